Background: an optimization exercise with open tools, aiming at small area and a short achievable clock period. Do not read the settings as production practice. At most, simulation tests tie the RTL to the original design; equivalence was not proved. Order is by start time. A run may have started before the one above it ended, and the first run may already hold edits. The series may have gaps, and a smaller design here may also do less where the tests do not look. The RTL of runs 2 to 4 and 7 was laid out without a check of its function. The flow treats the clock pin as an ideal source, which a real chip does not have.

--- flow/design.v ---
package spi_ram_pkg;
  localparam int MEM_DEPTH_DEF = 256;
  localparam int ADDR_SIZE_DEF = 8;
  typedef enum logic [1:0] {
    OP_WR_ADDR = 2'b00,
    OP_WR_DATA = 2'b01,
    OP_RD_ADDR = 2'b10,
    OP_RD_DATA = 2'b11
  } opcode_e;
  typedef enum logic [1:0] {
    ST_NONE  = 2'b00,
    ST_WR_OK = 2'b01,
    ST_RD_OK = 2'b10,
    ST_BOTH  = 2'b11
  } seq_state_e;
endpackage
module spi_ram_array #(
  parameter int DEPTH = 256,
  parameter int AW    = 8
) (
  input  logic          clk,
  input  logic          we_i,
  input  logic [AW-1:0] waddr_i,
  input  logic [7:0]    wdata_i,
  input  logic          re_i,
  input  logic [AW-1:0] raddr_i,
  output logic [7:0]    rdata_o
);
  logic [7:0] mem_q [DEPTH];
  always_ff @(posedge clk) begin
    if (we_i) mem_q[waddr_i] <= wdata_i;
    if (re_i) rdata_o <= mem_q[raddr_i];
  end
endmodule
module spi_ram_ctrl #(
  parameter int MEM_DEPTH = spi_ram_pkg::MEM_DEPTH_DEF,
  parameter int ADDR_SIZE = spi_ram_pkg::ADDR_SIZE_DEF
) (
  input  logic       clk,
  input  logic       rst_n,
  input  logic [9:0] din,
  input  logic       rx_valid,
  output logic [7:0] dout,
  output logic       tx_valid,
  output logic       cmd_err
);
  if (MEM_DEPTH != 2 ** ADDR_SIZE) begin : g_depth_chk
    $error("spi_ram_ctrl: MEM_DEPTH must equal 2**ADDR_SIZE");
  end
  spi_ram_pkg::seq_state_e state_q;
  spi_ram_pkg::seq_state_e state_d;
  logic [ADDR_SIZE-1:0] wr_addr_q, wr_addr_d, rd_addr_q, rd_addr_d;
  logic live_q, rd_seen_q, tx_valid_q, cmd_err_q;
  logic accept, wr_ok, rd_ok, do_wr, do_rd, bad_cmd;
  logic [7:0] rdata;
  spi_ram_pkg::opcode_e op;
  assign accept  = rx_valid && live_q;
  assign op      = spi_ram_pkg::opcode_e'(din[9:8]);
  assign wr_ok   = state_q[0];
  assign rd_ok   = state_q[1];
  assign do_wr   = accept && op == spi_ram_pkg::OP_WR_DATA && wr_ok;
  assign do_rd   = accept && op == spi_ram_pkg::OP_RD_DATA && rd_ok;
  assign bad_cmd = accept && ((op == spi_ram_pkg::OP_WR_DATA && !wr_ok) || (op == spi_ram_pkg::OP_RD_DATA && !rd_ok));
  always_comb begin
    state_d = state_q;
    if (accept && op == spi_ram_pkg::OP_WR_ADDR) state_d = rd_ok ? spi_ram_pkg::ST_BOTH : spi_ram_pkg::ST_WR_OK;
    if (accept && op == spi_ram_pkg::OP_RD_ADDR) state_d = wr_ok ? spi_ram_pkg::ST_BOTH : spi_ram_pkg::ST_RD_OK;
  end
  assign wr_addr_d = (accept && op == spi_ram_pkg::OP_WR_ADDR) ? din[ADDR_SIZE-1:0] : wr_addr_q;
  assign rd_addr_d = (accept && op == spi_ram_pkg::OP_RD_ADDR) ? din[ADDR_SIZE-1:0] : rd_addr_q;
  always_ff @(posedge clk or negedge rst_n) begin
    if (!rst_n) begin
      state_q    <= spi_ram_pkg::ST_NONE;
      wr_addr_q  <= '0;
      rd_addr_q  <= '0;
      live_q     <= 1'b0;
      rd_seen_q  <= 1'b0;
      tx_valid_q <= 1'b0;
      cmd_err_q  <= 1'b0;
    end else begin
      state_q    <= state_d;
      wr_addr_q  <= wr_addr_d;
      rd_addr_q  <= rd_addr_d;
      live_q     <= 1'b1;
      rd_seen_q  <= rd_seen_q || do_rd;
      tx_valid_q <= do_rd;
      cmd_err_q  <= bad_cmd;
    end
  end
  spi_ram_array #(.DEPTH(MEM_DEPTH), .AW(ADDR_SIZE)) u_array (
    .clk    (clk),
    .we_i   (do_wr),
    .waddr_i(wr_addr_q),
    .wdata_i(din[7:0]),
    .re_i   (do_rd),
    .raddr_i(rd_addr_q),
    .rdata_o(rdata)
  );
  assign dout     = rd_seen_q ? rdata : 8'h00;
  assign tx_valid = tx_valid_q;
  assign cmd_err  = cmd_err_q;
endmodule
--- flow/run.sh ---
#!/bin/bash
# synth_recipe.tcl (not shown) runs the flow's synth.tcl, then flattens the netlist and writes it again
# the make line also repeats each setting of config.mk as NAME=value (left out here)
make -C /OpenROAD-flow-scripts/flow DESIGN_CONFIG=/design/flow/config.mk WORK_HOME=/design/flow/orfs CLKGATE_MAP_FILE= SYNTH_SCRIPT=/design/flow/synth_recipe.tcl finish
--- flow/config.mk ---
export PLATFORM = sky130hd
export DESIGN_NAME = spi_ram_ctrl
export DESIGN_NICKNAME = spi_ram_ctrl
export VERILOG_FILES = /design/flow/design.v
export SDC_FILE = /design/flow/constraint.sdc
export NUM_CORES = 4
export LEC_CHECK = 0
export CAP_MARGIN = 20
export CORE_MARGIN = 2
export CORE_UTILIZATION = 40
export SLEW_MARGIN = 20
--- flow/constraint.sdc ---
create_clock -name core_clock -period 4.4 [get_ports {clk}]
set_input_delay 0.8800 -clock core_clock [delete_from_list [all_inputs] [get_ports {clk}]]
set_output_delay 0.8800 -clock core_clock [all_outputs]
set_load 0.01 [all_outputs]
==> flow_summary.json, run 1 <==
{
  "run_status": "timing/DRC/antenna clean",
  "clock_path_buffers": 3,
  "min_period_over_period": 0.908,
  "drv_slew": 0,
  "cap_viol_max_count": 0,
  "seq_area_frac_synth": 0.769,
  "htreeDepth": 4,
  "num_rows": 165,
  "r2r_slack_ns": 0.41,
  "cts_tree": "done",
  "hold_path.class": "flop to flop",
  "firstDrtPassIters": 5,
  "synth_edf_count": 2056,
  "grt_max_degree": 130,
  "via_count": 41300,
  "syn_avg_cell_area_um2": 20.6,
  "cp.required_ns": 4.96,
  "crit_fanout": 36,
  "ant_nets": 0,
  "finalClockSkew_ns": 0.0466,
  "port_buffers": 22,
  "drtIter0Drc": 5508,
  "worstPathArrival_ns": 4.55,
  "grt_usage": 0.211,
  "initial_core_util": 0.402,
  "crit_path_cell_trace": "nand2b_2 > buf_4 > o22ai_1 > a2111oi_0 > o311ai_0 > nor3_1 > nor4_1",
  "hold_violations": 0,
  "cp-end-kind": "flop",
  "synth_top_area_share": 0.762,
  "grt_pass1_vias": 41500,
  "drt-total-wl_um": 218000,
  "synth_fp_nets": 3938,
  "cts_buffers": 203,
  "netlist_instances": 3925,
  "netlist_area_um2": 81000,
  "design.die.area_um2": 206000,
  "async_flop_share": 0.0106,
  "cp-startpoint": "rd_addr_q[1]",
  "vias_per_cell": 5.75,
  "clk_pin_slew_worst_paths_ns": 0.07,
  "cts-root-buf": "clkbuf_16",
  "drc": 0,
  "syn_to_final_growth_pct": 15.2,
  "slowest_delay_ns": 0.85,
  "antenna_found_initial": 5,
  "start_kind": "flop",
  "die_h_um": 454,
  "io_pins": 23,
  "grt_pass1_wl_um": 310000,
  "dpl.hpwl_um": 136000,
  "ys_ff_latch": 2078,
  "ctsResizeCount": 0,
  "drive_gt1_frac": 0.262,
  "worst_path_dominant_cell_family": "simple AND/OR/NAND/NOR gates",
  "critical_path_class": "flop to flop",
  "final.setup.tns_ns": 0,
  "period_needed_ns": 3.99,
  "worst-path-buf-inv": 1,
  "rsz0062_at_grt": "no",
  "setup_violations": 0,
  "synthFlopType": "edfxtp_1",
  "reg2reg_from": "rd_addr_q[1]",
  "netlist_top_cells_count": "edfxtp_1, mux4_2, nor2_1",
  "synth.distinct_cells": 57,
  "slowest_stage": "dfrtp_4",
  "routedWlPerCell_um": 30.3,
  "routabilityCongestion": 0.866,
  "yosysMostFrequentCell": "edfxtp_1",
  "fin_nets": 4351,
  "clock_latency_ns": 0.85,
  "yosys.area.top_type": "edfxtp_1",
  "cts_num_sinks": 2078,
  "grt_overflow": 0,
  "min_from": "state_q[1]",
  "yosysWarnings": 2,
  "worstMarginPinSlew_ns": 1.23,
  "fmax_mhz": 250,
  "chipWidth_um": 454,
  "synthTopCellsByArea": "edfxtp_1, mux4_2, mux2i_1",
  "fp.coreArea_um2": 202000,
  "postCtsSetupRepairBufs": 0,
  "slew_headroom": 0.172
}
path summary, 6_finish.rpt:
check                                endpoint  depth (start not counted)
max in group asynchronous          state_q[1]                          3
min in group asynchronous        wr_addr_q[1]                          2
hold reg to reg                    state_q[1]                          1
setup / recovery           u_array.rdata_o[5]                          7
hold / removal                     state_q[1]                          1
setup reg to reg           u_array.rdata_o[5]                          7
layer usage:
| metal | share of wire | vias to the layer above | global-route usage | wire, µm |
|---|---|---|---|---|
| met2 | 0.48 | 1958 | 0.337 | 105000 |
| met3 | 0.080 | 325 | 0.0387 | 17400 |
| met5 | 0.000037 | - | 0 | 8 |
| li1 | - | 17200 | - | - |
| met1 | 0.41 | 21900 | 0.292 | 88800 |
| met4 | 0.032 | 2 | 0.0688 | 6890 |
flip-flops by register name, summed over array words and instances, names as in the netlist:
name	cells
live_q	1
u_array.mem_q	2048
rd_seen_q	1
state_q	2
u_array.rdata_o	8
rd_addr_q	8
cmd_err_q	1
tx_valid_q	1
wr_addr_q	8
placed cells by master (no fill, tap or decap), types with 17 or more instances in the layout:
cell type | Yosys | final
edfxtp_1 | 2056 | 2056
mux4_2 | 414 | 414
buf_4 | 18 | 381
nor2_1 | 287 | 287
mux2i_1 | 248 | 248
clkbuf_16 | 0 | 205
nand2_1 | 83 | 82
o22ai_1 | 82 | 82
o221ai_1 | 62 | 62
a21oi_1 | 53 | 53
clkbuf_1 | 93 | 48
clkinv_1 | 0 | 47
mux2_2 | 40 | 40
clkinv_2 | 0 | 38
a22oi_1 | 36 | 36
buf_12 | 1 | 33
nand3_1 | 34 | 30
nor3_1 | 29 | 29
and2_1 | 29 | 29
o21ai_0 | 27 | 27
nor2b_1 | 22 | 22
a221oi_1 | 19 | 19
bufinv_16 | 0 | 19
a211oi_1 | 18 | 18
nor4_1 | 19 | 17
dfrtp_1 | 22 | 17
cell families (layout without fill, tap and decap cells):
| logic type | after synthesis | after routing | synth area share |
|---|---|---|---|
| DFF | 2078 | 2078 | 0.769 |
| muxes | 702 | 702 | 0.151 |
| and+or+nand+nor | 546 | 546 | 0.0300 |
| AOI/OAI and AO/OA | 361 | 361 | 0.0315 |
| buffers and inverters | 237 | 824 | 0.0181 |
| other | 1 | 3 | 0.0000463 |
cell type report:
class / count / area, µm²
fillers: 16800 / 108000
flip-flops and latches: 2078 / 62300
multi-input cells: 1610 / 17300
clock buffers: 256 / 5350
repair buffers: 437 / 3780
well taps: 2672 / 3340
clock inverters: 123 / 1180
inverters: 8 / 31.3
diodes: 2 / 5.00
metrics by stage:
| step | instance area, µm² | setup slack, ns | util | hold WS [ns] | std cells |
|---|---|---|---|---|---|
| finish | 93300 | 0.406 | 0.462 | 0.467 | 7186 |
| global route | 93300 | 0.211 | 0.462 | 0.491 | 7184 |
| CTS | 93300 | 0.432 | 0.462 | 0.473 | 7184 |
| detailed placement | 86700 | 0.479 | 0.430 | 0.460 | 6804 |
| global placement | 86700 | 0.451 | 0.430 | 0.454 | 6804 |
| floorplan | 81000 | 1.66 | - | 0.431 | 3925 |
timing repair:
action,4_1_cts,5_1_grt
endpoints found under the hold margin,2,0
setup endpoints to repair,0,0
hold buffers,1,0
Power of run 1 is not shown: the default activity estimate is doubtful for this run.
==> inputs of run 2 (changes only) <==
==> flow/design.v (replaced) <==
package spi_ram_pkg;
  localparam int MEM_DEPTH_DEF = 256;
  localparam int ADDR_SIZE_DEF = 8;
  typedef enum logic [1:0] {
    OP_WR_ADDR = 2'b00,
    OP_WR_DATA = 2'b01,
    OP_RD_ADDR = 2'b10,
    OP_RD_DATA = 2'b11
  } opcode_e;
  typedef enum logic [1:0] {
    ST_NONE  = 2'b00,
    ST_WR_OK = 2'b01,
    ST_RD_OK = 2'b10,
    ST_BOTH  = 2'b11
  } seq_state_e;
endpackage
module spi_ram_array (
  input  logic        clk,
  input  logic        we_i,
  input  logic [15:0] wsel_hi_i,
  input  logic [15:0] wsel_lo_i,
  input  logic [7:0]  wdata_i,
  input  logic [15:0] rsel_hi_i,
  input  logic [15:0] rsel_lo_i,
  output logic [7:0]  rdata_o
);
  logic [7:0]  mem_q [256];
  logic [15:0] we_hi;
  logic [7:0]  grp [16];
  assign we_hi = wsel_hi_i & {16{we_i}};
  always_ff @(posedge clk) begin
    for (int r = 0; r < 256; r++) begin
      if (we_hi[r/16] && wsel_lo_i[r%16]) mem_q[r] <= wdata_i;
    end
  end
  always_comb begin
    for (int h = 0; h < 16; h++) begin
      grp[h] = '0;
      for (int l = 0; l < 16; l++) grp[h] = grp[h] | (mem_q[h*16+l] & {8{rsel_lo_i[l]}});
    end
    rdata_o = '0;
    for (int h = 0; h < 16; h++) rdata_o = rdata_o | (grp[h] & {8{rsel_hi_i[h]}});
  end
endmodule
module spi_ram_ctrl (
  input  logic       clk,
  input  logic       rst_n,
  input  logic [9:0] din,
  input  logic       rx_valid,
  output logic [7:0] dout,
  output logic       tx_valid,
  output logic       cmd_err
);
  logic live_q, wr_ok_q, rd_ok_q, tx_valid_q, cmd_err_q;
  logic [15:0] wsel_hi_q, wsel_lo_q, rsel_hi_q, rsel_lo_q;
  logic [15:0] din_hi_oh, din_lo_oh;
  logic [7:0] rdata, dout_q;
  logic accept, ld_wa, ld_ra, wr_cmd, rd_cmd, do_wr, do_rd, bad_cmd;
  assign accept  = rx_valid && live_q;
  assign ld_wa   = accept && din[9:8] == spi_ram_pkg::OP_WR_ADDR;
  assign ld_ra   = accept && din[9:8] == spi_ram_pkg::OP_RD_ADDR;
  assign wr_cmd  = accept && din[9:8] == spi_ram_pkg::OP_WR_DATA;
  assign rd_cmd  = accept && din[9:8] == spi_ram_pkg::OP_RD_DATA;
  assign do_wr   = wr_cmd && wr_ok_q;
  assign do_rd   = rd_cmd && rd_ok_q;
  assign bad_cmd = (wr_cmd && !wr_ok_q) || (rd_cmd && !rd_ok_q);
  always_comb begin
    for (int i = 0; i < 16; i++) begin
      din_hi_oh[i] = din[7:4] == 4'(i);
      din_lo_oh[i] = din[3:0] == 4'(i);
    end
  end
  always_ff @(posedge clk) begin
    if (ld_wa) begin
      wsel_hi_q <= din_hi_oh;
      wsel_lo_q <= din_lo_oh;
    end
    if (ld_ra) begin
      rsel_hi_q <= din_hi_oh;
      rsel_lo_q <= din_lo_oh;
    end
  end
  always_ff @(posedge clk or negedge rst_n) begin
    if (!rst_n) begin
      live_q     <= 1'b0;
      wr_ok_q    <= 1'b0;
      rd_ok_q    <= 1'b0;
      tx_valid_q <= 1'b0;
      cmd_err_q  <= 1'b0;
      dout_q     <= 8'h00;
    end else begin
      live_q     <= 1'b1;
      wr_ok_q    <= wr_ok_q || ld_wa;
      rd_ok_q    <= rd_ok_q || ld_ra;
      tx_valid_q <= do_rd;
      cmd_err_q  <= bad_cmd;
      if (do_rd) dout_q <= rdata;
    end
  end
  spi_ram_array u_array (
    .clk      (clk),
    .we_i     (do_wr),
    .wsel_hi_i(wsel_hi_q),
    .wsel_lo_i(wsel_lo_q),
    .wdata_i  (din[7:0]),
    .rsel_hi_i(rsel_hi_q),
    .rsel_lo_i(rsel_lo_q),
    .rdata_o  (rdata)
  );
  assign dout     = dout_q;
  assign tx_valid = tx_valid_q;
  assign cmd_err  = cmd_err_q;
endmodule
--- a/flow/config.mk
+++ b/flow/config.mk
@@ -7,5 +7,7 @@
 export LEC_CHECK = 0
+export ABC_CLOCK_PERIOD_IN_PS = 2400
 export CAP_MARGIN = 20
 export CORE_MARGIN = 2
-export CORE_UTILIZATION = 40
+export CORE_UTILIZATION = 60
+export SETUP_SLACK_MARGIN = 2.0
 export SLEW_MARGIN = 20
==> flow_summary.json, run 2 <==
{
  "run_status": "timing/DRC/antenna clean",
  "worstHoldPathCells": 1,
  "slowest_delay_ns": 0.41,
  "cts_buffers": 202,
  "netlist_instances": 3986,
  "chipWidth_um": 364,
  "hold_path.class": "input pin to flop",
  "grt_pass1_vias": 42600,
  "dpl.hpwl_um": 135000,
  "drive_gt1_frac": 0.236,
  "num_rows": 132,
  "vias_per_cell": 7.57,
  "finalClockSkew_ns": 0.0331,
  "io_pins": 23,
  "cp-startpoint": "rsel_lo_q[6]",
  "r2r_slack_ns": 1.70,
  "largest_register": "u_array.mem_q",
  "synth_edf_count": 2112,
  "cap_viol_max_count": 0,
  "grt_max_degree": 111,
  "fmax_mhz": 371,
  "rr_worst_depth": 9,
  "critical_path_class": "flop to flop",
  "slew_headroom": 0.160,
  "initial_core_util": 0.603,
  "crit_fanout": 10,
  "regArea_um2": 63800,
  "worstMarginPinSlew_ns": 1.26,
  "worst-path-buf-inv": 3,
  "clock_path_buffers": 3,
  "setup_violations": 0,
  "slowest_stage": "edfxtp_1",
  "antenna_found_initial": 30,
  "fp.coreArea_um2": 129000,
  "yosys.area.top_type": "edfxtp_1",
  "syn_avg_cell_area_um2": 19.5,
  "reg2reg_from": "rsel_lo_q[6]",
  "utilization": 0.698,
  "die_h_um": 364,
  "min_period_over_period": 0.613,
  "routedWlPerCell_um": 41.3,
  "ant_nets": 0,
  "cts_tree": "done",
  "drtIter0Drc": 8679,
  "rsz0062_at_grt": "yes",
  "fin_nets": 4104,
  "most-common-layout-cells": "edfxtp_1, a22o_1, a221oi_1",
  "period_needed_ns": 2.70,
  "drv_slew": 0,
  "final_common_cell": "edfxtp_1",
  "grt_pass1_wl_um": 334000,
  "worstPathArrival_ns": 3.40,
  "cp-end-kind": "flop",
  "design.die.area_um2": 132000,
  "worst_path_dominant_cell_family": "compound AO/OA/AOI/OAI gates",
  "hold_violations": 0,
  "nFillCells": 7853,
  "synth.distinct_cells": 25,
  "port_buffers": 22,
  "postCtsHoldBufs": 0,
  "yosysWarnings": 4,
  "routabilityCongestion": 0.960,
  "crit_end": "dout_q[5]",
  "cts_num_sinks": 2125,
  "r2r-end": "dout_q[5]",
  "cts-root-buf": "clkbuf_16",
  "grt_usage": 0.367,
  "ys_ff_latch": 2125,
  "multi_input_area_um2": 14400,
  "htreeDepth": 4,
  "clk_pin_slew_worst_paths_ns": 0.07,
  "drc": 0,
  "yosysMostFrequentCell": "edfxtp_1",
  "async_flop_share": 0.00612,
  "synth_top_area_share": 0.816,
  "via_count": 45700,
  "netlist_area_um2": 77700,
  "synthTopCellsByArea": "edfxtp_1, a221oi_1, a22o_1",
  "final.setup.tns_ns": 0,
  "largest_reg_flops": 2048,
  "seq_area_frac_synth": 0.820,
  "crit_path_cell_trace": "buf_6 > buf_16 > buf_4 > a22o_1 > a221oi_1 > nand4_1 > a22oi_2 > and4_4 > a31oi_1",
  "grt_overflow": 0,
  "start_kind": "flop",
  "clock_latency_ns": 0.85,
  "syn_to_final_growth_pct": 15.8,
  "firstDrtPassIters": 6,
  "synth_fp_nets": 3999,
  "synthFlopType": "edfxtp_1",
  "crit_cells": 9,
  "cp.required_ns": 5.10,
  "drt-total-wl_um": 249000,
  "netlist_top_cells_count": "edfxtp_1, a221oi_1, a22o_1"
}
## run 2: kinds of logic (layout without fill, tap and decap cells)
logic type	after synthesis	in the layout	share of synthesized area
flip-flops	2125	2125	0.820
AO/OA/AOI/OAI	1096	1096	0.122
AND/OR/NAND/NOR	463	463	0.0365
buffers and inverters	301	573	0.0210
other	1	38	0.0000482
## run 2: worst reg2reg max path, delay by kind of cell, from the launching register on
kind            cells  cell delay [ns]
compound gates      4             1.02
buf+inv             3             0.51
flops               1             0.41
simple gates        2             0.60
## run 2: worst min path at each step
| stage | startpoint | to | slack [ns] |
|---|---|---|---|
| floorplan | rd_ok_q | rd_ok_q | 0.44 |
| global placement | rd_ok_q | rd_ok_q | 0.45 |
| detailed placement | rd_ok_q | rd_ok_q | 0.48 |
| CTS | din[5] | u_array.mem_q[225][5] | 0.42 |
| global route | din[5] | u_array.mem_q[234][5] | 0.43 |
| finish | din[5] | u_array.mem_q[234][5] | 0.45 |
## run 2: metal layers
| metal | GRT usage | vias to the layer above | wire, µm |
|---|---|---|---|
| li1 | - | 17700 | - |
| met1 | 0.537 | 23500 | 92600 |
| met2 | 0.538 | 4026 | 112000 |
| met3 | 0.0961 | 545 | 34700 |
| met4 | 0.139 | 4 | 10200 |
| met5 | 0 | - | 24 |
## run 2: timing repair
item                                    4_1_cts  5_1_grt
gates cloned                                 20       10
pin swaps                                    68       64
setup buffers                                31       12
gates resized for setup                     295      347
endpoints found under the setup margin      943     1763
## run 2: stage by stage
stage | area (µm²) | setup slack, ns | instances | hold slack [ns]
2_1_floorplan | 77800 | 2.02 | 3986 | 0.440
3_3_place_gp | 79800 | 0.958 | 5554 | 0.454
3_5_place_dp | 79800 | 1.01 | 5556 | 0.477
4_1_cts | 88600 | 1.80 | 5978 | 0.417
5_1_grt | 90000 | 1.73 | 6014 | 0.431
6_report | 90000 | 1.70 | 6037 | 0.452
## run 2: final cells by class
class | count | area share
Clock inverter | 134 | 0.0158
Clock buffer | 237 | 0.0595
Antenna cell | 37 | 0.00103
Sequential cell | 2125 | 0.708
Timing Repair Buffer | 202 | 0.0319
Multi-Input combinational cell | 1560 | 0.159
Tap cell | 1742 | 0.0242
Power of run 2 is not shown: the default activity estimate is doubtful for this run.
==> inputs of run 3 (changes only) <==
--- a/flow/design.v
+++ b/flow/design.v
@@ -22,5 +22,4 @@
   input  logic [7:0]  wdata_i,
-  input  logic [15:0] rsel_hi_i,
   input  logic [15:0] rsel_lo_i,
-  output logic [7:0]  rdata_o
+  output logic [127:0] grp_o
 );
@@ -28,3 +27,2 @@
   logic [15:0] we_hi;
-  logic [7:0]  grp [16];
   assign we_hi = wsel_hi_i & {16{we_i}};
@@ -37,7 +35,5 @@
     for (int h = 0; h < 16; h++) begin
-      grp[h] = '0;
-      for (int l = 0; l < 16; l++) grp[h] = grp[h] | (mem_q[h*16+l] & {8{rsel_lo_i[l]}});
+      grp_o[h*8 +: 8] = '0;
+      for (int l = 0; l < 16; l++) grp_o[h*8 +: 8] = grp_o[h*8 +: 8] | (mem_q[h*16+l] & {8{rsel_lo_i[l]}});
     end
-    rdata_o = '0;
-    for (int h = 0; h < 16; h++) rdata_o = rdata_o | (grp[h] & {8{rsel_hi_i[h]}});
   end
@@ -54,6 +50,9 @@
   logic live_q, wr_ok_q, rd_ok_q, tx_valid_q, cmd_err_q;
-  logic [15:0] wsel_hi_q, wsel_lo_q, rsel_hi_q, rsel_lo_q;
+  logic [15:0] wsel_hi, wsel_lo, rsel_hi_q, rsel_lo_q, rsel_lo_d;
   logic [15:0] din_hi_oh, din_lo_oh;
-  logic [7:0] rdata, dout_q;
-  logic accept, ld_wa, ld_ra, wr_cmd, rd_cmd, do_wr, do_rd, bad_cmd;
+  logic [7:0] wr_addr_q;
+  logic [127:0] grp_d, grp_q;
+  logic [7:0] rd_grp, rd_byte, byp_q, dout_q;
+  logic same_q, same_d, byp_hit_q;
+  logic accept, ld_ra_any, ld_wa, ld_ra, wr_cmd, rd_cmd, do_wr, do_rd, bad_cmd;
   assign accept  = rx_valid && live_q;
@@ -70,13 +69,17 @@
       din_lo_oh[i] = din[3:0] == 4'(i);
+      wsel_hi[i]   = wr_addr_q[7:4] == 4'(i);
+      wsel_lo[i]   = wr_addr_q[3:0] == 4'(i);
     end
   end
+  always_comb begin
+    same_d = same_q;
+    if (ld_wa) same_d = |(din_hi_oh & rsel_hi_q) && |(din_lo_oh & rsel_lo_q);
+    if (ld_ra) same_d = din[7:0] == wr_addr_q;
+  end
+  assign ld_ra_any = rx_valid && din[9:8] == spi_ram_pkg::OP_RD_ADDR;
+  assign rsel_lo_d = ld_ra_any ? din_lo_oh : rsel_lo_q;
   always_ff @(posedge clk) begin
-    if (ld_wa) begin
-      wsel_hi_q <= din_hi_oh;
-      wsel_lo_q <= din_lo_oh;
-    end
-    if (ld_ra) begin
-      rsel_hi_q <= din_hi_oh;
-      rsel_lo_q <= din_lo_oh;
-    end
+    if (ld_wa) wr_addr_q <= din[7:0];
+    byp_q <= din[7:0];
+    grp_q <= grp_d;
   end
@@ -89,2 +92,6 @@
       cmd_err_q  <= 1'b0;
+      rsel_hi_q  <= '0;
+      rsel_lo_q  <= '0;
+      same_q     <= 1'b0;
+      byp_hit_q  <= 1'b0;
       dout_q     <= 8'h00;
@@ -96,3 +103,7 @@
       cmd_err_q  <= bad_cmd;
-      if (do_rd) dout_q <= rdata;
+      if (ld_ra) rsel_hi_q <= din_hi_oh;
+      if (ld_ra) rsel_lo_q <= din_lo_oh;
+      same_q     <= same_d;
+      byp_hit_q  <= do_wr && same_q;
+      if (do_rd) dout_q <= rd_byte;
     end
@@ -102,9 +113,13 @@
     .we_i     (do_wr),
-    .wsel_hi_i(wsel_hi_q),
-    .wsel_lo_i(wsel_lo_q),
+    .wsel_hi_i(wsel_hi),
+    .wsel_lo_i(wsel_lo),
     .wdata_i  (din[7:0]),
-    .rsel_hi_i(rsel_hi_q),
-    .rsel_lo_i(rsel_lo_q),
-    .rdata_o  (rdata)
+    .rsel_lo_i(rsel_lo_d),
+    .grp_o    (grp_d)
   );
+  always_comb begin
+    rd_grp = '0;
+    for (int h = 0; h < 16; h++) rd_grp = rd_grp | (grp_q[h*8 +: 8] & {8{rsel_hi_q[h]}});
+  end
+  assign rd_byte = byp_hit_q ? byp_q : rd_grp;
   assign dout     = dout_q;
--- a/flow/config.mk
+++ b/flow/config.mk
@@ -7,7 +7,10 @@
 export LEC_CHECK = 0
-export ABC_CLOCK_PERIOD_IN_PS = 2400
+export ABC_CLOCK_PERIOD_IN_PS = 2200
 export CAP_MARGIN = 20
 export CORE_MARGIN = 2
-export CORE_UTILIZATION = 60
+export CORE_UTILIZATION = 50
+export CTS_CLUSTER_DIAMETER = 80
+export CTS_CLUSTER_SIZE = 30
 export SETUP_SLACK_MARGIN = 2.0
 export SLEW_MARGIN = 20
+export TNS_END_PERCENT = 20
==> flow_summary.json, run 3 <==
{
  "synth.distinct_cells": 48,
  "synthTopCellsByArea": "edfxtp_1, a22o_1, a221oi_1",
  "final.setup.tns_ns": 0,
  "largest_register": "u_array.mem_q",
  "grt_usage": 0.330,
  "fp.coreArea_um2": 159000,
  "cts_tree": "done",
  "drt-total-wl_um": 273000,
  "ys_ff_latch": 2239,
  "hold_path.class": "input pin to async pin",
  "grtUsageMet1": 0.468,
  "grt_pass1_wl_um": 372000,
  "grt_use_met2": 0.484,
  "setup_violations": 0,
  "grt_max_degree": 177,
  "path_common_cell": "buf_4",
  "synth_top_area_share": 0.771,
  "drtIter0Drc": 8202,
  "fin_nets": 4640,
  "htreeDepth": 3,
  "die_h_um": 404,
  "synth_fp_nets": 4271,
  "postCtsHoldBufs": 0,
  "routedWlPerCell_um": 40.3,
  "most-common-layout-cells": "edfxtp_1, a22o_1, buf_4",
  "syn_to_final_growth_pct": 16.5,
  "dpl.hpwl_um": 138000,
  "clock_latency_ns": 0.78,
  "grt_pass1_vias": 44200,
  "slowest_stage": "nor4bb_4",
  "finalClockSkew_ns": 0.0518,
  "netlist_top_cells_count": "edfxtp_1, a22o_1, a221oi_1",
  "cts-root-buf": "clkbuf_16",
  "busiest_layer": "met2",
  "cts_buffers": 97,
  "io_pins": 23,
  "drive_gt1_frac": 0.228,
  "netlist_area_um2": 80100,
  "clk_pin_slew_worst_paths_ns": 0.11,
  "slowest_delay_ns": 0.63,
  "syn_avg_cell_area_um2": 18.8,
  "start_kind": "input pin",
  "final_common_cell": "edfxtp_1",
  "critical_path_class": "input pin to flop",
  "dpl.cell_count": 6399,
  "chipWidth_um": 404,
  "netlist_instances": 4258,
  "met3_usage": 0.0916,
  "vias_per_cell": 7.00,
  "slew_headroom": 0.155,
  "reg_top3": "u_array.mem_q x2048, grp_q x128",
  "initial_core_util": 0.505,
  "utilization": 0.588,
  "yosysMostFrequentCell": "edfxtp_1",
  "clock_path_buffers": 3,
  "stdcell_count": 6787,
  "min_period_over_period": 0.616,
  "place_ws_ns": 0.0900,
  "nFillCells": 11400,
  "grt_overflow": 0,
  "yosysWarnings": 3,
  "ant_nets": 0,
  "num_rows": 146,
  "worstPathArrival_ns": 3.37,
  "firstDrtPassIters": 6,
  "rsz0062_at_grt": "yes",
  "period_needed_ns": 2.71,
  "antenna_found_initial": 9,
  "via_count": 47500,
  "crit_path_cell_trace": "buf_12 > nor4bb_4 > buf_4 > mux2_4 > a221oi_1 > buf_4 > nand4_1",
  "fmax_mhz": 369,
  "hold_violations": 0,
  "routabilityCongestion": 0.893,
  "run_status": "timing/DRC/antenna clean",
  "yosys.area.top_type": "edfxtp_1",
  "synth_edf_count": 2056,
  "largest_reg_flops": 2048,
  "worst_path_dominant_cell_family": "simple AND/OR/NAND/NOR gates",
  "cp.required_ns": 5.06,
  "worstMarginPinSlew_ns": 1.27,
  "cp-end-kind": "flop",
  "cap_viol_max_count": 0,
  "fin_ws_ns": 1.69,
  "crit_fanout": 69,
  "port_buffers": 22,
  "worst-path-buf-inv": 3,
  "design.die.area_um2": 163000,
  "drv_slew": 0,
  "synthFlopType": "edfxtp_1",
  "cts_num_sinks": 2239,
  "drc": 0,
  "async_flop_share": 0.0210,
  "seq_area_frac_synth": 0.819
}
run 3: cell count changes after synthesis, sizes merged, moves of 40 or more:
cell / change
and3: -253
dfxtp: +136
clkbuf: +40
nand2: +46
nor2: +235
a22oi: -64
edfxtp: -56
run 3: area by class of cell:
| cell class | instances | area, µm² | area share |
|---|---|---|---|
| tap | 2072 | 2590 | 0.0278 |
| clock inverter | 54 | 641 | 0.00687 |
| timing repair buffer | 528 | 5480 | 0.0587 |
| multi-input combinational | 1755 | 16300 | 0.175 |
| inverter | 6 | 22.5 | 0.000241 |
| sequential | 2239 | 65600 | 0.704 |
| antenna | 6 | 15.0 | 0.000161 |
| clock buffer | 127 | 2620 | 0.0281 |
run 3: worst register-to-register path: cells and delay by family (launching register included):
family / cells / cell delay (ns)
DFF: 1 / 0.67
AOI/OAI and AO/OA: 3 / 1.05
and+or+nand+nor: 1 / 0.49
muxes: 1 / 0.27
run 3: logic make-up (layout without fill, tap and decap cells):
kind of cell,Yosys count,after routing,share of synthesized area
AOI/OAI and AO/OA,1134,1134,0.124
DFF,2239,2239,0.819
muxes,44,88,0.00631
xor gates and xnor gates,8,8,0.000875
and+or+nand+nor,524,524,0.0317
other,1,7,0.0000468
buffers and inverters,308,715,0.0180
run 3: final timing paths:
check	start	end	slack [ns]	depth (start not counted)
max	din[3]	grp_q[86]	1.69	7
max reg2reg	rsel_hi_q[11]	dout_q[0]	1.77	5
min reg2reg	u_array.mem_q[108][6]	grp_q[54]	0.47	2
min in group core_clock	din[9]	cmd_err_q	0.44	3
max in group asynchronous	rst_n	rsel_hi_q[13]	3.67	2
min	rst_n	rsel_lo_q[11]	0.23	2
run 3: metrics by stage:
step | cell area (µm²) | hold slack [ns]
final | 93300 | 0.234
after global routing | 93300 | 0.298
after detailed placement | 85200 | 0.446
after floorplan | 80600 | 0.426
after CTS | 92600 | 0.240
after global placement | 85200 | 0.449
run 3: what timing repair did:
item	CTS	global route
setup buffers	112	24
gates resized for setup	340	78
setup endpoints to repair	2136	1975
gates cloned	61	4
pin swaps	42	10
run 3: metal layers:
layer	routed length [µm]	up-vias
met4	13400	10
met2	120000	3508
met5	66	-
li1	-	18800
met1	103000	24700
met3	36400	525
Power of run 3 is not shown: the default activity estimate is doubtful for this run.
==> inputs of run 4 (changes only) <==
--- a/flow/design.v
+++ b/flow/design.v
@@ -50,5 +50,4 @@
   logic live_q, wr_ok_q, rd_ok_q, tx_valid_q, cmd_err_q;
-  logic [15:0] wsel_hi, wsel_lo, rsel_hi_q, rsel_lo_q, rsel_lo_d;
+  logic [15:0] wsel_hi_q, wsel_lo_q, rsel_hi_q, rsel_lo_q, rsel_lo_d;
   logic [15:0] din_hi_oh, din_lo_oh;
-  logic [7:0] wr_addr_q;
   logic [127:0] grp_d, grp_q;
@@ -69,4 +68,2 @@
       din_lo_oh[i] = din[3:0] == 4'(i);
-      wsel_hi[i]   = wr_addr_q[7:4] == 4'(i);
-      wsel_lo[i]   = wr_addr_q[3:0] == 4'(i);
     end
@@ -76,3 +73,3 @@
     if (ld_wa) same_d = |(din_hi_oh & rsel_hi_q) && |(din_lo_oh & rsel_lo_q);
-    if (ld_ra) same_d = din[7:0] == wr_addr_q;
+    if (ld_ra) same_d = |(din_hi_oh & wsel_hi_q) && |(din_lo_oh & wsel_lo_q);
   end
@@ -81,3 +78,2 @@
   always_ff @(posedge clk) begin
-    if (ld_wa) wr_addr_q <= din[7:0];
     byp_q <= din[7:0];
@@ -92,2 +88,4 @@
       cmd_err_q  <= 1'b0;
+      wsel_hi_q  <= '0;
+      wsel_lo_q  <= '0;
       rsel_hi_q  <= '0;
@@ -103,2 +101,6 @@
       cmd_err_q  <= bad_cmd;
+      if (ld_wa) begin
+        wsel_hi_q <= din_hi_oh;
+        wsel_lo_q <= din_lo_oh;
+      end
       if (ld_ra) rsel_hi_q <= din_hi_oh;
@@ -113,4 +115,4 @@
     .we_i     (do_wr),
-    .wsel_hi_i(wsel_hi),
-    .wsel_lo_i(wsel_lo),
+    .wsel_hi_i(wsel_hi_q),
+    .wsel_lo_i(wsel_lo_q),
     .wdata_i  (din[7:0]),
--- a/flow/config.mk
+++ b/flow/config.mk
@@ -13,3 +13,3 @@
 export CTS_CLUSTER_SIZE = 30
-export SETUP_SLACK_MARGIN = 2.0
+export SETUP_SLACK_MARGIN = 1.9
 export SLEW_MARGIN = 20
==> flow_summary.json, run 4 <==
{
  "clk_pin_slew_worst_paths_ns": 0.12,
  "drt-total-wl_um": 245000,
  "netlist_top_cells_count": "edfxtp_1, a221oi_1, a22o_1",
  "num_rows": 148,
  "most-common-layout-cells": "edfxtp_1, a22o_1, a221oi_1",
  "grt_max_degree": 199,
  "ys_ff_latch": 2263,
  "finalClockSkew_ns": 0.0420,
  "chipWidth_um": 408,
  "synth_top_area_share": 0.753,
  "fp.coreArea_um2": 162000,
  "grtUsageMet1": 0.417,
  "async_flop_share": 0.0349,
  "via_count": 46000,
  "grt_use_met2": 0.445,
  "grt_overflow": 0,
  "cts-root-buf": "clkbuf_16",
  "routabilityCongestion": 0.881,
  "final_common_cell": "edfxtp_1",
  "vias_per_cell": 6.88,
  "syn_to_final_growth_pct": 9.24,
  "drv_slew": 0,
  "initial_core_util": 0.503,
  "postCtsHoldBufs": 0,
  "synthFlopType": "edfxtp_1",
  "cp-startpoint": "rsel_hi_q[6]",
  "largest_reg_flops": 2048,
  "ant_nets": 0,
  "drc": 0,
  "cap_viol_max_count": 0,
  "min_period_over_period": 0.608,
  "nFillCells": 12400,
  "cts_tree": "done",
  "cts_buffers": 100,
  "worst-path-buf-inv": 0,
  "clock_latency_ns": 0.80,
  "fmax_mhz": 374,
  "io_pins": 23,
  "drtIter0Drc": 7241,
  "setup_violations": 0,
  "fin_nets": 4423,
  "synth.distinct_cells": 43,
  "htreeDepth": 3,
  "netlist_area_um2": 81600,
  "slew_headroom": 0.241,
  "yosysMostFrequentCell": "edfxtp_1",
  "synthTopCellsByArea": "edfxtp_1, a221oi_1, a22o_1",
  "largest_register": "u_array.mem_q",
  "rsz0062_at_grt": "yes",
  "port_buffers": 22,
  "cp-end-kind": "flop",
  "crit_path_cell_trace": "a22o_1 > a221oi_1 > a31oi_1 > a21oi_1 > o21ai_0",
  "reg2reg_from": "rsel_hi_q[6]",
  "routedWlPerCell_um": 36.6,
  "design.die.area_um2": 166000,
  "clock_path_buffers": 3,
  "final.setup.tns_ns": 0,
  "hold_violations": 0,
  "yosys.area.top_type": "edfxtp_1",
  "dpl.hpwl_um": 143000,
  "run_status": "timing/DRC/antenna clean",
  "crit_fanout": 10,
  "start_kind": "flop",
  "grt_pass1_vias": 43200,
  "worstPathArrival_ns": 3.33,
  "grt_pass1_wl_um": 342000,
  "synth_fp_nets": 4438,
  "synth_edf_count": 2048,
  "worst_path_dominant_cell_family": "compound AO/OA/AOI/OAI gates",
  "reg_top3": "u_array.mem_q x2048, grp_q x128",
  "busiest_layer": "met2",
  "critical_path_class": "flop to flop",
  "firstDrtPassIters": 6,
  "worstMarginPinSlew_ns": 1.14,
  "die_h_um": 408,
  "yosysWarnings": 3,
  "met3_usage": 0.0550,
  "period_needed_ns": 2.67,
  "grt_usage": 0.289,
  "cp.required_ns": 5.05,
  "slowest_delay_ns": 0.69,
  "netlist_instances": 4425,
  "seq_area_frac_synth": 0.811,
  "cts_num_sinks": 2263,
  "slowest_stage": "dfrtp_1",
  "syn_avg_cell_area_um2": 18.4,
  "hold_path.class": "input pin to async pin",
  "drive_gt1_frac": 0.0984,
  "antenna_found_initial": 16
}
==> run 4: changes by cell type in the layout (fill, tap and decap cells not counted), sizes merged, moves of 20 or more <==
cell	before	now
buf	507	202
and3	3	266
nor2	262	11
o21ai	13	97
mux2	75	2
nand2	52	119
dfrtp	47	79
a22oi	0	21
diode	6	26
==> run 4: timing repair <==
item | in CTS | in global routing
setup buffers | 27 | 2
endpoints found under the setup margin | 2160 | 140
gates cloned | 5 | 0
pin swaps | 10 | 1
resized for setup | 51 | 2
==> run 4: final cells by class <==
cell class	instances	area, µm²	area share
flip-flops and latches	2263	66200	0.743
inverters	4	15.0	0.000168
repair buffers	218	2560	0.0287
clock buffers	130	2690	0.0301
clock inverters	55	722	0.00810
multi-input cells	1823	14200	0.159
well taps	2175	2720	0.0305
diodes	26	65.1	0.000730
==> run 4: layer usage <==
metal	part of all wire	wire [µm]
met4	0.034	8230
met2	0.46	113000
met1	0.40	98800
met3	0.10	25000
met5	0.00020	50
==> run 4: kinds of logic (layout without fill, tap and decap cells) <==
group           count (synthesis)  in the layout  share of synthesized area
buf+inv                       340            407                     0.0208
mux                             7              7                   0.000889
flops                        2263           2263                      0.811
simple gates                  578            578                     0.0404
compound gates               1236           1237                      0.127
other cells                     1             27                  0.0000459
==> run 4: worst paths after layout <==
kind                                      end  slack, ns  depth (start not counted)
worst max-delay path                dout_q[1]       1.73                          5
worst min-delay path            rsel_lo_q[10]       0.16                          1
worst max register to register      dout_q[1]       1.73                          5
worst min register to register     grp_q[116]       0.47                          2
max in group asynchronous        rsel_hi_q[3]       3.31                          2
min in group core_clock              byp_q[1]       0.46                          1
==> run 4: through the flow <==
stage	util	instance area (µm²)	hold slack [ns]	cells	setup slack, ns
floorplan	-	81600	0.426	4425	2.00
global placement	0.523	85000	0.458	6449	0.576
detailed placement	0.523	85000	0.459	6449	0.539
CTS	0.548	89100	0.137	6666	1.80
global route	0.549	89100	0.194	6668	1.77
finish	0.549	89200	0.157	6694	1.73
Power of run 4 is not shown: the default activity estimate is doubtful for this run.
==> inputs of run 5 (changes only) <==
--- a/flow/design.v
+++ b/flow/design.v
@@ -53,4 +53,4 @@
   logic [127:0] grp_d, grp_q;
-  logic [7:0] rd_grp, rd_byte, byp_q, dout_q;
-  logic same_q, same_d, byp_hit_q;
+  logic [7:0] rd_grp, rd_byte, pdat_q, pdat2_q, dout_q;
+  logic pend_q, same_q, same_d, pend_same, hit1_q, hit2_q;
   logic accept, ld_ra_any, ld_wa, ld_ra, wr_cmd, rd_cmd, do_wr, do_rd, bad_cmd;
@@ -71,5 +71,6 @@
   always_comb begin
-    same_d = same_q;
+    pend_same = same_q;
+    if (ld_ra) pend_same = |(din_hi_oh & wsel_hi_q) && |(din_lo_oh & wsel_lo_q);
+    same_d = pend_same;
     if (ld_wa) same_d = |(din_hi_oh & rsel_hi_q) && |(din_lo_oh & rsel_lo_q);
-    if (ld_ra) same_d = |(din_hi_oh & wsel_hi_q) && |(din_lo_oh & wsel_lo_q);
   end
@@ -78,4 +79,12 @@
   always_ff @(posedge clk) begin
-    byp_q <= din[7:0];
-    grp_q <= grp_d;
+    if (ld_wa) begin
+      wsel_hi_q <= din_hi_oh;
+      wsel_lo_q <= din_lo_oh;
+    end
+    pend_q  <= do_wr;
+    pdat_q  <= din[7:0];
+    pdat2_q <= pdat_q;
+    hit1_q  <= do_wr && same_q;
+    hit2_q  <= pend_q && pend_same;
+    grp_q   <= grp_d;
   end
@@ -88,4 +97,2 @@
       cmd_err_q  <= 1'b0;
-      wsel_hi_q  <= '0;
-      wsel_lo_q  <= '0;
       rsel_hi_q  <= '0;
@@ -93,3 +100,2 @@
       same_q     <= 1'b0;
-      byp_hit_q  <= 1'b0;
       dout_q     <= 8'h00;
@@ -101,10 +107,7 @@
       cmd_err_q  <= bad_cmd;
-      if (ld_wa) begin
-        wsel_hi_q <= din_hi_oh;
-        wsel_lo_q <= din_lo_oh;
+      if (ld_ra) begin
+        rsel_hi_q <= din_hi_oh;
+        rsel_lo_q <= din_lo_oh;
       end
-      if (ld_ra) rsel_hi_q <= din_hi_oh;
-      if (ld_ra) rsel_lo_q <= din_lo_oh;
       same_q     <= same_d;
-      byp_hit_q  <= do_wr && same_q;
       if (do_rd) dout_q <= rd_byte;
@@ -114,6 +117,6 @@
     .clk      (clk),
-    .we_i     (do_wr),
+    .we_i     (pend_q),
     .wsel_hi_i(wsel_hi_q),
     .wsel_lo_i(wsel_lo_q),
-    .wdata_i  (din[7:0]),
+    .wdata_i  (pdat_q),
     .rsel_lo_i(rsel_lo_d),
@@ -125,3 +128,3 @@
   end
-  assign rd_byte = byp_hit_q ? byp_q : rd_grp;
+  assign rd_byte = hit1_q ? pdat_q : hit2_q ? pdat2_q : rd_grp;
   assign dout     = dout_q;
==> flow_summary.json, run 5 <==
{
  "synth.distinct_cells": 49,
  "drv_slew": 0,
  "fin_nets": 4414,
  "reg_top3": "u_array.mem_q x2048, grp_q x128",
  "antenna_found_initial": 33,
  "crit_fanout": 11,
  "rsz0062_at_grt": "yes",
  "grt_pass1_vias": 42800,
  "syn_to_final_growth_pct": 9.24,
  "netlist_top_cells_count": "edfxtp_1, a221oi_1, a22o_1",
  "hold_violations": 0,
  "syn_avg_cell_area_um2": 18.8,
  "hold_path.class": "input pin to async pin",
  "most-common-layout-cells": "edfxtp_1, a22o_1, a221oi_1",
  "cp-end-kind": "flop",
  "slowest_stage": "edfxtp_1",
  "finalClockSkew_ns": 0.0516,
  "port_buffers": 22,
  "synth_fp_nets": 4382,
  "yosys.area.top_type": "edfxtp_1",
  "vias_per_cell": 6.84,
  "rr_worst_depth": 2,
  "synthFlopType": "edfxtp_1",
  "reg2reg_from": "wsel_lo_q[3]",
  "clk_pin_slew_worst_paths_ns": 0.12,
  "start_kind": "flop",
  "num_rows": 148,
  "final.setup.tns_ns": 0,
  "dpl.hpwl_um": 149000,
  "min_period_over_period": 0.596,
  "r2r_slack_ns": 1.78,
  "grt_usage": 0.288,
  "cap_viol_max_count": 0,
  "worstMarginPinSlew_ns": 1.27,
  "cts_tree": "done",
  "fp.coreArea_um2": 163000,
  "largest_register": "u_array.mem_q",
  "ys_ff_latch": 2273,
  "clock_latency_ns": 0.78,
  "cts_buffers": 97,
  "r2r-end": "u_array.mem_q[51][2]",
  "synth_top_area_share": 0.762,
  "postCtsHoldBufs": 0,
  "initial_core_util": 0.504,
  "htreeDepth": 3,
  "via_count": 45700,
  "async_flop_share": 0.0202,
  "routedWlPerCell_um": 36.8,
  "design.die.area_um2": 167000,
  "netlist_area_um2": 82000,
  "run_status": "timing/DRC/antenna clean",
  "crit_path_cell_trace": "buf_4 > and3_1",
  "setup_violations": 0,
  "critical_path_class": "flop to flop",
  "drive_gt1_frac": 0.110,
  "drt-total-wl_um": 246000,
  "grt_max_degree": 137,
  "yosysMostFrequentCell": "edfxtp_1",
  "synth_edf_count": 2080,
  "cp.required_ns": 4.79,
  "worstPathArrival_ns": 3.02,
  "netlist_instances": 4369,
  "grt_overflow": 0,
  "fmax_mhz": 381,
  "io_pins": 23,
  "chipWidth_um": 409,
  "clock_path_buffers": 3,
  "drtIter0Drc": 7151,
  "die_h_um": 409,
  "seq_area_frac_synth": 0.811,
  "synthTopCellsByArea": "edfxtp_1, a221oi_1, a22o_1",
  "cts_num_sinks": 2273,
  "largest_reg_flops": 2048,
  "drc": 0,
  "period_needed_ns": 2.62,
  "final_common_cell": "edfxtp_1",
  "firstDrtPassIters": 6,
  "slowest_delay_ns": 1.21,
  "grt_pass1_wl_um": 341000,
  "ant_nets": 0,
  "yosysWarnings": 3,
  "routabilityCongestion": 0.917,
  "slew_headroom": 0.150,
  "cts-root-buf": "clkbuf_16"
}
[run 5: changes by cell type after synthesis, moves of 22 or more]
| cell | change |
|---|---|
| edfxtp_1 | +32 |
| dfrtp_1 | -33 |
| o21ai_0 | -60 |
| clkbuf_1 | -29 |
| nand2_1 | -51 |
| buf_6 | +22 |
[run 5: what timing repair did]
item	4_1_cts	5_1_grt
gates resized for setup	75	24
pin swaps	10	0
setup buffers	20	3
endpoints found under the setup margin	153	100
endpoints found under the hold margin	0	0
cloned	4	0
[run 5: worst max-delay path, delay by kind of cell (launching register included)]
family | cells | cell delay, ns
and+or+nand+nor | 1 | 0.57
buffers and inverters | 1 | 0.44
DFF | 1 | 1.21
[run 5: layout make-up]
cell class	instances	area (µm²)
flip-flops and latches	2273	66600
well taps	2175	2720
repair buffers	260	2830
clock buffers	133	2660
inverters	23	90.1
multi-input cells	1746	14100
diodes	21	52.6
fillers	12300	73200
clock inverters	48	520
[run 5: kinds of logic after synthesis]
group,synth area share
muxes,0.00468
other,0.0000457
buffers and inverters,0.0228
and+or+nand+nor,0.0383
AOI/OAI and AO/OA,0.123
DFF,0.811
[run 5: through the flow]
stage | setup slack [ns] | util | instance area, µm² | cells | hold WS, ns
after floorplan | 0.134 | - | 82000 | 4369 | 0.426
after global placement | 0.477 | 0.526 | 85700 | 6449 | 0.451
after detailed placement | 0.478 | 0.526 | 85700 | 6449 | 0.451
after CTS | 1.78 | 0.550 | 89500 | 6654 | 0.195
after global routing | 1.78 | 0.550 | 89600 | 6660 | 0.242
final | 1.78 | 0.550 | 89600 | 6679 | 0.212
[run 5: worst max-delay path by stage]
stage                       startpoint                    to  slack, ns  depth (start not counted)
after floorplan              pdat_q[6]   u_array.mem_q[0][6]       0.13                          0
after global placement          din[9]             grp_q[88]       0.48                         10
after detailed placement        din[9]             grp_q[73]       0.48                          9
after CTS                    dout_q[3]               dout[3]       1.78                          1
after global routing      wsel_lo_q[5]                hit2_q       1.78                          7
final                     wsel_lo_q[3]  u_array.mem_q[51][2]       1.78                          2
[run 5: per-layer routing]
metal	wire (µm)	track usage	vias up
li1	-	-	18600
met1	98600	0.425	24000
met2	113000	0.438	2787
met3	26300	0.0520	338
met4	7960	0.0919	8
met5	52	0	-
Power of run 5 is not shown: the default activity estimate is doubtful for this run.
==> inputs of run 6 (changes only) <==
==> flow/flow/run.sh (new file) <==
#!/bin/bash
# Standard layout (standard.sh, standard synthesis included), with two changes:
# - ports are buffered with buf_4 instead of the resizer's default pick (clkdlybuf4s50_1,
#   a delay cell), so input and output paths do not start or end on a slow buffer;
# - timing repair may swap a cell for one of another footprint (MATCH_CELL_FOOTPRINT=0).
set -euo pipefail
bash standard.sh "BUFFER_PORTS_ARGS=-buffer_cell sky130_fd_sc_hd__buf_4" MATCH_CELL_FOOTPRINT=0 finish > standard_flow.log 2>&1
==> flow/standard.sh (new file) <==
#!/bin/bash
# synth_recipe.tcl (not shown) runs the flow's synth.tcl, then flattens the netlist and writes it again
# the make line also repeats each setting of config.mk as NAME=value (left out here)
make -C /OpenROAD-flow-scripts/flow DESIGN_CONFIG=/design/flow/config.mk WORK_HOME=/design/flow/orfs CLKGATE_MAP_FILE= SYNTH_SCRIPT=/design/flow/synth_recipe.tcl "${@:-finish}"
removed: flow/run.sh
==> flow_summary.json, run 6 <==
{
  "port_buffers": 22,
  "fp.coreArea_um2": 163000,
  "vias_per_cell": 6.89,
  "synthFlopType": "edfxtp_1",
  "final.setup.tns_ns": 0,
  "clock_latency_ns": 0.80,
  "via_count": 45700,
  "nFillCells": 12400,
  "htreeDepth": 3,
  "drive_gt1_frac": 0.102,
  "cts_tree": "done",
  "largest_register": "u_array.mem_q",
  "initial_core_util": 0.504,
  "wl_met2_um": 110000,
  "design.die.area_um2": 167000,
  "slowest_delay_ns": 0.70,
  "met3WireLength_um": 26400,
  "regArea_um2": 66600,
  "dpl.hpwl_um": 143000,
  "ant_nets": 0,
  "syn_to_final_growth_pct": 8.74,
  "reg_top3": "u_array.mem_q x2048, grp_q x128",
  "grt_pass1_vias": 42600,
  "slew_headroom": 0.184,
  "synthTopCellsByArea": "edfxtp_1, a221oi_1, a22o_1",
  "netlist_instances": 4369,
  "largest_reg_flops": 2048,
  "routabilityCongestion": 0.999,
  "slowest_stage": "a221oi_1",
  "clock_path_buffers": 3,
  "hold_path.class": "input pin to async pin",
  "clk_pin_slew_worst_paths_ns": 0.11,
  "min_period_over_period": 0.604,
  "run_status": "timing/DRC/antenna clean",
  "drv_slew": 0,
  "synth_fp_nets": 4382,
  "worstPathArrival_ns": 3.33,
  "async_flop_share": 0.0202,
  "top_layer": "met5",
  "netlist_top_cells_count": "edfxtp_1, a221oi_1, a22o_1",
  "synth.distinct_cells": 49,
  "cts-root-buf": "clkbuf_16",
  "yosysWarnings": 3,
  "yosysMostFrequentCell": "edfxtp_1",
  "grt_usage": 0.286,
  "die_h_um": 409,
  "most-common-layout-cells": "edfxtp_1, a22o_1, a221oi_1",
  "finalClockSkew_ns": 0.0560,
  "grt_pass1_wl_um": 339000,
  "crit_path_cell_trace": "a22o_1 > a221oi_1 > nand4_1 > mux2i_1 > o211ai_1 > o21a_1",
  "netlist_area_um2": 82000,
  "final_common_cell": "edfxtp_1",
  "grt_overflow": 0,
  "cp-end-kind": "flop",
  "fmax_mhz": 376,
  "drc": 0,
  "grt_max_degree": 169,
  "syn_avg_cell_area_um2": 18.8,
  "rsz0062_at_grt": "yes",
  "drt-total-wl_um": 244000,
  "cts_num_sinks": 2273,
  "multi_input_area_um2": 13900,
  "yosys.area.top_type": "edfxtp_1",
  "crit_fanout": 10,
  "postCtsHoldBufs": 0,
  "cap_viol_max_count": 0,
  "routedWlPerCell_um": 36.7,
  "io_pins": 23,
  "cts_buffers": 105,
  "chipWidth_um": 409,
  "firstDrtPassIters": 6,
  "period_needed_ns": 2.66,
  "ys_ff_latch": 2273,
  "worstMarginPinSlew_ns": 1.22,
  "critical_path_class": "flop to flop",
  "seq_area_frac_synth": 0.811,
  "synth_edf_count": 2080,
  "antenna_found_initial": 22,
  "num_rows": 148,
  "fin_nets": 4366,
  "start_kind": "flop",
  "setup_violations": 0,
  "drtIter0Drc": 7305,
  "synth_top_area_share": 0.762,
  "wl_met1_um": 98700,
  "hold_violations": 0,
  "cp.required_ns": 5.07
}
run 6: changes by cell type in the layout (fill, tap and decap cells not counted), sizes merged, moves of 3 or more:
cell and change:
dlygate4sd2 -4, bufinv +3, clkinvlp +8, clkinv +15
dlymetal6s2s -9, clkdlybuf4s50 -3, clkbuf -13, buf -34
run 6: worst paths after layout:
| check | from | end | slack [ns] | cells after the start |
|---|---|---|---|---|
| max in group asynchronous | rst_n | rsel_hi_q[13] | 3.68 | 1 |
| worst max-delay path | rsel_hi_q[10] | dout_q[3] | 1.74 | 6 |
| worst min register to register | u_array.mem_q[146][2] | grp_q[74] | 0.48 | 2 |
| min in group core_clock | din[1] | pdat_q[1] | 0.30 | 1 |
| worst max register to register | rsel_hi_q[10] | dout_q[3] | 1.74 | 6 |
| worst min-delay path | rst_n | cmd_err_q | 0.11 | 1 |
run 6: logic make-up (layout without fill, tap and decap cells):
| group | after synthesis | after routing | share of synthesized area |
|---|---|---|---|
| buf+inv | 352 | 426 | 0.0228 |
| compound gates | 1170 | 1170 | 0.123 |
| mux | 35 | 35 | 0.00468 |
| other cells | 1 | 21 | 0.0000457 |
| flops | 2273 | 2273 | 0.811 |
| simple gates | 538 | 539 | 0.0383 |
run 6: per-stage QoR:
stage / instances / hold slack (ns) / setup WS (ns) / instance area [µm²] / utilization
floorplan: 4369 / 0.426 / 0.134 / 82000 / -
global placement: 6380 / 0.448 / 0.682 / 84900 / 0.522
detailed placement: 6382 / 0.455 / 0.636 / 85000 / 0.522
CTS: 6592 / 0.132 / 1.72 / 88800 / 0.545
global route: 6623 / 0.162 / 1.82 / 89100 / 0.548
finish: 6639 / 0.108 / 1.74 / 89200 / 0.548
run 6: what timing repair did:
| action | CTS | global route |
|---|---|---|
| pin swaps | 2 | 8 |
| setup endpoints to repair | 169 | 180 |
| resized for setup | 4 | 22 |
| cloned | 1 | 0 |
| setup buffers | 11 | 24 |
run 6: layout make-up:
| class | instances | share of cell area |
|---|---|---|
| clock inverter | 76 | 0.0110 |
| antenna | 20 | 0.000561 |
| multi-input combinational | 1745 | 0.156 |
| timing repair buffer | 205 | 0.0242 |
| sequential | 2273 | 0.747 |
| tap | 2175 | 0.0305 |
| clock buffer | 122 | 0.0304 |
| inverter | 23 | 0.00101 |
run 6: layer usage:
layer	global-route usage	vias up
met1	0.421	24000
met4	0.0989	22
li1	-	18500
met3	0.0591	374
met5	0	-
met2	0.426	2843
run 6: worst max-delay path: cells and delay by family (launching register included):
kind,cells,cell delay [ns]
AND/OR/NAND/NOR,1,0.28
AO/OA/AOI/OAI,4,1.38
multiplexers,1,0.24
flip-flops,1,0.64
Power of run 6 is not shown: the default activity estimate is doubtful for this run.
==> inputs of run 7 (changes only) <==
--- a/flow/design.v
+++ b/flow/design.v
@@ -18,3 +18,2 @@
   input  logic        clk,
-  input  logic        we_i,
   input  logic [15:0] wsel_hi_i,
@@ -26,7 +25,5 @@
   logic [7:0]  mem_q [256];
-  logic [15:0] we_hi;
-  assign we_hi = wsel_hi_i & {16{we_i}};
   always_ff @(posedge clk) begin
     for (int r = 0; r < 256; r++) begin
-      if (we_hi[r/16] && wsel_lo_i[r%16]) mem_q[r] <= wdata_i;
+      if (wsel_hi_i[r/16] && wsel_lo_i[r%16]) mem_q[r] <= wdata_i;
     end
@@ -51,3 +48,3 @@
   logic [15:0] wsel_hi_q, wsel_lo_q, rsel_hi_q, rsel_lo_q, rsel_lo_d;
-  logic [15:0] din_hi_oh, din_lo_oh;
+  logic [15:0] din_hi_oh, din_lo_oh, pw_hi_q, pw_lo_q;
   logic [127:0] grp_d, grp_q;
@@ -84,2 +81,4 @@
     pend_q  <= do_wr;
+    pw_hi_q <= wsel_hi_q & {16{do_wr}};
+    pw_lo_q <= wsel_lo_q & {16{do_wr}};
     pdat_q  <= din[7:0];
@@ -117,5 +116,4 @@
     .clk      (clk),
-    .we_i     (pend_q),
-    .wsel_hi_i(wsel_hi_q),
-    .wsel_lo_i(wsel_lo_q),
+    .wsel_hi_i(pw_hi_q),
+    .wsel_lo_i(pw_lo_q),
     .wdata_i  (pdat_q),
==> flow_summary.json, run 7 <==
{
  "synthTopCellsByArea": "edfxtp_1, a221oi_1, a22o_1",
  "antenna_found_initial": 19,
  "synth.distinct_cells": 48,
  "grt_pass1_wl_um": 336000,
  "htreeDepth": 3,
  "clk_pin_slew_worst_paths_ns": 0.11,
  "async_flop_share": 0.0200,
  "clock_path_buffers": 3,
  "grt_pass1_vias": 42400,
  "io_pins": 23,
  "yosysWarnings": 3,
  "run_status": "timing/DRC/antenna clean",
  "grt_max_degree": 113,
  "chipWidth_um": 410,
  "slew_headroom": 0.186,
  "r2r_slack_ns": 1.71,
  "final.setup.tns_ns": 0,
  "hold_slack_ns": 0.142,
  "netlist_top_cells_count": "edfxtp_1, a221oi_1, a22o_1",
  "rsz0062_at_grt": "yes",
  "seq_area_frac_synth": 0.816,
  "fp.coreArea_um2": 163000,
  "routabilityCongestion": 0.866,
  "grt_overflow": 0,
  "setup_violations": 0,
  "crit_fanout": 10,
  "worstMarginPinSlew_ns": 1.22,
  "most-common-layout-cells": "edfxtp_1, a22o_1, a221oi_1",
  "largest_register": "u_array.mem_q",
  "final_common_cell": "edfxtp_1",
  "postCtsHoldBufs": 0,
  "finalClockSkew_ns": 0.0419,
  "cts_tree": "done",
  "cap_viol_max_count": 0,
  "synth_edf_count": 2080,
  "drt-total-wl_um": 240000,
  "fmax_mhz": 372,
  "place_ws_ns": 0.615,
  "reg2reg_from": "rsel_hi_q[6]",
  "period_needed_ns": 2.69,
  "synth_fp_nets": 4425,
  "ys_ff_latch": 2305,
  "rr_worst_depth": 6,
  "syn_avg_cell_area_um2": 18.7,
  "design.die.area_um2": 168000,
  "cp-end-kind": "flop",
  "num_rows": 148,
  "worstPathArrival_ns": 3.36,
  "via_count": 45100,
  "drc": 0,
  "fin_nets": 4387,
  "ant_nets": 0,
  "clock_latency_ns": 0.78,
  "initial_core_util": 0.505,
  "drive_gt1_frac": 0.0888,
  "synth_top_area_share": 0.758,
  "dpl.hpwl_um": 138000,
  "r2r-end": "dout_q[4]",
  "netlist_instances": 4412,
  "syn_to_final_growth_pct": 8.41,
  "die_h_um": 410,
  "reg_top3": "u_array.mem_q x2048, grp_q x128",
  "netlist_area_um2": 82400,
  "cts_num_sinks": 2305,
  "critical_path_class": "flop to flop",
  "port_buffers": 22,
  "cts-root-buf": "clkbuf_16",
  "cp.required_ns": 5.07,
  "firstDrtPassIters": 8,
  "hold_violations": 0,
  "min_period_over_period": 0.611,
  "synthFlopType": "edfxtp_1",
  "fin_ws_ns": 1.71,
  "largest_reg_flops": 2048,
  "yosys.area.top_type": "edfxtp_1",
  "start_kind": "flop",
  "hold_path.class": "input pin to async pin",
  "yosysMostFrequentCell": "edfxtp_1",
  "cts_buffers": 101,
  "nFillCells": 12500,
  "vias_per_cell": 6.76,
  "grt_usage": 0.283,
  "routedWlPerCell_um": 36.0,
  "drv_slew": 0,
  "drtIter0Drc": 6918
}
-- run 7: cell types whose count changed after synthesis, sizes merged, moves of 9 or more --
cell / before / now
a21oi: 5 / 19
and3: 256 / 2
a22o: 544 / 512
a22oi: 0 / 50
nand2: 68 / 59
o211ai: 9 / 0
clkbuf: 128 / 114
and2: 2 / 291
dfxtp: 147 / 179
buf: 201 / 185
a221oi: 549 / 515
nor3: 9 / 18
-- run 7: logic make-up after synthesis --
kind of cell           after synthesis  synth area share
DFF                               2305             0.816
AOI/OAI and AO/OA                 1164             0.120
and+or+nand+nor                    587            0.0419
other                                1         0.0000455
buffers and inverters              323            0.0179
muxes                               32           0.00431
-- run 7: worst max-delay path by stage --
stage	from	to	slack, ns	cells past startpoint
floorplan	din[9]	same_q	0.60	2
global placement	din[8]	grp_q[41]	0.62	10
detailed placement	din[8]	grp_q[41]	0.61	10
CTS	rsel_hi_q[1]	dout_q[5]	1.63	6
global route	rsel_hi_q[14]	dout_q[1]	1.77	6
finish	rsel_hi_q[6]	dout_q[4]	1.71	6
-- run 7: final cells by class --
class	count	area [µm²]	share of cell area
sequential	2305	67300	0.753
multi-input combinational	1786	14000	0.157
inverter	24	90.1	0.00101
timing repair buffer	156	1760	0.0197
tap	2175	2720	0.0305
clock buffer	134	2720	0.0304
clock inverter	53	677	0.00758
antenna	44	110	0.00123
-- run 7: metal layers --
| layer | part of all wire | GRT usage |
|---|---|---|
| met3 | 0.10 | 0.0529 |
| met4 | 0.028 | 0.0869 |
| met2 | 0.46 | 0.433 |
| met5 | 0.00023 | 0 |
| met1 | 0.40 | 0.415 |
-- run 7: timing repair --
item,CTS,global route
setup buffers,9,7
endpoints found under the setup margin,117,112
pin swaps,4,6
cloned,2,0
resized for setup,7,18
-- run 7: worst max-delay path: stages, from the launching register on --
cell and delay [ns]:
dfrtp_2 0.54, a222oi_1 0.88, nand3_1 0.28, a2111oi_2 0.35, nor3_1 0.11, a21oi_2 0.29
a21oi_1 0.12
-- run 7: stage by stage --
stage | instances | instance area [µm²] | utilization
2_1_floorplan | 4412 | 82400 | -
5_1_grt | 6637 | 89200 | 0.547
3_3_place_gp | 6427 | 85500 | 0.524
4_1_cts | 6626 | 89100 | 0.546
3_5_place_dp | 6428 | 85500 | 0.524
6_report | 6677 | 89300 | 0.548
Power of run 7 is not shown: the default activity estimate is doubtful for this run.
==> inputs of run 8 (changes only) <==
--- a/flow/design.v
+++ b/flow/design.v
@@ -18,2 +18,3 @@
   input  logic        clk,
+  input  logic        we_i,
   input  logic [15:0] wsel_hi_i,
@@ -25,5 +26,7 @@
   logic [7:0]  mem_q [256];
+  logic [15:0] we_hi;
+  assign we_hi = wsel_hi_i & {16{we_i}};
   always_ff @(posedge clk) begin
     for (int r = 0; r < 256; r++) begin
-      if (wsel_hi_i[r/16] && wsel_lo_i[r%16]) mem_q[r] <= wdata_i;
+      if (we_hi[r/16] && wsel_lo_i[r%16]) mem_q[r] <= wdata_i;
     end
@@ -48,3 +51,3 @@
   logic [15:0] wsel_hi_q, wsel_lo_q, rsel_hi_q, rsel_lo_q, rsel_lo_d;
-  logic [15:0] din_hi_oh, din_lo_oh, pw_hi_q, pw_lo_q;
+  logic [15:0] din_hi_oh, din_lo_oh;
   logic [127:0] grp_d, grp_q;
@@ -81,4 +84,2 @@
     pend_q  <= do_wr;
-    pw_hi_q <= wsel_hi_q & {16{do_wr}};
-    pw_lo_q <= wsel_lo_q & {16{do_wr}};
     pdat_q  <= din[7:0];
@@ -116,4 +117,5 @@
     .clk      (clk),
-    .wsel_hi_i(pw_hi_q),
-    .wsel_lo_i(pw_lo_q),
+    .we_i     (pend_q),
+    .wsel_hi_i(wsel_hi_q),
+    .wsel_lo_i(wsel_lo_q),
     .wdata_i  (pdat_q),
==> flow/flow/run.sh (replaced) <==
#!/bin/bash
# Standard layout (standard.sh, standard synthesis included), with three changes:
# - ports are buffered with buf_4 instead of the resizer's default pick (clkdlybuf4s50_1,
#   a delay cell), so input and output paths do not start or end on a slow buffer;
# - timing repair may swap a cell for one of another footprint (MATCH_CELL_FOOTPRINT=0);
# - after CTS, flow/post_cts.tcl runs one more setup repair with a larger margin.
set -euo pipefail
bash standard.sh "BUFFER_PORTS_ARGS=-buffer_cell sky130_fd_sc_hd__buf_4" MATCH_CELL_FOOTPRINT=0 \
  "POST_CTS_TCL=$PWD/flow/post_cts.tcl" finish > standard_flow.log 2>&1
==> flow/flow/post_cts.tcl (new file) <==
# Extra setup repair after CTS: aim past the flow's own margin, over every violating endpoint,
# then legalise the placement again.
set_dont_use $::env(DONT_USE_CELLS)
estimate_parasitics -placement
repair_timing -setup -setup_margin 2.3 -repair_tns 100 -verbose
detailed_placement
check_placement -verbose
==> flow_summary.json, run 8 <==
{
  "hold_violations": 0,
  "met3_usage": 0.0709,
  "busiest_layer": "met2",
  "critical_path_class": "flop to flop",
  "period_needed_ns": 2.35,
  "grt_max_degree": 146,
  "run_status": "timing/DRC/antenna clean",
  "crit_cells": 6,
  "largest_reg_flops": 2048,
  "initial_core_util": 0.504,
  "crit_fanout": 6,
  "min_period_over_period": 0.535,
  "via_count": 47000,
  "netlist_instances": 4369,
  "start_kind": "flop",
  "clock_latency_ns": 0.80,
  "yosysMostFrequentCell": "edfxtp_1",
  "muxShareOfSynthArea": 0.00468,
  "synthTopCellsByArea": "edfxtp_1, a221oi_1, a22o_1",
  "syn_avg_cell_area_um2": 18.8,
  "worstPathArrival_ns": 3.03,
  "num_rows": 148,
  "cts_tree": "done",
  "routabilityCongestion": 0.999,
  "ant_nets": 0,
  "cp-end-kind": "flop",
  "vias_per_cell": 7.01,
  "place_ws_ns": 0.636,
  "r2r_slack_ns": 2.05,
  "yosys.area.top_type": "edfxtp_1",
  "drv_slew": 0,
  "reg_top3": "u_array.mem_q x2048, grp_q x128",
  "finalClockSkew_ns": 0.0545,
  "drt-total-wl_um": 258000,
  "port_buffers": 22,
  "dpl.hpwl_um": 143000,
  "final_common_cell": "edfxtp_1",
  "crit_path_cell_trace": "a22o_1 > a221oi_2 > nand4_1 > mux2i_2 > o211ai_1 > o21a_1",
  "worst_path_dominant_cell_family": "compound AO/OA/AOI/OAI gates",
  "yosysWarnings": 3,
  "post_dp_cell_area_um2": 85000,
  "io_pins": 23,
  "cap_viol_max_count": 0,
  "drtIter0Drc": 8215,
  "fin_ws_ns": 2.05,
  "synth_comb_area_leader": "compound AO/OA/AOI/OAI gates",
  "drive_gt1_frac": 0.165,
  "slowest_delay_ns": 0.58,
  "clk_pin_slew_worst_paths_ns": 0.12,
  "setup_violations": 0,
  "firstDrtPassIters": 6,
  "grt_usage": 0.304,
  "synth_xor_xnor_area_share": 0,
  "hold_path.class": "input pin to async pin",
  "grt_use_met2": 0.449,
  "async_flop_share": 0.0202,
  "grt_pass1_wl_um": 357000,
  "fmax_mhz": 425,
  "netlist_area_um2": 82000,
  "grt_pass1_vias": 43600,
  "nFillCells": 12200,
  "worst-path-buf-inv": 0,
  "cts_num_sinks": 2273,
  "synth-simple-area-share": 0.0383,
  "reg2reg_from": "rsel_hi_q[0]",
  "netlist_top_cells_count": "edfxtp_1, a221oi_1, a22o_1",
  "synthAdderAreaFrac": 0,
  "fin_nets": 4444,
  "r2r-end": "dout_q[0]",
  "synth_top_area_share": 0.762,
  "chipWidth_um": 409,
  "synth.distinct_cells": 49,
  "final.setup.tns_ns": 0,
  "grt_overflow": 0,
  "synth_edf_count": 2080,
  "synth_compound_area_frac": 0.123,
  "grtUsageMet1": 0.445,
  "ys_ff_latch": 2273,
  "rsz0062_at_grt": "no",
  "worstMarginPinSlew_ns": 1.11,
  "slew_headroom": 0.258,
  "slowest_stage": "dfrtp_4",
  "rr_worst_depth": 6,
  "routedWlPerCell_um": 38.5,
  "antenna_found_initial": 21,
  "hold_slack_ns": 0.119,
  "die_h_um": 409,
  "seq_area_frac_synth": 0.811,
  "fin_area_um2": 91600,
  "synthFlopType": "edfxtp_1",
  "syn_to_final_growth_pct": 11.7,
  "drc": 0,
  "fp.coreArea_um2": 163000,
  "largest_register": "u_array.mem_q",
  "cp.required_ns": 5.08,
  "design.die.area_um2": 167000,
  "synth_fp_nets": 4382,
  "most-common-layout-cells": "edfxtp_1, a22o_1, a221oi_1"
}
-- run 8: cell types whose count changed after synthesis, sizes merged, moves of 16 or more --
cell	before	now
and3	2	256
dfxtp	179	147
buf	185	201
a22oi	50	0
and2	291	2
a221oi	515	549
a22o	512	544
-- run 8: worst register-to-register path, cell delays in order (launching register included) --
cell and delay [ns]:
dfrtp_4 0.58, a22o_1 0.28, a221oi_2 0.56, nand4_1 0.24, mux2i_2 0.32, o211ai_1 0.13, o21a_1 0.14
-- run 8: kinds of logic (layout without fill, tap and decap cells) --
group                  Yosys count  count (layout)
multiplexers                    35              35
other                            1              13
flip-flops                    2273            2273
buffers and inverters          352             504
AO/OA/AOI/OAI                 1170            1170
AND/OR/NAND/NOR                538             539
-- run 8: layout make-up --
type / instances / area, µm² / area share
clock inverter: 76 / 981 / 0.0107
clock buffer: 122 / 2710 / 0.0296
inverter: 23 / 93.8 / 0.00102
sequential: 2273 / 66600 / 0.727
timing repair buffer: 283 / 3430 / 0.0375
multi-input combinational: 1745 / 15100 / 0.164
antenna: 12 / 30.0 / 0.000328
tap: 2175 / 2720 / 0.0297
-- run 8: metrics by stage --
step | instances | util
2_1_floorplan | 4369 | -
3_3_place_gp | 6380 | 0.522
3_5_place_dp | 6382 | 0.522
5_1_grt | 6699 | 0.563
6_report | 6709 | 0.563
-- run 8: worst max path at each step --
stage / from / end
2_1_floorplan: pdat_q[6] / u_array.mem_q[0][6]
3_3_place_gp: din[8] / grp_q[124]
3_5_place_dp: din[8] / grp_q[3]
5_1_grt: dout_q[4] / dout[4]
6_report: rsel_hi_q[0] / dout_q[0]
-- run 8: metal layers --
| metal | vias to the layer above | wire length (µm) | part of all wire |
|---|---|---|---|
| li1 | 18700 | - | - |
| met1 | 24600 | 102000 | 0.40 |
| met2 | 3240 | 115000 | 0.44 |
| met3 | 482 | 31000 | 0.12 |
| met4 | 18 | 10100 | 0.039 |
| met5 | - | 121 | 0.00047 |
Power of run 8 is not shown: the default activity estimate is doubtful for this run.
==> inputs of run 9 (changes only) <==
--- a/flow/config.mk
+++ b/flow/config.mk
@@ -10,3 +10,3 @@
 export CORE_MARGIN = 2
-export CORE_UTILIZATION = 50
+export CORE_UTILIZATION = 62
 export CTS_CLUSTER_DIAMETER = 80
==> flow_summary.json, run 9 <==
{
  "run_status": "timing/DRC/antenna clean",
  "drt-total-wl_um": 243000,
  "drv_slew": 0,
  "ys_ff_latch": 2273,
  "yosysWarnings": 3,
  "most-common-layout-cells": "edfxtp_1, a22o_1, a221oi_1",
  "via_count": 46200,
  "async_flop_share": 0.0202,
  "yosys.area.top_type": "edfxtp_1",
  "die_h_um": 368,
  "grt_pass1_vias": 42500,
  "io_pins": 23,
  "fmax_mhz": 407,
  "fp.coreArea_um2": 131000,
  "fin_nets": 4379,
  "grt_usage": 0.358,
  "worstMarginPinSlew_ns": 0.970,
  "rsz0062_at_grt": "no",
  "crit_fanout": 64,
  "hold_path.class": "input pin to async pin",
  "drtIter0Drc": 8008,
  "netlist_top_cells_count": "edfxtp_1, a221oi_1, a22o_1",
  "hold_slack_ns": 0.160,
  "routabilityCongestion": 0.957,
  "synth.distinct_cells": 49,
  "rr_worst_depth": 2,
  "setup_violations": 0,
  "final.setup.tns_ns": 0,
  "syn_avg_cell_area_um2": 18.8,
  "dpl.cell_count": 5964,
  "finalClockSkew_ns": 0.0441,
  "clk_pin_slew_worst_paths_ns": 0.11,
  "seq_area_frac_synth": 0.811,
  "ant_nets": 0,
  "cp.required_ns": 5.01,
  "drc": 0,
  "drive_gt1_frac": 0.126,
  "yosysMostFrequentCell": "edfxtp_1",
  "cp-end-kind": "flop",
  "critical_path_class": "input pin to flop",
  "grt_max_degree": 133,
  "cts_tree": "done",
  "routedWlPerCell_um": 38.9,
  "chipWidth_um": 368,
  "nFillCells": 8676,
  "netlist_area_um2": 82000,
  "firstDrtPassIters": 5,
  "grt_overflow": 0,
  "worstPathArrival_ns": 3.07,
  "met3_usage": 0.0634,
  "synth_edf_count": 2080,
  "slew_headroom": 0.353,
  "synth_fp_nets": 4382,
  "cp-startpoint": "din[2]",
  "min_period_over_period": 0.559,
  "netlist_instances": 4369,
  "synthTopCellsByArea": "edfxtp_1, a221oi_1, a22o_1",
  "largest_register": "u_array.mem_q",
  "initial_core_util": 0.624,
  "place_ws_ns": 1.01,
  "grt_pass1_wl_um": 338000,
  "synthFlopType": "edfxtp_1",
  "final_common_cell": "edfxtp_1",
  "period_needed_ns": 2.46,
  "reg2reg_from": "wsel_lo_q[10]",
  "grt_use_met2": 0.535,
  "dpl.hpwl_um": 143000,
  "num_rows": 133,
  "syn_to_final_growth_pct": 8.77,
  "clock_latency_ns": 0.77,
  "cap_viol_max_count": 0,
  "r2r_slack_ns": 2.18,
  "stdcell_count": 6243,
  "synth_top_area_share": 0.762,
  "vias_per_cell": 7.40,
  "grtUsageMet1": 0.546,
  "r2r-end": "u_array.mem_q[74][5]",
  "reg_top3": "u_array.mem_q x2048, grp_q x128",
  "port_buffers": 22,
  "largest_reg_flops": 2048,
  "hold_violations": 0,
  "fin_ws_ns": 1.94,
  "design.die.area_um2": 135000,
  "cts_num_sinks": 2273,
  "start_kind": "input pin",
  "busiest_layer": "met1",
  "antenna_found_initial": 18
}
-- run 9: cell counts after synthesis --
Identical to the previous run, type by type.
-- run 9: worst max-delay path by stage --
stage	slack [ns]	endpoint
3_3_place_gp	0.96	grp_q[50]
3_5_place_dp	1.01	grp_q[28]
6_report	1.94	grp_q[45]
5_1_grt	1.95	grp_q[45]
2_1_floorplan	0.13	u_array.mem_q[0][6]
-- run 9: metal layers --
layer  wire length (µm)  part of all wire  vias up
met4               7450             0.031        8
met5                 55           0.00023        -
li1                   -                 -    18600
met2             111000              0.46     3074
met3              27200              0.11      383
met1              96500              0.40    24100
-- run 9: area by class of cell --
class / count / area [µm²] / share of cell area
antenna: 40 / 100 / 0.00112
inverter: 23 / 93.8 / 0.00105
clock buffer: 135 / 2600 / 0.0292
sequential: 2273 / 66600 / 0.747
tap: 1755 / 2200 / 0.0246
clock inverter: 45 / 582 / 0.00652
timing repair buffer: 227 / 2630 / 0.0295
multi-input combinational: 1745 / 14400 / 0.161
-- run 9: cell families (layout without fill, tap and decap cells) --
family                 after synthesis  count (layout)  synth area share
AO/OA/AOI/OAI                     1170            1171             0.123
AND/OR/NAND/NOR                    538             538            0.0383
multiplexers                        35              35           0.00468
buffers and inverters              352             430            0.0228
flip-flops                        2273            2273             0.811
other                                1              41         0.0000457
-- run 9: stage by stage --
stage	utilization	instance area, µm²
floorplan	-	82000
global placement	0.642	84400
detailed placement	0.642	84400
global route	0.678	89100
finish	0.679	89200
-- run 9: worst max-delay path, stage by stage --
cell and delay, ns:
buf_6 0.18, and2b_1 0.28, nand3_1 0.21, o21ai_4 0.14, buf_16 0.23, a22o_1 0.30
a221oi_1 0.52, nand4_1 0.17
Power of run 9 is not shown: the default activity estimate is doubtful for this run.
==> inputs of run 10 (changes only) <==
--- a/flow/config.mk
+++ b/flow/config.mk
@@ -10,6 +10,6 @@
 export CORE_MARGIN = 2
-export CORE_UTILIZATION = 62
+export CORE_UTILIZATION = 50
 export CTS_CLUSTER_DIAMETER = 80
 export CTS_CLUSTER_SIZE = 30
-export SETUP_SLACK_MARGIN = 1.9
+export SETUP_SLACK_MARGIN = 2.3
 export SLEW_MARGIN = 20
==> flow_summary.json, run 10 <==
{
  "run_status": "timing/DRC/antenna clean",
  "syn_to_final_growth_pct": 12.6,
  "synthTopCellsByArea": "edfxtp_1, a221oi_1, a22o_1",
  "setup_violations": 0,
  "slew_headroom": 0.243,
  "grt_pass1_vias": 42900,
  "cp.required_ns": 3.52,
  "post_dp_cell_area_um2": 85200,
  "vias_per_cell": 6.95,
  "slowest_stage": "dfrtp_2",
  "async_flop_share": 0.0202,
  "port_buffers": 22,
  "die_h_um": 409,
  "worst-path-buf-inv": 1,
  "worstMarginPinSlew_ns": 1.14,
  "ys_ff_latch": 2273,
  "fp.coreArea_um2": 163000,
  "utilization": 0.567,
  "via_count": 47100,
  "reg2reg_from": "pend_q",
  "ant_nets": 0,
  "netlist_top_cells_count": "edfxtp_1, a221oi_1, a22o_1",
  "fin_area_um2": 92400,
  "finalClockSkew_ns": 0.0529,
  "synth.distinct_cells": 49,
  "drt-total-wl_um": 261000,
  "fmax_mhz": 438,
  "final.setup.tns_ns": 0,
  "reg_top3": "u_array.mem_q x2048, grp_q x128",
  "grt_usage": 0.296,
  "r2r_slack_ns": 2.25,
  "synth_fp_nets": 4382,
  "grt_overflow": 0,
  "routabilityCongestion": 0.901,
  "crit_fanout": 2,
  "synth_edf_count": 2080,
  "dpl.hpwl_um": 145000,
  "start_kind": "flop",
  "grt_max_degree": 122,
  "syn_avg_cell_area_um2": 18.8,
  "seq_area_frac_synth": 0.811,
  "clock_latency_ns": 0.80,
  "slowest_delay_ns": 0.48,
  "largest_register": "u_array.mem_q",
  "grt_pass1_wl_um": 349000,
  "yosysMostFrequentCell": "edfxtp_1",
  "netlist_area_um2": 82000,
  "largest_reg_flops": 2048,
  "num_rows": 148,
  "drive_gt1_frac": 0.187,
  "synth_top_area_share": 0.762,
  "worst_path_dominant_cell_family": "flip-flops",
  "crit_path_cell_trace": "buf_6",
  "cap_viol_max_count": 0,
  "rr_worst_depth": 2,
  "min_period_over_period": 0.519,
  "initial_core_util": 0.504,
  "synthFlopType": "edfxtp_1",
  "r2r-end": "u_array.mem_q[151][4]",
  "design.die.area_um2": 167000,
  "drv_slew": 0,
  "final_common_cell": "edfxtp_1",
  "yosysWarnings": 3,
  "drc": 0,
  "cts_tree": "done",
  "period_needed_ns": 2.28,
  "clk_pin_slew_worst_paths_ns": 0.11,
  "critical_path_class": "flop to output port",
  "worstPathArrival_ns": 1.40,
  "cts_num_sinks": 2273,
  "cp-end-kind": "output port",
  "hold_path.class": "input pin to async pin",
  "firstDrtPassIters": 6,
  "chipWidth_um": 409,
  "netlist_instances": 4369,
  "fin_nets": 4496,
  "rsz0062_at_grt": "yes",
  "most-common-layout-cells": "edfxtp_1, a22o_1, a221oi_1",
  "yosys.area.top_type": "edfxtp_1",
  "hold_violations": 0,
  "routedWlPerCell_um": 38.6,
  "drtIter0Drc": 6971,
  "io_pins": 23,
  "antenna_found_initial": 24
}
-- run 10: cell type report --
type	count	area, µm²
Clock buffer	128	2730
Inverter	23	90.1
Tap cell	2175	2720
Clock inverter	66	802
Multi-Input combinational cell	1744	15100
Sequential cell	2273	66600
Timing Repair Buffer	338	4220
Fill cell	12200	70400
Antenna cell	32	80.1
-- run 10: logic make-up (layout without fill, tap and decap cells) --
logic type	count (synthesis)	after routing	synth area share
flops	2273	2273	0.811
simple gates	538	538	0.0383
compound gates	1170	1170	0.123
buf+inv	352	555	0.0228
other cells	1	33	0.0000457
mux	35	35	0.00468
-- run 10: through the flow --
stage | hold slack [ns] | instances | worst slack [ns]
floorplan | 0.426 | 4369 | 1.90
global placement | 0.458 | 6389 | 0.958
detailed placement | 0.457 | 6392 | 0.941
global route | 0.164 | 6753 | 2.09
finish | 0.126 | 6779 | 2.12
-- run 10: metal layers --
| layer | share of wire | vias up | wire [µm] | global-route usage |
|---|---|---|---|---|
| met4 | 0.035 | 12 | 9150 | 0.0907 |
| met2 | 0.46 | 3113 | 119000 | 0.450 |
| met1 | 0.39 | 24800 | 103000 | 0.435 |
| met5 | 0.00033 | - | 85 | 0 |
| met3 | 0.12 | 395 | 30200 | 0.0577 |
| li1 | - | 18800 | - | - |
-- run 10: worst max path at each step --
stage              start                   to  cells after the start
2_1_floorplan  pdat_q[6]  u_array.mem_q[0][6]                      0
6_report       dout_q[5]              dout[5]                      1
3_5_place_dp      din[8]           grp_q[126]                     10
3_3_place_gp      din[2]            grp_q[89]                      9
5_1_grt        dout_q[5]              dout[5]                      1
Power of run 10 is not shown: the default activity estimate is doubtful for this run.
==> inputs of run 11 (changes only) <==
--- a/flow/flow/post_cts.tcl
+++ b/flow/flow/post_cts.tcl
@@ -4,3 +4,3 @@
 estimate_parasitics -placement
-repair_timing -setup -setup_margin 2.3 -repair_tns 100 -verbose
+repair_timing -setup -setup_margin 2.45 -repair_tns 100 -verbose
 detailed_placement
--- a/flow/config.mk
+++ b/flow/config.mk
@@ -13,3 +13,3 @@
 export CTS_CLUSTER_SIZE = 30
-export SETUP_SLACK_MARGIN = 2.3
+export SETUP_SLACK_MARGIN = 2.4
 export SLEW_MARGIN = 20
==> flow_summary.json, run 11 <==
{
  "netlist_area_um2": 82000,
  "io_pins": 23,
  "hold_slack_ns": 0.133,
  "syn_avg_cell_area_um2": 18.8,
  "routedWlPerCell_um": 42.3,
  "drc": 0,
  "cp.required_ns": 4.98,
  "cts_tree": "done",
  "run_status": "timing/DRC/antenna clean",
  "worstPathArrival_ns": 2.88,
  "cap_viol_max_count": 0,
  "synthAdderAreaFrac": 0,
  "netlist_instances": 4369,
  "antenna_found_initial": 30,
  "nFillCells": 11400,
  "synth-simple-area-share": 0.0383,
  "setup_violations": 0,
  "vias_per_cell": 7.20,
  "design.die.area_um2": 167000,
  "synth_compound_area_frac": 0.123,
  "drt-total-wl_um": 298000,
  "met3WireLength_um": 43200,
  "path_common_cell": "buf_6",
  "drive_gt1_frac": 0.283,
  "utilization": 0.605,
  "hold_path.class": "input pin to async pin",
  "yosysWarnings": 3,
  "die_h_um": 409,
  "synth_comb_area_leader": "compound AO/OA/AOI/OAI gates",
  "async_flop_share": 0.0202,
  "wl_met1_um": 109000,
  "worst_path_dominant_cell_family": "buffers and inverters",
  "seq_area_frac_synth": 0.811,
  "ys_ff_latch": 2273,
  "slew_headroom": 0.311,
  "grt_pass1_wl_um": 402000,
  "synth.distinct_cells": 49,
  "synth_edf_count": 2080,
  "synthTopCellsByArea": "edfxtp_1, a221oi_1, a22o_1",
  "synthFlopType": "edfxtp_1",
  "fmax_mhz": 435,
  "regArea_um2": 66600,
  "largest_register": "u_array.mem_q",
  "crit_fanout": 6,
  "hold_violations": 0,
  "slowest_stage": "nand4_1",
  "grt_overflow": 0,
  "rsz0062_at_grt": "yes",
  "netlist_top_cells_count": "edfxtp_1, a221oi_1, a22o_1",
  "cts_num_sinks": 2273,
  "num_rows": 148,
  "yosysMostFrequentCell": "edfxtp_1",
  "r2r_slack_ns": 2.31,
  "most-common-layout-cells": "edfxtp_1, a22o_1, a221oi_2",
  "dpl.hpwl_um": 145000,
  "largest_reg_flops": 2048,
  "grt_pass1_vias": 46100,
  "chipWidth_um": 409,
  "synth_xor_xnor_area_share": 0,
  "synth_top_area_share": 0.762,
  "fin_nets": 4731,
  "top_layer": "met5",
  "synth_fp_nets": 4382,
  "initial_core_util": 0.504,
  "crit_path_cell_trace": "buf_6 > nand3b_4 > buf_6 > buf_6 > buf_6 > nand2_4 > o21ai_4 > buf_12 > buf_8 > buf_12 > a22o_4 > a221oi_4 > nand4_1",
  "grt_max_degree": 122,
  "port_buffers": 22,
  "worstMarginPinSlew_ns": 1.03,
  "firstDrtPassIters": 6,
  "period_needed_ns": 2.30,
  "yosys.area.top_type": "edfxtp_1",
  "final_common_cell": "edfxtp_1",
  "reg_top3": "u_array.mem_q x2048, grp_q x128",
  "start_kind": "input pin",
  "drv_slew": 0,
  "fp.coreArea_um2": 163000,
  "final.setup.tns_ns": 0,
  "grt_usage": 0.350,
  "drtIter0Drc": 8683,
  "muxShareOfSynthArea": 0.00468,
  "worst-path-buf-inv": 7,
  "wl_met2_um": 130000,
  "via_count": 50600,
  "critical_path_class": "input pin to flop",
  "ant_nets": 0,
  "min_period_over_period": 0.522,
  "multi_input_area_um2": 17200,
  "syn_to_final_growth_pct": 20.2,
  "clock_latency_ns": 0.80,
  "slowest_delay_ns": 0.33,
  "finalClockSkew_ns": 0.0518,
  "cp-end-kind": "flop",
  "routabilityCongestion": 0.901,
  "clk_pin_slew_worst_paths_ns": 0.11
}
[run 11: cell counts after synthesis]
No cell type changed its count.
[run 11: final cells by class]
type,instances,area share
tap,2175,0.0276
clock inverter,66,0.00814
antenna,46,0.00117
inverter,23,0.000914
multi-input combinational,1746,0.175
clock buffer,128,0.0277
sequential,2273,0.676
timing repair buffer,571,0.0836
[run 11: layer usage]
metal / GRT usage / vias to the layer above
li1: - / 19400
met1: 0.489 / 26300
met2: 0.510 / 4211
met3: 0.108 / 720
met4: 0.151 / 26
met5: 0 / -
[run 11: kinds of logic (layout without fill, tap and decap cells)]
| kind of cell | Yosys count | count (layout) |
|---|---|---|
| other cells | 1 | 47 |
| buf+inv | 352 | 788 |
| flops | 2273 | 2273 |
| mux | 35 | 35 |
| simple gates | 538 | 538 |
| compound gates | 1170 | 1172 |
[run 11: path summary, 6_finish.rpt]
path | from | to | depth (start not counted)
setup / recovery | din[8] | grp_q[111] | 13
hold / removal | rst_n | rsel_lo_q[9] | 1
setup reg to reg | rsel_hi_q[14] | dout_q[3] | 7
hold reg to reg | wr_ok_q | wr_ok_q | 1
max in group asynchronous | rst_n | rsel_hi_q[2] | 1
min in group core_clock | din[0] | pdat_q[0] | 1
[run 11: worst register-to-register path, stage by stage, from the launching register on]
cell and delay [ns]:
dfrtp_4 0.52, buf_4 0.21, a22o_1 0.34, a221oi_1 0.29
nand4_1 0.20, mux2i_1 0.18, o211ai_1 0.10, o21a_1 0.13
[run 11: through the flow]
step / cell area (µm²) / std cells / setup slack (ns)
3_3_place_gp: 85100 / 6389 / 0.958
2_1_floorplan: 82000 / 4369 / 1.90
5_1_grt: 98500 / 6987 / 2.10
6_report: 98600 / 7028 / 2.10
3_5_place_dp: 85200 / 6392 / 0.941
Power of run 11 is not shown: the default activity estimate is doubtful for this run.

-- re-timing with driven ports --
The results above use ideal ports. As a check the final layouts listed here were re-extracted and re-timed, cells and wires unchanged.
Step 1, drivers: a clkbuf_16 drives clk and a buf_2 each remaining input, both assumed.
Step 2 times the ports against the registers' clock, not the clock port: input delays grow and output delays shrink by t, the midpoint of the rising clock arrivals with the driver on.
Three values: ideal ports, drivers, drivers and shift; two values: the first two.
run	shift t [ns]	slack for setup (ns)	latest minus earliest clock arrival (ns)	worst data-port slew with drivers (ns)
run 1	0.912	0.406 / 0.406 / 0.406	0.050 / 0.051	0.05
run 2	0.911	1.702 / 1.702 / 1.097	0.034 / 0.034	0.05
run 3	0.835	1.688 / 1.649 / 0.815	0.057 / 0.057	0.14
run 4	0.865	1.725 / 1.725 / 0.928	0.047 / 0.047	0.19
run 5	0.847	1.777 / 1.777 / 1.006	0.053 / 0.053	0.18
run 6	0.848	1.742 / 1.742 / 1.062	0.056 / 0.056	0.16
run 7	0.849	1.713 / 1.713 / 1.060	0.045 / 0.045	0.14
run 8	0.850	2.047 / 2.001 / 1.276	0.057 / 0.058	0.17
run 9	0.837	1.942 / 1.988 / 1.151	0.048 / 0.048	0.17
run 10	0.871	2.117 / 2.027 / 1.380	0.063 / 0.063	0.15
run 11	0.873	2.103 / 2.011 / 1.292	0.056 / 0.056	0.15
After both steps setup and hold are still met in every run listed. The setup slack of run 3, which loses most, moves by -0.039 ns with the drivers and by -0.873 ns with both steps.
